This is an optimization exercise on Yosys and OpenROAD, whose aim is small area and a short achievable clock period, not a production implementation.
Where RTL was checked, it was by simulation tests only, not by an equivalence proof against the original.
The runs stand in the order in which they began. Some may have run side by side, so a run need not build on the results above it, and the first need not be the original design.
Not every run is shown, and edits may drop behaviour that the tests do not exercise.
Function not checked in run 3: the RTL went through the layout flow alone.
Power and IR drop assume default switching activity.

<file path="constraint.sdc">
create_clock -name core_clock -period 8.0 [get_ports {clock}]
set_input_delay 1.6000 -clock core_clock [delete_from_list [all_inputs] [get_ports {clock}]]
set_output_delay 1.6000 -clock core_clock [all_outputs]
set_load 0.01 [all_outputs]
</file>
<file path="design.v">
package fu_pkg;
    typedef logic [32-1:0]     data_t;    
    typedef logic [6-1:0] tag_t;     
    typedef struct packed {
        logic [6:0] funct7;
        logic [4:0] rs2;
        logic [4:0] rs1;
        logic [2:0] funct3;
        logic [4:0] rd;
        logic [6:0] opcode;
    } r_view_t;
    typedef struct packed {
        logic [11:0] imm;    
        logic [4:0]  rs1;
        logic [2:0]  funct3;
        logic [4:0]  rd;
        logic [6:0]  opcode;
    } i_view_t;
    typedef union packed {
        r_view_t r;
        i_view_t i;
    } inst_word_t;
    typedef struct packed {
        logic       valid;       
        tag_t       tag;
        data_t      rs1_value;
        data_t      rs2_value;
        inst_word_t inst;
    } is_ex_packet_t;
    typedef struct packed {
        logic  valid;
        tag_t  tag;
        data_t value;
    } cdb_packet_t;
    typedef struct packed {
        logic  valid;
        tag_t  tag;
        data_t value;
    } ex_cp_packet_t;
endpackage
module alu_lane (
    input  logic                  clock,
    input  logic                  reset,
    input  logic                  squash,
    input  logic                  hold,      
    input  fu_pkg::is_ex_packet_t issue,
    output fu_pkg::ex_cp_packet_t result     
);
    fu_pkg::is_ex_packet_t is_ex;        
    fu_pkg::inst_word_t    inst;
    fu_pkg::data_t         opa;
    fu_pkg::data_t         opb;
    fu_pkg::data_t         alu_out;
    logic [4:0]            shamt;
    logic                  is_op;
    logic                  is_op_imm;
    logic                  alt;          
    logic                  lt_signed;
    logic                  lt_unsigned;
    always_ff @(posedge clock) begin
        if (reset || squash) begin
            is_ex.valid <= 1'b0;         
        end else if (!hold) begin
            is_ex <= issue;
        end
    end
    assign inst      = is_ex.inst;
    assign is_op     = (inst.r.opcode == 7'b0110011);
    assign is_op_imm = (inst.i.opcode == 7'b0010011);
    assign alt       = inst.r.funct7[5];   
    assign opa = is_ex.rs1_value;
    assign opb = is_op_imm ? {{(32-12){inst.i.imm[11]}}, inst.i.imm}
                           : is_ex.rs2_value;
    assign shamt = opb[4:0];     
    assign lt_signed   = ($signed(opa) < $signed(opb));
    assign lt_unsigned = (opa < opb);
    always_comb begin
        alu_out = '0;    
        if (is_op || is_op_imm) begin
            case (inst.r.funct3)
                3'b000: begin
                    if (is_op && alt) begin
                        alu_out = opa - opb;
                    end else begin
                        alu_out = opa + opb;
                    end
                end
                3'b001: alu_out = opa << shamt;
                3'b010: alu_out = {{(32-1){1'b0}}, lt_signed};
                3'b011: alu_out = {{(32-1){1'b0}}, lt_unsigned};
                3'b100: alu_out = opa ^ opb;
                3'b101: begin
                    if (alt) begin
                        alu_out = $signed(opa) >>> shamt;   
                    end else begin
                        alu_out = opa >> shamt;
                    end
                end
                3'b110: alu_out = opa | opb;
                default: alu_out = opa & opb;
            endcase
        end
    end
    always_ff @(posedge clock) begin
        if (reset || squash) begin
            result.valid <= 1'b0;
        end else if (!hold) begin
            result.valid <= is_ex.valid;     
            result.tag   <= is_ex.tag;
            result.value <= alu_out;
        end
    end
endmodule
module mult_pipe (
    input  logic                  clock,
    input  logic                  reset,
    input  logic                  squash,
    input  fu_pkg::is_ex_packet_t issue,
    output fu_pkg::ex_cp_packet_t result
);
    fu_pkg::is_ex_packet_t   is_ex;                      
    fu_pkg::data_t           product;
    logic [3-1:0] stage_valid;
    fu_pkg::tag_t            stage_tag  [3];
    fu_pkg::data_t           stage_prod [3];
    always_ff @(posedge clock) begin
        if (reset || squash) begin
            is_ex.valid <= 1'b0;
        end else begin
            is_ex <= issue;      
        end
    end
    assign product = is_ex.rs1_value * is_ex.rs2_value;
    always_ff @(posedge clock) begin
        if (reset || squash) begin
            stage_valid <= '0;
        end else begin
            stage_valid[0] <= is_ex.valid;
            for (int s = 1; s < 3; s++) begin
                stage_valid[s] <= stage_valid[s-1];
            end
        end
    end
    always_ff @(posedge clock) begin
        stage_tag[0]  <= is_ex.tag;
        stage_prod[0] <= product;
        for (int s = 1; s < 3; s++) begin
            stage_tag[s]  <= stage_tag[s-1];
            stage_prod[s] <= stage_prod[s-1];
        end
    end
    assign result.valid = stage_valid[3-1];
    assign result.tag   = stage_tag[3-1];
    assign result.value = stage_prod[3-1];
endmodule
module cdb_arbiter (
    input  fu_pkg::ex_cp_packet_t       alu0_result,
    input  fu_pkg::ex_cp_packet_t       alu1_result,
    input  fu_pkg::ex_cp_packet_t       mult_result,
    output fu_pkg::cdb_packet_t         cdb_lane0,
    output fu_pkg::cdb_packet_t         cdb_lane1,
    output logic                        alu1_stall
);
    fu_pkg::cdb_packet_t lane0;          
    fu_pkg::cdb_packet_t lane1;          
    always_comb begin
        lane0 = '0;
        lane1 = '0;
        if (mult_result.valid) begin
            lane0 = mult_result;
            if (alu0_result.valid) begin
                lane1 = alu0_result;
            end else if (alu1_result.valid) begin
                lane1 = alu1_result;
            end
        end else if (alu0_result.valid) begin
            lane0 = alu0_result;
            if (alu1_result.valid) begin
                lane1 = alu1_result;
            end
        end else if (alu1_result.valid) begin
            lane0 = alu1_result;
        end
    end
    assign cdb_lane0 = lane0;
    assign cdb_lane1 = lane1;
    assign alu1_stall = mult_result.valid & alu0_result.valid & alu1_result.valid;
endmodule
module fu_cluster (
    input  logic                        clock,
    input  logic                        reset,
    input  logic                        squash,       
    input  logic [102:0]                alu0_issue,   
    input  logic [102:0]                alu1_issue,
    input  logic [102:0]                mult_issue,
    output logic                        alu1_stall,
    output logic [77:0]                 cdb           
);
    fu_pkg::is_ex_packet_t       alu0_issue_p;
    fu_pkg::is_ex_packet_t       alu1_issue_p;
    fu_pkg::is_ex_packet_t       mult_issue_p;
    fu_pkg::cdb_packet_t         cdb_lane0;
    fu_pkg::cdb_packet_t         cdb_lane1;
    assign alu0_issue_p = alu0_issue;
    assign alu1_issue_p = alu1_issue;
    assign mult_issue_p = mult_issue;
    assign cdb          = {cdb_lane1, cdb_lane0};
    fu_pkg::ex_cp_packet_t alu0_result;
    fu_pkg::ex_cp_packet_t alu1_result;
    fu_pkg::ex_cp_packet_t mult_result;
    logic                  alu0_hold;
    assign alu0_hold = 1'b0;
    alu_lane alu_lane_0 (
        .clock  (clock),
        .reset  (reset),
        .squash (squash),
        .hold   (alu0_hold),
        .issue  (alu0_issue_p),
        .result (alu0_result)
    );
    alu_lane alu_lane_1 (
        .clock  (clock),
        .reset  (reset),
        .squash (squash),
        .hold   (alu1_stall),    
        .issue  (alu1_issue_p),
        .result (alu1_result)
    );
    mult_pipe mult_pipe_0 (
        .clock  (clock),
        .reset  (reset),
        .squash (squash),
        .issue  (mult_issue_p),
        .result (mult_result)
    );
    cdb_arbiter cdb_arbiter_0 (
        .alu0_result (alu0_result),
        .alu1_result (alu1_result),
        .mult_result (mult_result),
        .cdb_lane0   (cdb_lane0),
        .cdb_lane1   (cdb_lane1),
        .alu1_stall  (alu1_stall)
    );
endmodule
</file>
<file path="config.mk">
export PLATFORM = sky130hd
export DESIGN_NAME = fu_cluster
export DESIGN_NICKNAME = fu_cluster
export VERILOG_FILES = /design/flow/design.v
export SDC_FILE = /design/flow/constraint.sdc
export NUM_CORES = 4
export LEC_CHECK = 0
export CAP_MARGIN = 20
export CORE_MARGIN = 2
export CORE_UTILIZATION = 40
export SLEW_MARGIN = 20
</file>
<file path="run.sh">
#!/bin/bash
# synth_recipe.tcl (not shown) runs the flow's synth.tcl, then flattens the netlist and writes it again
# the make line also repeats each setting of config.mk as NAME=value (left out here)
make -C /OpenROAD-flow-scripts/flow DESIGN_CONFIG=/design/flow/config.mk WORK_HOME=/design/flow/orfs CLKGATE_MAP_FILE= SYNTH_SCRIPT=/design/flow/synth_recipe.tcl finish
</file>
==> results.py, run 1 <==
metrics = {
    "status": {
        "status": "no timing/DRC/antenna violations",
    },
    "placed_design": {
        "post-place-cells": 7110,
        "io_buffers": 338,
        "gp_congestion": 1.004,
        "dpl_cell_area_um2": 52860,
        "dpl.hpwl_um": 143600,
        "dp_slack_ns": 0.6288,
    },
    "route": {
        "highest_layer": "met4",
        "via_per_inst": 5.823,
        "drt_pass1_iterations": 6,
        "met2_length_um": 81540,
        "via_count": 41978,
        "wl_per_cell_um": 25.57,
        "wl_um": 184300,
        "drc": 0,
        "dr_wl_met3_um": 16640,
        "wl_met1_um": 79020,
        "ant_nets": 0,
        "drt_iter0_drc": 4624,
    },
    "yosys": {
        "synth_largest_area_cell": "edfxtp_1",
        "syn_area_um2": 48040,
        "avgSynthCellArea_um2": 8.875,
        "synth_edf_count": 330,
        "synthCells": 5413,
        "ys_top_cells_by_area": "edfxtp_1 (21%), fa_1 (17%), ha_1 (8.3%)",
        "synthDistinctLibCells": 109,
        "synth_warnings": 5,
        "synthArstFlopShare_pct": 0,
        "ys_ff_latch": 452,
        "yosysSeqAreaShare_pct": 25.71,
        "synth_top_area_share_pct": 20.63,
        "ys_dominant_reg_cell": "edfxtp_1",
    },
    "power": {
        "p_switching_mw": 12.63,
        "ir_drop_uv": 988.5,
        "power_density_nw_per_um2": 481.1,
        "power_mw": 26.28,
        "p_clk_share_pct": 9.4,
        "p_leak_nw": 23.06,
        "power.share.combinational_pct": 77.3,
        "p_seq_share_pct": 13.4,
        "p_int_mw": 13.66,
        "swShare_pct": 48.04,
    },
    "global_routing": {
        "antenna_found_initial": 5,
        "track_usage_pct": 29.57,
        "grt_pass1_vias": 41312,
        "grt_pass1_wl_um": 272600,
        "globalRouteOverflowTotal": 0,
        "grt_max_degree": 111,
    },
    "hold_path": {
        "hold_path_class": "register to register",
    },
    "finish": {
        "finalNetCount": 6593,
        "reg_top3": "mult_pipe_0.stage_prod (96), alu_lane_0.is_ex (93), alu_lane_1.is_ex (93)",
        "fin_area_um2": 54630,
        "nFillCells": 11674,
        "area_delta_synth_final_pct": 13.73,
        "largest_reg_flops": 96,
        "top_register": "mult_pipe_0.stage_prod",
        "final_cells": 7209,
        "drive_above_1_share_pct": 5.665,
        "fin_util_pct": 45.72,
    },
    "floorplanning": {
        "io_pins": 391,
        "rows": 127,
        "core_region_area_um2": 119500,
        "die_w_um": 350.6,
        "die_y_um": 350.6,
        "start_util_pct": 40.20,
        "dieArea_um2": 122900,
    },
    "clocking": {
        "cts_tree": "done",
        "cts.sink_count": 452,
        "root_buffer": "clkbuf_16",
        "cts_setup_buffers": 0,
        "clk_latency_ns": 0.68,
        "clockBufferDepth": 3,
        "holdBufCountCts": 0,
        "htree_num_levels": 2,
        "clk_pin_slew_worst_paths_ns": 0.07,
        "cts_buffers": 52,
        "cts_resized": 0,
    },
    "critical_path": {
        "worst_setup_path_end_kind": "register",
        "path_max_fanout": 16,
        "cp.arrival_ns": 7.90,
        "worst_ep_required_time_ns": 8.55,
        "worstSetupStartpointType": "register",
        "crit_type": "register to register",
    },
    "timing": {
        "relSlewSlack_pct": 19.81,
        "finalMaxSlewViolations": 0,
        "worst_clock_skew_ns": 0.05561,
        "finalHoldViolCount": 0,
        "fin_ws_ns": 0.6474,
        "post-route-period-util_pct": 91.91,
        "rsz0062_at_grt": "false",
        "max_slew.worst_pin.slew_ns": 1.198,
        "fin_crit_ns": 7.353,
        "max_freq_mhz": 136.0,
        "setup_viol": 0,
        "hold_slack_ns": 0.3134,
        "fin_tns_setup_ns": 0,
    },
    "job": {
        "cap_violations": 0,
    },
}
[layer usage]
metal / global-route usage, % / vias to the layer above
li1: - / 18904
met1: 40.66 / 20823
met2: 45.95 / 1939
met3: 6.235 / 312
met4: 10.41 / 0
met5: 0 / -
[synthesized netlist by cell type, types with 98 or more instances]
cell / count
a21oi_1: 335
and2_1: 278
clkbuf_1: 256
dfxtp_1: 122
edfxtp_1: 330
fa_1: 412
ha_1: 317
inv_1: 587
mux2i_1: 156
nand2_1: 633
nor2_1: 303
nor3_1: 98
o21ai_0: 349
xnor2_1: 102
[final cells by class]
type / instances / area (µm²) / share of cell area [%]
diodes: 1 / 2.502 / 0.004580
clock buffers: 78 / 1556 / 2.849
clock inverters: 20 / 207.7 / 0.3802
inverters: 596 / 2245 / 4.109
multi-input cells: 3999 / 32000 / 58.57
flip-flops and latches: 452 / 12360 / 22.63
well taps: 1612 / 2017 / 3.692
repair buffers: 451 / 4244 / 7.768
[cells by family after synthesis]
| group | Yosys count | share of synthesized area [%] |
|---|---|---|
| xor gates and xnor gates | 129 | 2.352 |
| buffers and inverters | 962 | 7.907 |
| DFF | 452 | 25.71 |
| muxes | 201 | 4.621 |
| AOI/OAI and AO/OA | 1367 | 18.58 |
| and+or+nand+nor | 1572 | 15.39 |
| adders and majority gates | 730 | 25.45 |
[worst max-delay path: stages (launching register included)]
cell and delay, ns:
edfxtp_1 0.64, buf_4 0.31, and2_1 0.17, fa_1 0.53, inv_1 0.06, fa_1 0.47, fa_1 0.51, inv_1 0.06
fa_1 0.54, ha_1 0.23, ha_1 0.28, inv_1 0.05, fa_1 0.47, inv_1 0.05, fa_1 0.44, ha_1 0.36
o21a_1 0.15, o21a_1 0.14, o2111ai_1 0.10, o21ai_0 0.38, o211ai_1 0.26, a311oi_1 0.43, a211oi_1 0.21, o21bai_1 0.18
a21oi_1 0.09, xnor2_1 0.13
[power by group through the flow]
stage / combinational, mW / sequential, mW / clock (mW)
after floorplan: 15.5 / 3.37 / 0
after global placement: 19.9 / 3.54 / 0
after detailed placement: 20.1 / 3.55 / 0
after CTS: 20.3 / 3.50 / 2.54
after global routing: 22.8 / 3.54 / 2.64
final: 20.3 / 3.51 / 2.46
[placed cells by master (no fill, tap or decap), types with 56 or more instances in the layout]
cell,Yosys,final
nand2_1,633,633
inv_1,587,587
fa_1,412,412
o21ai_0,349,349
clkdlybuf4s50_1,0,338
a21oi_1,335,335
edfxtp_1,330,330
ha_1,317,317
nor2_1,303,300
and2_1,278,274
mux2i_1,156,154
dfxtp_1,122,119
buf_4,12,112
xnor2_1,102,102
nor3_1,98,97
a21o_1,96,96
nand3_1,74,73
o211ai_1,72,72
a211oi_1,70,70
a31oi_1,61,61
clkbuf_16,0,56
[path summary, 6_finish.rpt]
path,slack [ns],end,depth (start not counted),startpoint
worst max-delay path,0.65,mult_pipe_0.stage_prod[0][31],25,mult_pipe_0.is_ex[34]
worst min register to register,0.31,mult_pipe_0.stage_prod[2][2],0,mult_pipe_0.stage_prod[1][2]
worst min-delay path,0.31,mult_pipe_0.stage_prod[2][2],0,mult_pipe_0.stage_prod[1][2]
worst max register to register,0.65,mult_pipe_0.stage_prod[0][31],25,mult_pipe_0.is_ex[34]
## Run 2: large edit since run 1, in outline
design.v: 244 -> 1368 lines; modules unchanged: 0
  alu_dec: new, 40 lines
  alu_exe: new, 20 lines
  mult_pipe: edited, 42 -> 1164 lines, shown in part
  csa_fa: new, 10 lines
  csa_ha: new, 9 lines
  cdb_arbiter: edited, 33 -> 18 lines
  fu_cluster: edited, 56 -> 67 lines
  removed: alu_lane
==> module alu_dec as of run 2 <==
module alu_dec (
    input  logic [102:0] issue,
    output logic [75:0]  dec
);
    logic [31:0] w, a, rs2, b, res;
    logic [4:0]  sh;
    logic        is_op, is_imm, alt, sub, nonop, reg_b;
    logic        use_sum, use_lts, use_ltu, use_res;
    logic [2:0]  f3;
    assign w      = issue[31:0];
    assign a      = issue[95:64];
    assign rs2    = issue[63:32];
    assign is_op  = (w[6:0] == 7'b0110011);
    assign is_imm = (w[6:0] == 7'b0010011);
    assign nonop  = !(is_op || is_imm);
    assign f3     = w[14:12];
    assign alt    = w[30];
    assign reg_b  = w[5];
    assign b      = reg_b ? rs2 : {{20{w[31]}}, w[31:20]};
    assign sh     = b[4:0];
    assign sub    = (f3 == 3'd0 && reg_b && alt) || f3 == 3'd2 || f3 == 3'd3;
    assign use_sum = !nonop && f3 == 3'd0;
    assign use_lts = !nonop && f3 == 3'd2;
    assign use_ltu = !nonop && f3 == 3'd3;
    assign use_res = !nonop && !use_sum && !use_lts && !use_ltu;
    always_comb begin
        case (f3)
            3'd1: res = a << sh;
            3'd4: res = a ^ b;
            3'd5: begin
                if (alt) res = $signed(a) >>> sh;
                else     res = a >> sh;
            end
            3'd6: res = a | b;
            3'd7: res = a & b;
            default: res = a;    
        endcase
    end
    assign dec = {issue[102], issue[101:96], res, b ^ {32{sub}}, use_sum, use_lts, use_ltu, use_res, sub};
endmodule
==> module alu_exe as of run 2 <==
module alu_exe (
    input  logic [75:0] dec,
    output logic [31:0] result
);
    logic [31:0] a, b, sum;
    logic        use_sum, use_lts, use_ltu, use_res, sub, cout, lt_s, lt_u;
    assign a       = dec[68:37];
    assign b       = dec[36:5];
    assign use_sum = dec[4];
    assign use_lts = dec[3];
    assign use_ltu = dec[2];
    assign use_res = dec[1];
    assign sub     = dec[0];
    assign {cout, sum} = {1'b0, a} + {1'b0, b} + {32'd0, sub};
    assign lt_s = (a[31] == b[31]) ? a[31] : sum[31];
    assign lt_u = !cout;
    assign result = ({32{use_sum}} & sum)
                  | ({32{use_res}} & a)
                  | {31'd0, (use_lts & lt_s) | (use_ltu & lt_u)};
endmodule
==> module mult_pipe, changes in run 2, first 51 of 1198 lines <==
@@ -1,42 +1,1164 @@
 module mult_pipe (
-    input  logic                  clock,
-    input  logic                  reset,
-    input  logic                  squash,
-    input  fu_pkg::is_ex_packet_t issue,
-    output fu_pkg::ex_cp_packet_t result
+    input  logic         clock,
+    input  logic         reset,
+    input  logic         squash,
+    input  logic [102:0] issue,
+    output logic         res_valid,
+    output logic [5:0]   res_tag,
+    output logic [31:0]  res_value
 );
-    fu_pkg::is_ex_packet_t   is_ex;                      
-    fu_pkg::data_t           product;
-    logic [3-1:0] stage_valid;
-    fu_pkg::tag_t            stage_tag  [3];
-    fu_pkg::data_t           stage_prod [3];
-    always_ff @(posedge clock) begin
-        if (reset || squash) begin
-            is_ex.valid <= 1'b0;
-        end else begin
-            is_ex <= issue;      
+    logic        kill;
+    logic [31:0] b;
+    logic [32:0] bx;
+    logic [15:0] one_d, two_d, neg_d;
+    assign kill = reset || squash;
+    assign b    = issue[63:32];
+    assign bx   = {b, 1'b0};
+    always_comb begin
+        for (int i = 0; i < 16; i++) begin
+            one_d[i] = bx[2*i+1] ^ bx[2*i];
+            two_d[i] = (bx[2*i+2] & ~bx[2*i+1] & ~bx[2*i]) | (~bx[2*i+2] & bx[2*i+1] & bx[2*i]);
+            neg_d[i] = bx[2*i+2];
         end
     end
-    assign product = is_ex.rs1_value * is_ex.rs2_value;
+    logic        v0;
+    logic [5:0]  t0;
+    logic [31:0] a0;
+    logic [15:0] one0, two0, neg0;
     always_ff @(posedge clock) begin
-        if (reset || squash) begin
-            stage_valid <= '0;
-        end else begin
-            stage_valid[0] <= is_ex.valid;
-            for (int s = 1; s < 3; s++) begin
-                stage_valid[s] <= stage_valid[s-1];
==> module csa_fa as of run 2 <==
module csa_fa (
    input  logic x,
    input  logic y,
    input  logic z,
    output logic s,
    output logic c
);
    assign s = x ^ y ^ z;
    assign c = (x & y) | (x & z) | (y & z);
endmodule
==> module csa_ha as of run 2 <==
module csa_ha (
    input  logic x,
    input  logic y,
    output logic s,
    output logic c
);
    assign s = x ^ y;
    assign c = x & y;
endmodule
==> module cdb_arbiter as of run 2 <==
module cdb_arbiter (
    input  logic [38:0] mult_next,
    input  logic [38:0] alu0_next,
    input  logic [38:0] alu1_next,
    output logic [38:0] lane0_next,
    output logic [38:0] lane1_next,
    output logic        stall_next
);
    logic mv, v0, v1;
    assign mv = mult_next[38];
    assign v0 = alu0_next[38];
    assign v1 = alu1_next[38];
    assign lane0_next[38]   = mv | v0 | v1;
    assign lane0_next[37:0] = mv ? mult_next[37:0] : (v0 ? alu0_next[37:0] : alu1_next[37:0]);
    assign lane1_next[38]   = (mv & (v0 | v1)) | (v0 & v1);
    assign lane1_next[37:0] = (mv & v0) ? alu0_next[37:0] : alu1_next[37:0];
    assign stall_next       = mv & v0 & v1;
endmodule
==> module fu_cluster as of run 2 <==
module fu_cluster (
    input  logic                        clock,
    input  logic                        reset,
    input  logic                        squash,
    input  logic [102:0]                alu0_issue,
    input  logic [102:0]                alu1_issue,
    input  logic [102:0]                mult_issue,
    output logic                        alu1_stall,
    output logic [77:0]                 cdb
);
    logic        kill;
    logic [75:0] dec0, dec1;
    logic [75:0] ix0, ix1;         
    logic [31:0] r0, r1;
    logic [38:0] x1_reg;           
    logic [38:0] m_n, x0_n, x1_n, l0_n, l1_n;
    logic        stall_n;
    logic [38:0] lane0, lane1;
    logic        stall;
    logic        run1;          
    assign kill = reset || squash;
    alu_dec dec_0 (.issue(alu0_issue), .dec(dec0));
    alu_dec dec_1 (.issue(alu1_issue), .dec(dec1));
    always_ff @(posedge clock) begin
        ix0[74:0] <= dec0[74:0];
        ix0[75]   <= dec0[75] && !kill;
        if (run1) ix1[74:0] <= dec1[74:0];
        if (kill) ix1[75] <= 1'b0;
        else if (run1) ix1[75] <= dec1[75];
    end
    alu_exe exe_0 (.dec(ix0), .result(r0));
    alu_exe exe_1 (.dec(ix1), .result(r1));
    always_ff @(posedge clock) begin
        if (run1) x1_reg[37:0] <= {ix1[74:69], r1};
        if (kill) x1_reg[38] <= 1'b0;
        else if (run1) x1_reg[38] <= ix1[75];
    end
    mult_pipe mult_pipe_0 (
        .clock     (clock),
        .reset     (reset),
        .squash    (squash),
        .issue     (mult_issue),
        .res_valid (m_n[38]),
        .res_tag   (m_n[37:32]),
        .res_value (m_n[31:0])
    );
    assign x0_n = {ix0[75], ix0[74:69], r0};
    assign x1_n = run1 ? {ix1[75], ix1[74:69], r1} : x1_reg;
    cdb_arbiter cdb_arbiter_0 (
        .mult_next  (m_n),
        .alu0_next  (x0_n),
        .alu1_next  (x1_n),
        .lane0_next (l0_n),
        .lane1_next (l1_n),
        .stall_next (stall_n)
    );
    always_ff @(posedge clock) begin
        lane0[37:0] <= l0_n[37:0];
        lane1[37:0] <= l1_n[37:0];
        lane0[38]   <= l0_n[38] && !kill;
        lane1[38]   <= l1_n[38] && !kill;
        stall       <= stall_n && !kill;
        run1        <= !(stall_n && !kill);
    end
    assign cdb        = {lane1, lane0};
    assign alu1_stall = stall;
endmodule
--- a/config.mk
+++ b/config.mk
@@ -6,6 +6,9 @@
 export NUM_CORES = 4
 export LEC_CHECK = 0
+export ABC_CLOCK_PERIOD_IN_PS = 3000
 export CAP_MARGIN = 20
 export CORE_MARGIN = 2
 export CORE_UTILIZATION = 40
+export SETUP_SLACK_MARGIN = 5
 export SLEW_MARGIN = 20
+export SYNTH_HIERARCHICAL = 1
==> results.py, run 2 <==
metrics = {
    "status": {
        "status": "no timing/DRC/antenna violations",
    },
    "critical_path": {
        "rr_startpoint": "ix1[37]",
        "path_max_fanout": 2,
        "worst_ep_required_time_ns": 8.49,
        "cp_slowest_stage_delay_ns": 0.48,
        "crit_chain": "fa_2 > inv_2 > fa_2 > nor2b_4 > o2111ai_2 > a311o_1 > a31o_4 > o21a_4 > o211ai_4 > mux2i_1 > or4b_4 > mux2_4 > mux2i_1 > o21ai_2",
        "crit_family": "compound AO/OA/AOI/OAI gates",
        "r2r_end": "lane0[30]",
        "worst_setup_path_end_kind": "register",
        "crit_type": "register to register",
        "worstSetupStartpointType": "register",
        "critPathSlowestCell": "or4b_4",
        "reg2reg_depth": 14,
        "path_buf_inv": 1,
        "cp.arrival_ns": 4.29,
        "r2r_slack_ns": 4.20,
    },
    "clocking": {
        "clk_latency_ns": 0.67,
        "cts.sink_count": 552,
        "root_buffer": "clkbuf_16",
        "cts_buffers": 61,
        "htree_num_levels": 2,
        "clk_pin_slew_worst_paths_ns": 0.06,
        "cts_tree": "done",
        "clockBufferDepth": 3,
        "holdBufCountCts": 0,
    },
    "hold_path": {
        "hp-start": "mult_pipe_0.cs1_2_1",
        "whs_path_depth": 0,
        "hold_path_class": "register to register",
        "whs_endpoint": "mult_pipe_0.cs2_2_1",
    },
    "job": {
        "cap_violations": 0,
    },
    "placed_design": {
        "io_buffers": 338,
        "post-place-cells": 6135,
        "dpl.hpwl_um": 125300,
        "gp_congestion": 1.028,
    },
    "yosys": {
        "yosysMostFrequentCell": "dfxtp_1",
        "ys_top_cells_by_area": "dfxtp_1 (20%), fa_1 (9.7%), edfxtp_1 (7.7%)",
        "synthCells": 4613,
        "ys_dominant_reg_cell": "dfxtp_1",
        "synthArstFlopShare_pct": 0,
        "synth_warnings": 9,
        "synth_edf_count": 113,
        "synth_largest_area_cell": "dfxtp_1",
        "yosysSeqAreaShare_pct": 27.49,
        "synthDistinctLibCells": 103,
        "synth_common_cells": "dfxtp_1 (439), xnor2_1 (371), nand2_1 (368), a22oi_1 (308), o21ai_0 (280)",
        "avgSynthCellArea_um2": 9.606,
        "ys_ff_latch": 552,
        "synth_top_area_share_pct": 19.83,
        "syn_area_um2": 44310,
    },
    "floorplanning": {
        "die_y_um": 336.8,
        "die_w_um": 336.8,
        "start_util_pct": 40.21,
        "rows": 122,
        "core_region_area_um2": 110200,
        "dieArea_um2": 113500,
        "io_pins": 391,
    },
    "route": {
        "ant_nets": 0,
        "via_per_inst": 6.254,
        "wl_per_cell_um": 28.20,
        "drt_iter0_drc": 5154,
        "drc": 0,
        "drt_pass1_iterations": 10,
        "via_count": 41540,
        "wl_um": 187300,
    },
    "finish": {
        "layout_commonest_cell": "dfxtp_1",
        "area_delta_synth_final_pct": 33.85,
        "final_cell_mix": "dfxtp_1 (413), xnor2_1 (367), nand2_1 (342)",
        "final_cells": 6642,
        "finalNetCount": 5879,
        "nFillCells": 9810,
        "drive_above_1_share_pct": 26.72,
        "reg_top3": "ix0 (76), ix1 (76)",
        "fin_util_pct": 53.82,
    },
    "power": {
        "p_int_mw": 8.255,
        "p_leak_nw": 23.26,
        "power_density_nw_per_um2": 231.8,
        "p_clk_share_pct": 21.1,
        "p_seq_share_pct": 28.0,
        "p_switching_mw": 5.491,
        "swShare_pct": 39.95,
        "power.share.combinational_pct": 50.9,
        "ir_drop_uv": 194.3,
    },
    "global_routing": {
        "grt_pass1_vias": 40333,
        "antenna_found_initial": 17,
        "track_usage_pct": 31.75,
        "grt_pass1_wl_um": 270300,
        "grt_max_degree": 81,
        "globalRouteOverflowTotal": 0,
    },
    "timing": {
        "post-route-period-util_pct": 47.51,
        "rsz0062_at_grt": "true",
        "setup_viol": 0,
        "worst_clock_skew_ns": 0.03195,
        "fin_tns_setup_ns": 0,
        "fin_crit_ns": 3.801,
        "max_slew.worst_pin.slew_ns": 0.9155,
        "hold_slack_ns": 0.3167,
        "finalMaxSlewViolations": 0,
        "finalHoldViolCount": 0,
        "relSlewSlack_pct": 38.97,
        "max_freq_mhz": 263.1,
    },
}
[run 2: worst max-delay path by stage]
stage,from,endpoint,slack [ns],cells past startpoint
after floorplan,alu1_issue[5],ix1[44],4.38,8
after global placement,alu1_issue[95],ix1[37],2.60,8
after detailed placement,alu1_issue[5],ix1[56],2.64,9
after CTS,ix1[37],lane0[30],4.19,14
after global routing,ix1[37],lane0[30],4.13,14
final,ix1[37],lane0[30],4.20,14
[run 2: final cells by class]
class                   count  area, µm²  share of cell area, %
inverters                 169      820.8                  1.384
flip-flops and latches    552      12230                  20.62
clock inverters            26      311.5                 0.5253
clock buffers              86       1765                  2.976
repair buffers            822       8935                  15.06
diodes                      5      12.51                0.02109
well taps                1488       1862                  3.139
multi-input cells        3485      33260                  56.07
repair inverters            9      121.4                 0.2046
[run 2: repair_timing]
item | CTS | global route
endpoints found under the setup margin | 310 | 199
setup buffers | 263 | 94
resized for setup | 990 | 306
pin swaps | 147 | 143
cloned | 30 | 3
[run 2: layer usage]
metal  GRT usage (%)  vias to the layer above  part of all wire [%]
met3           7.540                      665                    11
met5         0.08511                        -                 0.046
met2           47.10                     2728                    42
li1                -                    17887                     -
met4           15.57                       12                   6.0
met1           43.21                    20248                    40
[run 2: worst reg2reg max path, cell delays in order (launching register included)]
cell and delay (ns):
edfxtp_1 0.38, fa_2 0.24, inv_2 0.05, fa_2 0.37
nor2b_4 0.14, o2111ai_2 0.15, a311o_1 0.36, a31o_4 0.26
o21a_4 0.23, o211ai_4 0.18, mux2i_1 0.20, or4b_4 0.48
mux2_4 0.28, mux2i_1 0.16, o21ai_2 0.13
[run 2: cell families after synthesis]
| kind of cell | Yosys count | synth area share, % |
|---|---|---|
| AO/OA/AOI/OAI | 1340 | 20.79 |
| XOR/XNOR | 416 | 8.222 |
| adder cells (fa/ha/maj) | 468 | 16.85 |
| buffers and inverters | 577 | 5.808 |
| flip-flops | 552 | 27.49 |
| multiplexers | 360 | 11.35 |
| AND/OR/NAND/NOR | 900 | 9.490 |
[run 2: stage by stage]
| step | setup slack, ns | instance area (µm²) | power (mW) |
|---|---|---|---|
| 2_1_floorplan | 4.377 | 45150 | 7.872 |
| 3_3_place_gp | 2.598 | 48890 | 9.808 |
| 3_5_place_dp | 2.642 | 48890 | 9.910 |
| 4_1_cts | 4.194 | 57100 | 13.47 |
| 5_1_grt | 4.132 | 59310 | 14.63 |
| 6_report | 4.199 | 59310 | 13.75 |
[run 2: power groups by stage]
stage | Sequential, mW | Clock [mW] | Combinational, mW
4_1_cts | 3.84 | 2.97 | 6.67
5_1_grt | 3.89 | 3.07 | 7.67
3_5_place_dp | 3.89 | 0 | 6.02
2_1_floorplan | 3.70 | 0 | 4.17
3_3_place_gp | 3.88 | 0 | 5.93
6_report | 3.84 | 2.91 | 7.00
[run 2: Yosys stat by module, one instance, submodules excluded]
module       flip-flops and latches  cell area [µm²]  cells  times used
mult_pipe                       281            12700   1272           1
alu_dec                           0             7156    990           2
fu_cluster                      271             7128    323           1
alu_exe                           0             2116    312           2
cdb_arbiter                       0             1359    174           1
csa_fa                            0            20.02      1         211
csa_ha                            0            12.51      1          29
==> run 3: changes to the inputs <==
--- a/design.v
+++ b/design.v
@@ -2,50 +2,13 @@
     typedef logic [32-1:0]     data_t;    
     typedef logic [6-1:0] tag_t;     
-    typedef struct packed {
-        logic [6:0] funct7;
-        logic [4:0] rs2;
-        logic [4:0] rs1;
-        logic [2:0] funct3;
-        logic [4:0] rd;
-        logic [6:0] opcode;
-    } r_view_t;
-    typedef struct packed {
-        logic [11:0] imm;    
-        logic [4:0]  rs1;
-        logic [2:0]  funct3;
-        logic [4:0]  rd;
-        logic [6:0]  opcode;
-    } i_view_t;
-    typedef union packed {
-        r_view_t r;
-        i_view_t i;
-    } inst_word_t;
-    typedef struct packed {
-        logic       valid;       
-        tag_t       tag;
-        data_t      rs1_value;
-        data_t      rs2_value;
-        inst_word_t inst;
-    } is_ex_packet_t;
-    typedef struct packed {
-        logic  valid;
-        tag_t  tag;
-        data_t value;
-    } cdb_packet_t;
-    typedef struct packed {
-        logic  valid;
-        tag_t  tag;
-        data_t value;
-    } ex_cp_packet_t;
 endpackage
 module alu_dec (
     input  logic [102:0] issue,
-    output logic [75:0]  dec
+    output logic [79:0]  dec
 );
-    logic [31:0] w, a, rs2, b, res;
-    logic [4:0]  sh;
-    logic        is_op, is_imm, alt, sub, nonop, reg_b;
-    logic        use_sum, use_lts, use_ltu, use_res;
+    logic [31:0] w, a, rs2, b, a_rev, af;
+    logic        is_op, is_imm, alt, sub, ok, reg_b, same;
     logic [2:0]  f3;
+    logic [8:0]  ctl;
     assign w      = issue[31:0];
     assign a      = issue[95:64];
@@ -53,49 +16,31 @@
     assign is_op  = (w[6:0] == 7'b0110011);
     assign is_imm = (w[6:0] == 7'b0010011);
-    assign nonop  = !(is_op || is_imm);
+    assign ok     = is_op || is_imm;
     assign f3     = w[14:12];
     assign alt    = w[30];
     assign reg_b  = w[5];
     assign b      = reg_b ? rs2 : {{20{w[31]}}, w[31:20]};
-    assign sh     = b[4:0];
     assign sub    = (f3 == 3'd0 && reg_b && alt) || f3 == 3'd2 || f3 == 3'd3;
-    assign use_sum = !nonop && f3 == 3'd0;
-    assign use_lts = !nonop && f3 == 3'd2;
-    assign use_ltu = !nonop && f3 == 3'd3;
-    assign use_res = !nonop && !use_sum && !use_lts && !use_ltu;
+    assign same   = (a[31] == b[31]);
     always_comb begin
+        for (int i = 0; i < 32; i++) a_rev[i] = a[31-i];
         case (f3)
-            3'd1: res = a << sh;
-            3'd4: res = a ^ b;
-            3'd5: begin
-                if (alt) res = $signed(a) >>> sh;
-                else     res = a >> sh;
-            end
-            3'd6: res = a | b;
-            3'd7: res = a & b;
-            default: res = a;    
+            3'd1:    af = a_rev;
+            3'd4:    af = a ^ b;
+            3'd6:    af = a | b;
+            3'd7:    af = a & b;
+            default: af = a;
         endcase
     end
-    assign dec = {issue[102], issue[101:96], res, b ^ {32{sub}}, use_sum, use_lts, use_ltu, use_res, sub};
-endmodule
-module alu_exe (
-    input  logic [75:0] dec,
-    output logic [31:0] result
-);
-    logic [31:0] a, b, sum;
-    logic        use_sum, use_lts, use_ltu, use_res, sub, cout, lt_s, lt_u;
-    assign a       = dec[68:37];
-    assign b       = dec[36:5];
-    assign use_sum = dec[4];
-    assign use_lts = dec[3];
-    assign use_ltu = dec[2];
-    assign use_res = dec[1];
-    assign sub     = dec[0];
-    assign {cout, sum} = {1'b0, a} + {1'b0, b} + {32'd0, sub};
-    assign lt_s = (a[31] == b[31]) ? a[31] : sum[31];
-    assign lt_u = !cout;
-    assign result = ({32{use_sum}} & sum)
-                  | ({32{use_res}} & a)
-                  | {31'd0, (use_lts & lt_s) | (use_ltu & lt_u)};
+    assign ctl[8] = ok && f3 == 3'd0;
+    assign ctl[7] = ok && (f3 == 3'd4 || f3 == 3'd6 || f3 == 3'd7);
+    assign ctl[6] = ok && f3 == 3'd3;
+    assign ctl[5] = ok && f3 == 3'd2 && same;
+    assign ctl[4] = ok && f3 == 3'd2 && !same && a[31];
+    assign ctl[3] = sub;
+    assign ctl[2] = ok && f3 == 3'd5;
+    assign ctl[1] = ok && f3 == 3'd1;
+    assign ctl[0] = alt && a[31] && f3 == 3'd5;
+    assign dec = {issue[102], issue[101:96], af, b ^ {32{sub}}, ctl};
 endmodule
 module mult_pipe (
@@ -106,5 +51,6 @@
     output logic         res_valid,
     output logic [5:0]   res_tag,
-    output logic [31:0]  res_value
+    output logic [31:0]  res_x,       
+    output logic [31:0]  res_y
 );
     logic        kill;
@@ -1070,7 +1016,4 @@
     wire m1_g0_s479, m1_g0_c480;
     csa_fa u_m1_g0_s479 (.x(m1_g0_s475), .y(m1_g0_c472), .z(m1_g0_s477), .s(m1_g0_s479), .c(m1_g0_c480));
-    wire [31:0] m2_x = {cs2_31_0, cs2_30_0, cs2_29_0, cs2_28_0, cs2_27_0, cs2_26_0, cs2_25_0, cs2_24_0, cs2_23_0, cs2_22_0, cs2_21_0, cs2_20_0, cs2_19_0, cs2_18_0, cs2_17_0, cs2_16_0, cs2_15_0, cs2_14_0, cs2_13_0, cs2_12_0, cs2_11_0, cs2_10_0, cs2_9_0, cs2_8_0, cs2_7_0, cs2_6_0, cs2_5_0, cs2_4_0, cs2_3_0, cs2_2_0, cs2_1_0, cs2_0_0};
-    wire [31:0] m2_y = {1'b0, cs2_30_1, cs2_29_1, cs2_28_1, cs2_27_1, cs2_26_1, cs2_25_1, cs2_24_1, cs2_23_1, cs2_22_1, cs2_21_1, cs2_20_1, cs2_19_1, cs2_18_1, cs2_17_1, cs2_16_1, cs2_15_1, cs2_14_1, cs2_13_1, cs2_12_1, cs2_11_1, cs2_10_1, cs2_9_1, cs2_8_1, cs2_7_1, cs2_6_1, cs2_5_1, cs2_4_1, cs2_3_1, cs2_2_1, 1'b0, cs2_0_1};
-    wire [31:0] m2_p = m2_x + m2_y;
     always_ff @(posedge clock) begin
         v1 <= v0 && !kill;
@@ -1261,5 +1204,6 @@
     assign res_valid = v2;
     assign res_tag   = t2;
-    assign res_value = m2_p;
+    assign res_x = {cs2_31_0, cs2_30_0, cs2_29_0, cs2_28_0, cs2_27_0, cs2_26_0, cs2_25_0, cs2_24_0, cs2_23_0, cs2_22_0, cs2_21_0, cs2_20_0, cs2_19_0, cs2_18_0, cs2_17_0, cs2_16_0, cs2_15_0, cs2_14_0, cs2_13_0, cs2_12_0, cs2_11_0, cs2_10_0, cs2_9_0, cs2_8_0, cs2_7_0, cs2_6_0, cs2_5_0, cs2_4_0, cs2_3_0, cs2_2_0, cs2_1_0, cs2_0_0};
+    assign res_y = {1'b0, cs2_30_1, cs2_29_1, cs2_28_1, cs2_27_1, cs2_26_1, cs2_25_1, cs2_24_1, cs2_23_1, cs2_22_1, cs2_21_1, cs2_20_1, cs2_19_1, cs2_18_1, cs2_17_1, cs2_16_1, cs2_15_1, cs2_14_1, cs2_13_1, cs2_12_1, cs2_11_1, cs2_10_1, cs2_9_1, cs2_8_1, cs2_7_1, cs2_6_1, cs2_5_1, cs2_4_1, cs2_3_1, cs2_2_1, 1'b0, cs2_0_1};
 endmodule
 module csa_fa (
@@ -1283,19 +1227,96 @@
 endmodule
 module cdb_arbiter (
-    input  logic [38:0] mult_next,
-    input  logic [38:0] alu0_next,
-    input  logic [38:0] alu1_next,
+    input  logic        mult_valid,
+    input  logic [5:0]  mult_tag,
+    input  logic [31:0] mult_x,        
+    input  logic [31:0] mult_y,
+    input  logic [79:0] alu0_dec,      
+    input  logic [79:0] alu1_dec,      
+    input  logic [38:0] alu1_held,     
+    input  logic        run1,          
     output logic [38:0] lane0_next,
     output logic [38:0] lane1_next,
+    output logic [37:0] alu1_next,     
     output logic        stall_next
 );
-    logic mv, v0, v1;
-    assign mv = mult_next[38];
-    assign v0 = alu0_next[38];
-    assign v1 = alu1_next[38];
+    logic [31:0] ad_a [3];
+    logic [31:0] ad_b [3];
+    logic        ad_ci [3];
+    logic [31:0] ad_s [3];
+    logic        ad_co [3];
+    assign ad_a[0] = alu0_dec[72:41];
+    assign ad_b[0] = alu0_dec[40:9];
+    assign ad_ci[0] = alu0_dec[3];
+    assign ad_a[1] = alu1_dec[72:41];
+    assign ad_b[1] = alu1_dec[40:9];
+    assign ad_ci[1] = alu1_dec[3];
+    assign ad_a[2] = mult_x;
+    assign ad_b[2] = mult_y;
+    assign ad_ci[2] = 1'b0;
+    for (genvar k = 0; k < 3; k++) begin : adder
+        logic [32:0] g [7];
+        logic [32:0] p [7];
+        logic [31:0] x;
+        assign x    = ad_a[k] ^ ad_b[k];
+        assign g[0] = {ad_a[k] & ad_b[k], ad_ci[k]};
+        assign p[0] = {x, 1'b0};
+        for (genvar l = 0; l < 6; l++) begin : lvl
+            for (genvar j = 0; j < 33; j++) begin : node
+                if (j >= (1 << l)) begin : comb
+                    assign g[l+1][j] = g[l][j] | (p[l][j] & g[l][j - (1 << l)]);
+                    assign p[l+1][j] = p[l][j] & p[l][j - (1 << l)];
+                end else begin : pass
+                    assign g[l+1][j] = g[l][j];
+                    assign p[l+1][j] = p[l][j];
+                end
+            end
+        end
+        assign ad_s[k]  = x ^ g[6][31:0];
+        assign ad_co[k] = g[6][32];
+    end
+    logic [31:0] sr0, sr1, sl0, sl1;
+    assign sr0 = 32'($signed({alu0_dec[0], alu0_dec[72:41]}) >>> alu0_dec[13:9]);
+    assign sr1 = 32'($signed({alu1_dec[0], alu1_dec[72:41]}) >>> alu1_dec[13:9]);
+    always_comb begin
+        for (int i = 0; i < 32; i++) begin
+            sl0[i] = sr0[31-i];
+            sl1[i] = sr1[31-i];
+        end
+    end
+    logic [31:0] r0, r1;
+    assign r0[31:1] = ({31{alu0_dec[8]}} & ad_s[0][31:1]) | ({31{alu0_dec[7]}} & alu0_dec[72:42])
+                    | ({31{alu0_dec[2]}} & sr0[31:1])     | ({31{alu0_dec[1]}} & sl0[31:1]);
+    assign r0[0]    = (alu0_dec[8] & ad_s[0][0]) | (alu0_dec[7] & alu0_dec[41])
+                    | (alu0_dec[2] & sr0[0])     | (alu0_dec[1] & sl0[0])
+                    | (alu0_dec[6] & !ad_co[0])  | (alu0_dec[5] & ad_s[0][31]) | alu0_dec[4];
+    assign r1[31:1] = ({31{alu1_dec[8]}} & ad_s[1][31:1]) | ({31{alu1_dec[7]}} & alu1_dec[72:42])
+                    | ({31{alu1_dec[2]}} & sr1[31:1])     | ({31{alu1_dec[1]}} & sl1[31:1]);
+    assign r1[0]    = (alu1_dec[8] & ad_s[1][0]) | (alu1_dec[7] & alu1_dec[41])
+                    | (alu1_dec[2] & sr1[0])     | (alu1_dec[1] & sl1[0])
+                    | (alu1_dec[6] & !ad_co[1])  | (alu1_dec[5] & ad_s[1][31]) | alu1_dec[4];
+    assign alu1_next = {alu1_dec[78:73], r1};
+    logic mv, v0, vn, v1;
+    logic l0_m, l0_a0, l0_new, l0_held;
+    logic l1_a0, l1_new, l1_held;
+    assign mv = mult_valid;
+    assign v0 = alu0_dec[79];
+    assign vn = alu1_dec[79];
+    assign v1 = run1 ? vn : alu1_held[38];
+    assign l0_m    = mv;
+    assign l0_a0   = !mv && v0;
+    assign l0_new  = !mv && !v0 && run1;
+    assign l0_held = !mv && !v0 && !run1;
+    assign l1_a0   = mv && v0;
+    assign l1_new  = !(mv && v0) && run1;
+    assign l1_held = !(mv && v0) && !run1;
     assign lane0_next[38]   = mv | v0 | v1;
-    assign lane0_next[37:0] = mv ? mult_next[37:0] : (v0 ? alu0_next[37:0] : alu1_next[37:0]);
+    assign lane0_next[37:0] = ({38{l0_m}}    & {mult_tag, ad_s[2]})
+                            | ({38{l0_a0}}   & {alu0_dec[78:73], r0})
+                            | ({38{l0_new}}  & {alu1_dec[78:73], r1})
+                            | ({38{l0_held}} & alu1_held[37:0]);
     assign lane1_next[38]   = (mv & (v0 | v1)) | (v0 & v1);
-    assign lane1_next[37:0] = (mv & v0) ? alu0_next[37:0] : alu1_next[37:0];
+    assign lane1_next[37:0] = ({38{l1_a0}}   & {alu0_dec[78:73], r0})
+                            | ({38{l1_new}}  & {alu1_dec[78:73], r1})
+                            | ({38{l1_held}} & alu1_held[37:0]);
     assign stall_next       = mv & v0 & v1;
 endmodule
@@ -1311,29 +1332,25 @@
 );
     logic        kill;
-    logic [75:0] dec0, dec1;
-    logic [75:0] ix0, ix1;         
-    logic [31:0] r0, r1;
+    logic [79:0] dec0, dec1;
+    logic [79:0] ix0, ix1;         
     logic [38:0] x1_reg;           
-    logic [38:0] m_n, x0_n, x1_n, l0_n, l1_n;
+    logic [37:0] x1_n;
+    logic        m_v;
+    logic [5:0]  m_t;
+    logic [31:0] m_x, m_y;
+    logic [38:0] l0_n, l1_n;
     logic        stall_n;
     logic [38:0] lane0, lane1;
     logic        stall;
-    logic        run1;          
+    logic        run1;             
     assign kill = reset || squash;
     alu_dec dec_0 (.issue(alu0_issue), .dec(dec0));
     alu_dec dec_1 (.issue(alu1_issue), .dec(dec1));
     always_ff @(posedge clock) begin
-        ix0[74:0] <= dec0[74:0];
-        ix0[75]   <= dec0[75] && !kill;
-        if (run1) ix1[74:0] <= dec1[74:0];
-        if (kill) ix1[75] <= 1'b0;
-        else if (run1) ix1[75] <= dec1[75];
-    end
-    alu_exe exe_0 (.dec(ix0), .result(r0));
-    alu_exe exe_1 (.dec(ix1), .result(r1));
-    always_ff @(posedge clock) begin
-        if (run1) x1_reg[37:0] <= {ix1[74:69], r1};
-        if (kill) x1_reg[38] <= 1'b0;
-        else if (run1) x1_reg[38] <= ix1[75];
+        ix0[78:0] <= dec0[78:0];
+        ix0[79]   <= dec0[79] && !kill;
+        if (run1) ix1[78:0] <= dec1[78:0];
+        if (kill) ix1[79] <= 1'b0;
+        else if (run1) ix1[79] <= dec1[79];
     end
     mult_pipe mult_pipe_0 (
@@ -1342,19 +1359,29 @@
         .squash    (squash),
         .issue     (mult_issue),
-        .res_valid (m_n[38]),
-        .res_tag   (m_n[37:32]),
-        .res_value (m_n[31:0])
+        .res_valid (m_v),
+        .res_tag   (m_t),
+        .res_x     (m_x),
+        .res_y     (m_y)
     );
-    assign x0_n = {ix0[75], ix0[74:69], r0};
-    assign x1_n = run1 ? {ix1[75], ix1[74:69], r1} : x1_reg;
     cdb_arbiter cdb_arbiter_0 (
-        .mult_next  (m_n),
-        .alu0_next  (x0_n),
-        .alu1_next  (x1_n),
+        .mult_valid (m_v),
+        .mult_tag   (m_t),
+        .mult_x     (m_x),
+        .mult_y     (m_y),
+        .alu0_dec   (ix0),
+        .alu1_dec   (ix1),
+        .alu1_held  (x1_reg),
+        .run1       (run1),
         .lane0_next (l0_n),
         .lane1_next (l1_n),
+        .alu1_next  (x1_n),
         .stall_next (stall_n)
     );
     always_ff @(posedge clock) begin
+        if (run1) x1_reg[37:0] <= x1_n;
+        if (kill) x1_reg[38] <= 1'b0;
+        else if (run1) x1_reg[38] <= ix1[79];
+    end
+    always_ff @(posedge clock) begin
         lane0[37:0] <= l0_n[37:0];
         lane1[37:0] <= l1_n[37:0];
--- a/config.mk
+++ b/config.mk
@@ -6,5 +6,5 @@
 export NUM_CORES = 4
 export LEC_CHECK = 0
-export ABC_CLOCK_PERIOD_IN_PS = 3000
+export ABC_AREA = 1
 export CAP_MARGIN = 20
 export CORE_MARGIN = 2
==> results.py, run 3 <==
metrics = {
    "power": {
        "power.share.combinational_pct": 42.7,
        "power_density_nw_per_um2": 239.8,
        "p_switching_mw": 5.230,
        "swShare_pct": 41.20,
        "p_clk_share_pct": 26.5,
        "ir_drop_uv": 191.1,
        "p_seq_share_pct": 30.8,
        "p_int_mw": 7.465,
        "p_leak_nw": 27.12,
    },
    "placed_design": {
        "gp_congestion": 0.9844,
        "dpl.hpwl_um": 128900,
        "io_buffers": 338,
    },
    "clocking": {
        "clk_latency_ns": 0.67,
        "cts.sink_count": 560,
        "cts_tree": "done",
        "clockBufferDepth": 3,
        "cts_buffers": 67,
        "root_buffer": "clkbuf_16",
        "htree_num_levels": 3,
        "holdBufCountCts": 0,
        "clk_pin_slew_worst_paths_ns": 0.06,
    },
    "global_routing": {
        "use_met1_pct": 39.55,
        "globalRouteMet2Util_pct": 47.56,
        "antenna_found_initial": 8,
        "track_usage_pct": 29.55,
        "grt_pass1_vias": 43137,
        "grt_max_degree": 74,
        "top_usage_layer": "met2",
        "grt_pass1_wl_um": 266400,
        "globalRouteOverflowTotal": 0,
        "use_met3_pct": 4.675,
    },
    "floorplanning": {
        "io_pins": 391,
        "core_region_area_um2": 114300,
        "dieArea_um2": 118000,
        "die_y_um": 343.5,
        "start_util_pct": 40.31,
        "die_w_um": 343.5,
        "rows": 124,
    },
    "critical_path": {
        "r2r_slack_ns": 5.04,
        "path_buf_inv": 4,
        "path_max_fanout": 37,
        "cp_slowest_stage_delay_ns": 0.51,
        "r2r_end": "lane0[14]",
        "worst_ep_required_time_ns": 8.39,
        "crit_type": "input pin to register",
        "cp_num_cells": 6,
        "worst_setup_path_end_kind": "register",
        "critPathSlowestCell": "clkdlybuf4s50_1",
        "reg2reg_depth": 12,
        "cp.arrival_ns": 3.36,
        "worstSetupStartpointType": "input pin",
        "rr_startpoint": "ix1[13]",
        "crit_family": "buffers and inverters",
        "crit_chain": "clkdlybuf4s50_1 > buf_12 > inv_2 > nor2_8 > inv_1 > nor4_2",
    },
    "finish": {
        "drive_above_1_share_pct": 5.757,
        "ff_latch_area_um2": 12430,
        "fin_util_pct": 46.31,
        "layout_commonest_cell": "nand2_1",
        "area_delta_synth_final_pct": 14.87,
        "reg_top3": "ix0 (80), ix1 (80)",
        "final_cell_mix": "nand2_1 (3026), nand3_1 (954), inv_1 (484)",
        "multi_input_area_um2": 29480,
        "nFillCells": 11590,
        "finalNetCount": 7830,
    },
    "timing": {
        "setup_viol": 0,
        "fin_crit_ns": 2.969,
        "rsz0062_at_grt": "true",
        "max_slew.worst_pin.slew_ns": 1.148,
        "finalMaxSlewViolations": 0,
        "worst_clock_skew_ns": 0.04920,
        "max_freq_mhz": 336.8,
        "finalHoldViolCount": 0,
        "fin_tns_setup_ns": 0,
        "post-route-period-util_pct": 37.11,
        "relSlewSlack_pct": 23.39,
    },
    "hold_path": {
        "whs_endpoint": "mult_pipe_0.cs2_5_1",
        "hp-start": "mult_pipe_0.cs1_5_1",
        "hold_path_class": "register to register",
        "whs_path_depth": 0,
    },
    "yosys": {
        "synth_common_cells": "nand2_1 (3036), nand3_1 (966), inv_1 (493), dfxtp_1 (443), nor2_1 (254)",
        "yosysMostFrequentCell": "nand2_1",
        "synth_largest_area_cell": "nand2_1",
        "synthDistinctLibCells": 54,
        "avgSynthCellArea_um2": 6.632,
        "synthCells": 6951,
        "ys_ff_latch": 560,
        "synthArstFlopShare_pct": 0,
        "syn_area_um2": 46100,
        "ys_dominant_reg_cell": "dfxtp_1",
        "synth_top_area_share_pct": 24.72,
        "yosysSeqAreaShare_pct": 26.86,
        "ys_top_cells_by_area": "nand2_1 (25%), dfxtp_1 (19%), nand3_1 (10%)",
        "synth_edf_count": 117,
        "synth_warnings": 21,
    },
    "route": {
        "drt_pass1_iterations": 6,
        "drt_iter0_drc": 4428,
        "ant_nets": 0,
        "wl_per_cell_um": 20.74,
        "via_count": 46784,
        "wl_um": 178800,
        "drc": 0,
        "via_per_inst": 5.429,
    },
    "status": {
        "status": "no timing/DRC/antenna violations",
    },
    "job": {
        "cap_violations": 0,
    },
}
-- run 3: worst max path at each step --
stage | end | start | slack, ns
floorplan | ix1[62] | alu1_issue[5] | 5.09
global placement | ix1[35] | alu1_issue[14] | 3.04
detailed placement | ix1[35] | alu1_issue[14] | 3.03
CTS | mult_pipe_0.cs1_10_1 | mult_pipe_0.neg0[1] | 4.79
global route | lane0[16] | ix0[48] | 4.97
finish | ix1[0] | alu1_issue[12] | 5.03
-- run 3: cells by family (layout without fill, tap and decap cells) --
kind of cell / count (synthesis) / after routing / synth area share, %
flip-flops: 560 / 560 / 26.86
other: 1 / 3 / 0.008135
adder cells (fa/ha/maj): 466 / 466 / 16.13
AO/OA/AOI/OAI: 358 / 358 / 4.335
buffers and inverters: 963 / 1106 / 10.14
XOR/XNOR: 38 / 38 / 0.7220
AND/OR/NAND/NOR: 4565 / 4575 / 41.80
-- run 3: final cells by class --
cell class,count,area share [%]
Antenna cell,1,0.004726
Clock inverter,40,1.172
Clock buffer,82,3.457
Timing Repair inverter,2,0.02836
Inverter,512,3.729
Timing Repair Buffer,470,8.882
Tap cell,1512,3.573
Sequential cell,560,23.47
Multi-Input combinational cell,5439,55.68
-- run 3: per-stage QoR --
| stage | total power, mW | setup WS [ns] | cell area [µm²] | cells | hold WS, ns |
|---|---|---|---|---|---|
| finish | 12.70 | 5.031 | 52950 | 8618 | 0.3112 |
| global route | 13.58 | 4.973 | 52950 | 8617 | 0.3265 |
| CTS | 12.66 | 4.789 | 52350 | 8589 | 0.3114 |
| detailed placement | 9.207 | 3.032 | 49190 | 8423 | 0.3121 |
| global placement | 9.135 | 3.045 | 49190 | 8423 | 0.3104 |
| floorplan | 7.434 | 5.095 | 46100 | 6952 | 0.3096 |
-- run 3: routing by layer --
layer / share of wire (%) / wire length (µm)
met5: 0.0073 / 13
met4: 4.6 / 8277
met3: 8.2 / 14580
met2: 45 / 80060
met1: 42 / 75850
-- run 3: what timing repair did --
action,4_1_cts,5_1_grt
endpoints found under the hold margin,0,0
pin swaps,18,8
cloned,13,7
setup buffers,31,20
setup endpoints to repair,359,198
gates resized for setup,172,97
-- run 3: power groups by stage --
| stage | combinational (mW) | sequential (mW) | clock [mW] |
|---|---|---|---|
| CTS | 5.31 | 3.91 | 3.45 |
| detailed placement | 5.25 | 3.96 | 0 |
| global route | 6.09 | 3.95 | 3.54 |
| global placement | 5.17 | 3.96 | 0 |
| finish | 5.42 | 3.91 | 3.37 |
| floorplan | 3.73 | 3.70 | 0 |
-- run 3: modules after synthesis (local to each module, per instance) --
module | area, µm² | times used
mult_pipe | 13920 | 1
cdb_arbiter | 13340 | 1
csa_fa | 20.02 | 211
csa_ha | 12.51 | 29
alu_dec | 3710 | 2
fu_cluster | 6834 | 1
==> run 4: changes to the inputs <==
--- a/design.v
+++ b/design.v
@@ -5,7 +5,8 @@
 module alu_dec (
     input  logic [102:0] issue,
-    output logic [79:0]  dec
+    output logic [68:0]  dec
 );
-    logic [31:0] w, a, rs2, b, a_rev, af;
+    logic [31:0] w, a, rs2, b, bx, a_rev, f1;
+    logic [16:0] lo;
     logic        is_op, is_imm, alt, sub, ok, reg_b, same;
     logic [2:0]  f3;
@@ -22,13 +23,16 @@
     assign b      = reg_b ? rs2 : {{20{w[31]}}, w[31:20]};
     assign sub    = (f3 == 3'd0 && reg_b && alt) || f3 == 3'd2 || f3 == 3'd3;
+    assign bx     = b ^ {32{sub}};
     assign same   = (a[31] == b[31]);
+    assign lo     = {1'b0, a[15:0]} + {1'b0, bx[15:0]} + {16'd0, sub};
     always_comb begin
         for (int i = 0; i < 32; i++) a_rev[i] = a[31-i];
         case (f3)
-            3'd1:    af = a_rev;
-            3'd4:    af = a ^ b;
-            3'd6:    af = a | b;
-            3'd7:    af = a & b;
-            default: af = a;
+            3'd1:    f1 = a_rev;
+            3'd4:    f1 = a ^ b;
+            3'd5:    f1 = a;
+            3'd6:    f1 = a | b;
+            3'd7:    f1 = a & b;
+            default: f1 = {a[31:16], bx[31:16]};
         endcase
     end
@@ -38,9 +42,9 @@
     assign ctl[5] = ok && f3 == 3'd2 && same;
     assign ctl[4] = ok && f3 == 3'd2 && !same && a[31];
-    assign ctl[3] = sub;
+    assign ctl[3] = lo[16];
     assign ctl[2] = ok && f3 == 3'd5;
     assign ctl[1] = ok && f3 == 3'd1;
     assign ctl[0] = alt && a[31] && f3 == 3'd5;
-    assign dec = {issue[102], issue[101:96], af, b ^ {32{sub}}, ctl};
+    assign dec = {issue[102], issue[101:96], b[4:0], f1, lo[15:0], ctl};
 endmodule
 module mult_pipe (
@@ -51,6 +55,8 @@
     output logic         res_valid,
     output logic [5:0]   res_tag,
-    output logic [31:0]  res_x,       
-    output logic [31:0]  res_y
+    output logic [15:0]  res_lo,      
+    output logic         res_ci,      
+    output logic [15:0]  res_xh,      
+    output logic [15:0]  res_yh
 );
     logic        kill;
@@ -202,35 +208,6 @@
     logic cs1_31_3;
     logic cs1_31_4;
-    logic cs2_0_0;
-    logic cs2_0_1;
-    logic cs2_1_0;
-    logic cs2_2_0;
-    logic cs2_2_1;
-    logic cs2_3_0;
-    logic cs2_3_1;
-    logic cs2_4_0;
-    logic cs2_4_1;
-    logic cs2_5_0;
-    logic cs2_5_1;
-    logic cs2_6_0;
-    logic cs2_6_1;
-    logic cs2_7_0;
-    logic cs2_7_1;
-    logic cs2_8_0;
-    logic cs2_8_1;
-    logic cs2_9_0;
-    logic cs2_9_1;
-    logic cs2_10_0;
-    logic cs2_10_1;
-    logic cs2_11_0;
-    logic cs2_11_1;
-    logic cs2_12_0;
-    logic cs2_12_1;
-    logic cs2_13_0;
-    logic cs2_13_1;
-    logic cs2_14_0;
-    logic cs2_14_1;
-    logic cs2_15_0;
-    logic cs2_15_1;
+    logic [15:0] plo;
+    logic pci;
     logic cs2_16_0;
     logic cs2_16_1;
@@ -1016,4 +993,5 @@
     wire m1_g0_s479, m1_g0_c480;
     csa_fa u_m1_g0_s479 (.x(m1_g0_s475), .y(m1_g0_c472), .z(m1_g0_s477), .s(m1_g0_s479), .c(m1_g0_c480));
+    wire [16:0] m1_lo = {1'b0, m1_g0_c376, m1_g0_c372, m1_g0_s369, m1_g0_s365, m1_g0_c362, neg1_5, cs1_9_0, cs1_8_0, cs1_7_0, cs1_6_0, cs1_5_0, cs1_4_0, cs1_3_0, cs1_2_0, cs1_1_0, cs1_0_0} + {1'b0, m1_g0_s379, m1_g0_s375, m1_g0_s371, m1_g0_s367, m1_g0_s363, m1_g0_s361, cs1_9_1, cs1_8_1, cs1_7_1, cs1_6_1, cs1_5_1, cs1_4_1, cs1_3_1, cs1_2_1, 1'b0, cs1_0_1};
     always_ff @(posedge clock) begin
         v1 <= v0 && !kill;
@@ -1139,35 +1117,6 @@
         cs1_31_3 <= m0_g1_s335;
         cs1_31_4 <= m0_g2_s359;
-        cs2_0_0 <= cs1_0_0;
-        cs2_0_1 <= cs1_0_1;
-        cs2_1_0 <= cs1_1_0;
-        cs2_2_0 <= cs1_2_0;
-        cs2_2_1 <= cs1_2_1;
-        cs2_3_0 <= cs1_3_0;
-        cs2_3_1 <= cs1_3_1;
-        cs2_4_0 <= cs1_4_0;
-        cs2_4_1 <= cs1_4_1;
-        cs2_5_0 <= cs1_5_0;
-        cs2_5_1 <= cs1_5_1;
-        cs2_6_0 <= cs1_6_0;
-        cs2_6_1 <= cs1_6_1;
-        cs2_7_0 <= cs1_7_0;
-        cs2_7_1 <= cs1_7_1;
-        cs2_8_0 <= cs1_8_0;
-        cs2_8_1 <= cs1_8_1;
-        cs2_9_0 <= cs1_9_0;
-        cs2_9_1 <= cs1_9_1;
-        cs2_10_0 <= neg1_5;
-        cs2_10_1 <= m1_g0_s361;
-        cs2_11_0 <= m1_g0_c362;
-        cs2_11_1 <= m1_g0_s363;
-        cs2_12_0 <= m1_g0_s365;
-        cs2_12_1 <= m1_g0_s367;
-        cs2_13_0 <= m1_g0_s369;
-        cs2_13_1 <= m1_g0_s371;
-        cs2_14_0 <= m1_g0_c372;
-        cs2_14_1 <= m1_g0_s375;
-        cs2_15_0 <= m1_g0_c376;
-        cs2_15_1 <= m1_g0_s379;
+        plo <= m1_lo[15:0];
+        pci <= m1_lo[16];
         cs2_16_0 <= m1_g0_c380;
         cs2_16_1 <= m1_g0_s383;
@@ -1204,6 +1153,8 @@
     assign res_valid = v2;
     assign res_tag   = t2;
-    assign res_x = {cs2_31_0, cs2_30_0, cs2_29_0, cs2_28_0, cs2_27_0, cs2_26_0, cs2_25_0, cs2_24_0, cs2_23_0, cs2_22_0, cs2_21_0, cs2_20_0, cs2_19_0, cs2_18_0, cs2_17_0, cs2_16_0, cs2_15_0, cs2_14_0, cs2_13_0, cs2_12_0, cs2_11_0, cs2_10_0, cs2_9_0, cs2_8_0, cs2_7_0, cs2_6_0, cs2_5_0, cs2_4_0, cs2_3_0, cs2_2_0, cs2_1_0, cs2_0_0};
-    assign res_y = {1'b0, cs2_30_1, cs2_29_1, cs2_28_1, cs2_27_1, cs2_26_1, cs2_25_1, cs2_24_1, cs2_23_1, cs2_22_1, cs2_21_1, cs2_20_1, cs2_19_1, cs2_18_1, cs2_17_1, cs2_16_1, cs2_15_1, cs2_14_1, cs2_13_1, cs2_12_1, cs2_11_1, cs2_10_1, cs2_9_1, cs2_8_1, cs2_7_1, cs2_6_1, cs2_5_1, cs2_4_1, cs2_3_1, cs2_2_1, 1'b0, cs2_0_1};
+    assign res_lo = plo;
+    assign res_ci = pci;
+    assign res_xh = {cs2_31_0, cs2_30_0, cs2_29_0, cs2_28_0, cs2_27_0, cs2_26_0, cs2_25_0, cs2_24_0, cs2_23_0, cs2_22_0, cs2_21_0, cs2_20_0, cs2_19_0, cs2_18_0, cs2_17_0, cs2_16_0};
+    assign res_yh = {1'b0, cs2_30_1, cs2_29_1, cs2_28_1, cs2_27_1, cs2_26_1, cs2_25_1, cs2_24_1, cs2_23_1, cs2_22_1, cs2_21_1, cs2_20_1, cs2_19_1, cs2_18_1, cs2_17_1, cs2_16_1};
 endmodule
 module csa_fa (
@@ -1229,53 +1180,28 @@
     input  logic        mult_valid,
     input  logic [5:0]  mult_tag,
-    input  logic [31:0] mult_x,        
-    input  logic [31:0] mult_y,
-    input  logic [79:0] alu0_dec,      
-    input  logic [79:0] alu1_dec,      
+    input  logic [15:0] mult_lo,       
+    input  logic        mult_ci,       
+    input  logic [15:0] mult_xh,       
+    input  logic [15:0] mult_yh,
+    input  logic [68:0] alu0_dec,      
+    input  logic [68:0] alu1_dec,      
     input  logic [38:0] alu1_held,     
+    input  logic [38:0] alu1_saved,    
     input  logic        run1,          
+    input  logic        after,         
     output logic [38:0] lane0_next,
     output logic [38:0] lane1_next,
-    output logic [37:0] alu1_next,     
+    output logic [38:0] alu1_fresh,    
+    output logic [38:0] alu1_next,     
     output logic        stall_next
 );
-    logic [31:0] ad_a [3];
-    logic [31:0] ad_b [3];
-    logic        ad_ci [3];
-    logic [31:0] ad_s [3];
-    logic        ad_co [3];
-    assign ad_a[0] = alu0_dec[72:41];
-    assign ad_b[0] = alu0_dec[40:9];
-    assign ad_ci[0] = alu0_dec[3];
-    assign ad_a[1] = alu1_dec[72:41];
-    assign ad_b[1] = alu1_dec[40:9];
-    assign ad_ci[1] = alu1_dec[3];
-    assign ad_a[2] = mult_x;
-    assign ad_b[2] = mult_y;
-    assign ad_ci[2] = 1'b0;
-    for (genvar k = 0; k < 3; k++) begin : adder
-        logic [32:0] g [7];
-        logic [32:0] p [7];
-        logic [31:0] x;
-        assign x    = ad_a[k] ^ ad_b[k];
-        assign g[0] = {ad_a[k] & ad_b[k], ad_ci[k]};
-        assign p[0] = {x, 1'b0};
-        for (genvar l = 0; l < 6; l++) begin : lvl
-            for (genvar j = 0; j < 33; j++) begin : node
-                if (j >= (1 << l)) begin : comb
-                    assign g[l+1][j] = g[l][j] | (p[l][j] & g[l][j - (1 << l)]);
-                    assign p[l+1][j] = p[l][j] & p[l][j - (1 << l)];
-                end else begin : pass
-                    assign g[l+1][j] = g[l][j];
-                    assign p[l+1][j] = p[l][j];
-                end
-            end
-        end
-        assign ad_s[k]  = x ^ g[6][31:0];
-        assign ad_co[k] = g[6][32];
-    end
+    logic [15:0] hs0, hs1, hs2;
+    logic        co0, co1;
+    assign {co0, hs0} = {1'b0, alu0_dec[56:41]} + {1'b0, alu0_dec[40:25]} + {16'd0, alu0_dec[3]};
+    assign {co1, hs1} = {1'b0, alu1_dec[56:41]} + {1'b0, alu1_dec[40:25]} + {16'd0, alu1_dec[3]};
+    assign hs2        = mult_xh + mult_yh + {15'd0, mult_ci};
     logic [31:0] sr0, sr1, sl0, sl1;
-    assign sr0 = 32'($signed({alu0_dec[0], alu0_dec[72:41]}) >>> alu0_dec[13:9]);
-    assign sr1 = 32'($signed({alu1_dec[0], alu1_dec[72:41]}) >>> alu1_dec[13:9]);
+    assign sr0 = 32'($signed({alu0_dec[0], alu0_dec[56:25]}) >>> alu0_dec[61:57]);
+    assign sr1 = 32'($signed({alu1_dec[0], alu1_dec[56:25]}) >>> alu1_dec[61:57]);
     always_comb begin
         for (int i = 0; i < 32; i++) begin
@@ -1284,38 +1210,45 @@
         end
     end
-    logic [31:0] r0, r1;
-    assign r0[31:1] = ({31{alu0_dec[8]}} & ad_s[0][31:1]) | ({31{alu0_dec[7]}} & alu0_dec[72:42])
-                    | ({31{alu0_dec[2]}} & sr0[31:1])     | ({31{alu0_dec[1]}} & sl0[31:1]);
-    assign r0[0]    = (alu0_dec[8] & ad_s[0][0]) | (alu0_dec[7] & alu0_dec[41])
-                    | (alu0_dec[2] & sr0[0])     | (alu0_dec[1] & sl0[0])
-                    | (alu0_dec[6] & !ad_co[0])  | (alu0_dec[5] & ad_s[0][31]) | alu0_dec[4];
-    assign r1[31:1] = ({31{alu1_dec[8]}} & ad_s[1][31:1]) | ({31{alu1_dec[7]}} & alu1_dec[72:42])
-                    | ({31{alu1_dec[2]}} & sr1[31:1])     | ({31{alu1_dec[1]}} & sl1[31:1]);
-    assign r1[0]    = (alu1_dec[8] & ad_s[1][0]) | (alu1_dec[7] & alu1_dec[41])
-                    | (alu1_dec[2] & sr1[0])     | (alu1_dec[1] & sl1[0])
-                    | (alu1_dec[6] & !ad_co[1])  | (alu1_dec[5] & ad_s[1][31]) | alu1_dec[4];
-    assign alu1_next = {alu1_dec[78:73], r1};
+    logic [31:0] s0, s1, r0, r1;
+    assign s0 = {hs0, alu0_dec[24:9]};
+    assign s1 = {hs1, alu1_dec[24:9]};
+    assign r0[31:1] = ({31{alu0_dec[8]}} & s0[31:1])  | ({31{alu0_dec[7]}} & alu0_dec[56:26])
+                    | ({31{alu0_dec[2]}} & sr0[31:1]) | ({31{alu0_dec[1]}} & sl0[31:1]);
+    assign r0[0]    = (alu0_dec[8] & s0[0])  | (alu0_dec[7] & alu0_dec[25])
+                    | (alu0_dec[2] & sr0[0]) | (alu0_dec[1] & sl0[0])
+                    | (alu0_dec[6] & !co0)   | (alu0_dec[5] & hs0[15]) | alu0_dec[4];
+    assign r1[31:1] = ({31{alu1_dec[8]}} & s1[31:1])  | ({31{alu1_dec[7]}} & alu1_dec[56:26])
+                    | ({31{alu1_dec[2]}} & sr1[31:1]) | ({31{alu1_dec[1]}} & sl1[31:1]);
+    assign r1[0]    = (alu1_dec[8] & s1[0])  | (alu1_dec[7] & alu1_dec[25])
+                    | (alu1_dec[2] & sr1[0]) | (alu1_dec[1] & sl1[0])
+                    | (alu1_dec[6] & !co1)   | (alu1_dec[5] & hs1[15]) | alu1_dec[4];
+    assign alu1_fresh = {{alu1_dec[68], alu1_dec[67:62]}, r1};
+    assign alu1_next  = after ? alu1_saved : alu1_fresh;
     logic mv, v0, vn, v1;
-    logic l0_m, l0_a0, l0_new, l0_held;
-    logic l1_a0, l1_new, l1_held;
+    logic l0_m, l0_a0, l0_new, l0_sv, l0_held;
+    logic l1_a0, l1_new, l1_sv, l1_held;
     assign mv = mult_valid;
-    assign v0 = alu0_dec[79];
-    assign vn = alu1_dec[79];
-    assign v1 = run1 ? vn : alu1_held[38];
+    assign v0 = alu0_dec[68];
+    assign vn = alu1_dec[68];
+    assign v1 = run1 ? (after ? alu1_saved[38] : vn) : alu1_held[38];
     assign l0_m    = mv;
     assign l0_a0   = !mv && v0;
-    assign l0_new  = !mv && !v0 && run1;
+    assign l0_new  = !mv && !v0 && run1 && !after;
+    assign l0_sv   = !mv && !v0 && run1 && after;
     assign l0_held = !mv && !v0 && !run1;
     assign l1_a0   = mv && v0;
-    assign l1_new  = !(mv && v0) && run1;
+    assign l1_new  = !(mv && v0) && run1 && !after;
+    assign l1_sv   = !(mv && v0) && run1 && after;
     assign l1_held = !(mv && v0) && !run1;
     assign lane0_next[38]   = mv | v0 | v1;
-    assign lane0_next[37:0] = ({38{l0_m}}    & {mult_tag, ad_s[2]})
-                            | ({38{l0_a0}}   & {alu0_dec[78:73], r0})
-                            | ({38{l0_new}}  & {alu1_dec[78:73], r1})
+    assign lane0_next[37:0] = ({38{l0_m}}    & {mult_tag, hs2, mult_lo})
+                            | ({38{l0_a0}}   & {alu0_dec[67:62], r0})
+                            | ({38{l0_new}}  & {alu1_dec[67:62], r1})
+                            | ({38{l0_sv}}   & alu1_saved[37:0])
                             | ({38{l0_held}} & alu1_held[37:0]);
     assign lane1_next[38]   = (mv & (v0 | v1)) | (v0 & v1);
-    assign lane1_next[37:0] = ({38{l1_a0}}   & {alu0_dec[78:73], r0})
-                            | ({38{l1_new}}  & {alu1_dec[78:73], r1})
+    assign lane1_next[37:0] = ({38{l1_a0}}   & {alu0_dec[67:62], r0})
+                            | ({38{l1_new}}  & {alu1_dec[67:62], r1})
+                            | ({38{l1_sv}}   & alu1_saved[37:0])
                             | ({38{l1_held}} & alu1_held[37:0]);
     assign stall_next       = mv & v0 & v1;
@@ -1332,11 +1265,14 @@
 );
     logic        kill;
-    logic [79:0] dec0, dec1;
-    logic [79:0] ix0, ix1;         
+    logic [68:0] dec0, dec1;
+    logic [68:0] ix0, ix1;         
     logic [38:0] x1_reg;           
-    logic [37:0] x1_n;
+    logic [38:0] x1_n, x1_fresh;
+    logic [38:0] x1_saved;         
+    logic        after;            
     logic        m_v;
     logic [5:0]  m_t;
-    logic [31:0] m_x, m_y;
+    logic [15:0] m_lo, m_xh, m_yh;
+    logic        m_ci;
     logic [38:0] l0_n, l1_n;
     logic        stall_n;
@@ -1348,9 +1284,8 @@
     alu_dec dec_1 (.issue(alu1_issue), .dec(dec1));
     always_ff @(posedge clock) begin
-        ix0[78:0] <= dec0[78:0];
-        ix0[79]   <= dec0[79] && !kill;
-        if (run1) ix1[78:0] <= dec1[78:0];
-        if (kill) ix1[79] <= 1'b0;
-        else if (run1) ix1[79] <= dec1[79];
+        ix0[67:0] <= dec0[67:0];
+        ix0[68]   <= dec0[68] && !kill;
+        ix1[67:0] <= dec1[67:0];
+        ix1[68]   <= dec1[68] && !kill;
     end
     mult_pipe mult_pipe_0 (
@@ -1361,16 +1296,23 @@
         .res_valid (m_v),
         .res_tag   (m_t),
-        .res_x     (m_x),
-        .res_y     (m_y)
+        .res_lo    (m_lo),
+        .res_ci    (m_ci),
+        .res_xh    (m_xh),
+        .res_yh    (m_yh)
     );
     cdb_arbiter cdb_arbiter_0 (
         .mult_valid (m_v),
         .mult_tag   (m_t),
-        .mult_x     (m_x),
-        .mult_y     (m_y),
+        .mult_lo    (m_lo),
+        .mult_ci    (m_ci),
+        .mult_xh    (m_xh),
+        .mult_yh    (m_yh),
         .alu0_dec   (ix0),
         .alu1_dec   (ix1),
         .alu1_held  (x1_reg),
+        .alu1_saved (x1_saved),
         .run1       (run1),
+        .after      (after),
+        .alu1_fresh (x1_fresh),
         .lane0_next (l0_n),
         .lane1_next (l1_n),
@@ -1379,7 +1321,9 @@
     );
     always_ff @(posedge clock) begin
-        if (run1) x1_reg[37:0] <= x1_n;
+        if (run1) x1_reg[37:0] <= x1_n[37:0];
         if (kill) x1_reg[38] <= 1'b0;
-        else if (run1) x1_reg[38] <= ix1[79];
+        else if (run1) x1_reg[38] <= x1_n[38];
+        if (!after) x1_saved <= x1_fresh;
+        after <= !run1 && !kill;
     end
     always_ff @(posedge clock) begin
==> results.py, run 4 <==
metrics = {
    "status": {
        "status": "no timing/DRC/antenna violations",
    },
    "yosys": {
        "synthArstFlopShare_pct": 0,
        "synthDistinctLibCells": 65,
        "synth_comb_area_leader": "simple AND/OR/NAND/NOR gates",
        "yosysSeqAreaShare_pct": 29.58,
        "synth_common_cells": "nand2_1 (1211), dfxtp_1 (487), inv_1 (455), nand3_1 (399), xor2_1 (307)",
        "synthMuxAreaShare_pct": 0.4142,
        "synth_edf_count": 77,
        "ys_ff_latch": 564,
        "synthAdderAreaFrac_pct": 18.39,
        "ys_dominant_reg_cell": "dfxtp_1",
        "synth_top_area_share_pct": 23.91,
        "synth-simple-area-share_pct": 20.78,
        "syn_area_um2": 40780,
        "ys_top_cells_by_area": "dfxtp_1 (24%), nand2_1 (11%), fa_1 (11%)",
        "synth-compound-area-share_pct": 14.22,
        "synth_warnings": 10,
        "synth_xor_area_share_pct": 7.539,
        "synth_largest_area_cell": "dfxtp_1",
        "yosysMostFrequentCell": "nand2_1",
        "avgSynthCellArea_um2": 7.988,
        "synthCells": 5105,
    },
    "floorplanning": {
        "io_pins": 391,
        "die_w_um": 323.3,
        "rows": 117,
        "start_util_pct": 40.20,
        "dieArea_um2": 104500,
        "core_region_area_um2": 101400,
        "die_y_um": 323.3,
    },
    "route": {
        "drt_iter0_drc": 3663,
        "wl_um": 145500,
        "via_count": 37325,
        "drt_pass1_iterations": 7,
        "drc": 0,
        "wl_per_cell_um": 21.38,
        "via_per_inst": 5.486,
        "ant_nets": 0,
    },
    "timing": {
        "worst_clock_skew_ns": 0.04693,
        "setup_viol": 0,
        "fin_tns_setup_ns": 0,
        "max_slew.worst_pin.slew_ns": 0.8505,
        "finalHoldViolCount": 0,
        "max_freq_mhz": 316.8,
        "post-route-period-util_pct": 39.46,
        "rsz0062_at_grt": "true",
        "relSlewSlack_pct": 43.24,
        "fin_crit_ns": 3.157,
        "finalMaxSlewViolations": 0,
        "fin_ws_ns": 4.843,
    },
    "critical_path": {
        "cp.arrival_ns": 3.66,
        "reg2reg_depth": 6,
        "critPathSlowestCell": "ha_1",
        "r2r_end": "mult_pipe_0.cs1_22_1",
        "crit_chain": "buf_8 > buf_12 > nand2_8 > nand2_8 > nand3_4 > buf_4 > xor2_1 > ha_1 > nand2_2 > o21ai_4 > a21oi_4 > o21ai_4 > nand2_1 > nand3_1 > nand2_1",
        "worst_ep_required_time_ns": 8.50,
        "crit_start": "alu1_issue[5]",
        "r2r_slack_ns": 5.01,
        "rr_startpoint": "mult_pipe_0.one0[4]",
        "cp_slowest_stage_delay_ns": 0.37,
        "worstSetupStartpointType": "input pin",
        "worst_setup_path_end_kind": "register",
        "path_max_fanout": 7,
        "crit_type": "input pin to register",
        "crit_path_end": "ix1[21]",
    },
    "power": {
        "p_leak_nw": 22.20,
        "ir_drop_uv": 258.2,
        "power_density_nw_per_um2": 251.7,
    },
    "finish": {
        "finalNetCount": 6165,
        "area_delta_synth_final_pct": 20.93,
        "reg_top3": "ix0 (69), ix1 (69)",
        "layout_commonest_cell": "nand2_1",
        "multi_input_area_um2": 26150,
        "antenna_cells": 0,
        "ff_latch_area_um2": 12090,
        "nFillCells": 9732,
        "drive_above_1_share_pct": 12.71,
        "final_cell_mix": "nand2_1 (1172), dfxtp_1 (472), inv_1 (434)",
    },
    "global_routing": {
        "globalRouteOverflowTotal": 0,
        "track_usage_pct": 26.84,
        "grt_max_degree": 74,
        "grt_pass1_wl_um": 216100,
        "grt_pass1_vias": 35717,
        "antenna_found_initial": 5,
    },
    "hold_path": {
        "hp-start": "mult_pipe_0.t1[3]",
        "hold_path_class": "register to register",
    },
    "clocking": {
        "holdBufCountCts": 0,
        "clk_pin_slew_worst_paths_ns": 0.05,
        "clk_latency_ns": 0.65,
        "root_buffer": "clkbuf_16",
        "clockBufferDepth": 3,
        "cts_tree": "done",
        "htree_num_levels": 3,
        "cts.sink_count": 564,
        "cts_buffers": 66,
    },
    "placed_design": {
        "io_buffers": 338,
        "dpl.hpwl_um": 103300,
        "gp_congestion": 0.9783,
        "dp_slack_ns": 3.341,
    },
    "job": {
        "cap_violations": 0,
    },
}
## run 4: cell types whose count changed in the layout (fill, tap and decap cells not counted), sizes merged, moves of 44 or more
cell and change:
buf +73, dfxtp +44, nand2 -1824, nand3 -557, nand4 -157, nor2 -95, o21ai +140, o22ai +279
xor2 +275
## run 4: logic make-up after synthesis
kind of cell,Yosys count
flops,564
simple gates,1954
mux,15
buf+inv,835
compound gates,917
other cells,1
fa+ha+maj,468
xor+xnor,351
## run 4: modules after synthesis, one instance, submodules excluded
| module | copies in the design | flip-flops and latches | cell area [µm²] |
|---|---|---|---|
| cdb_arbiter | 1 | 0 | 10260 |
| mult_pipe | 1 | 267 | 11950 |
| csa_fa | 211 | 0 | 20.02 |
| csa_ha | 29 | 0 | 12.51 |
| alu_dec | 2 | 0 | 3593 |
| fu_cluster | 1 | 297 | 6790 |
## run 4: power by group
group          total, mW  switching, mW  internal [mW]
Sequential          3.92          0.425           3.49
Combinational       5.41           3.17           2.24
Clock               3.09           1.28           1.82
Total               12.4           4.87           7.55
## run 4: worst min path at each step
stage	to	slack, ns	cells past startpoint
floorplan	mult_pipe_0.t1[0]	0.31	0
global placement	mult_pipe_0.t2[0]	0.31	0
detailed placement	mult_pipe_0.t1[2]	0.31	0
CTS	mult_pipe_0.t2[3]	0.32	0
global route	mult_pipe_0.t2[3]	0.33	0
finish	mult_pipe_0.t2[3]	0.32	0
## run 4: critical path, delay by kind of cell
| family | cells | cell delay, ns |
|---|---|---|
| adders and majority gates | 1 | 0.37 |
| buffers and inverters | 3 | 0.42 |
| and+or+nand+nor | 7 | 0.64 |
| AOI/OAI and AO/OA | 3 | 0.47 |
| xor gates and xnor gates | 1 | 0.13 |
## run 4: final cells by class
cell class              instances  area share [%]
well taps                    1368           3.471
multi-input cells            3709           53.04
flip-flops and latches        564           24.52
clock buffers                  85           3.679
repair inverters               15          0.2157
inverters                     498           4.123
clock inverters                34          0.8018
repair buffers                531           10.15
## run 4: timing repair
item | 4_1_cts | 5_1_grt
endpoints found under the setup margin | 292 | 161
resized for setup | 321 | 143
pin swaps | 104 | 89
setup buffers | 89 | 54
cloned | 10 | 10
## run 4: metal layers
layer	GRT usage, %	share of wire (%)	vias to the layer above
li1	-	-	17523
met1	36.27	42	17773
met2	42.82	45	1703
met3	4.577	8.2	324
met4	10.11	4.2	2
met5	0	0.0089	-
## run 4: stage by stage
stage	power [mW]	utilization, %	hold WS [ns]	cells	area [µm²]
3_3_place_gp	8.969	43.91	0.3119	6522	44550
5_1_grt	13.33	48.61	0.3279	6804	49310
4_1_cts	12.31	47.59	0.3233	6740	48280
3_5_place_dp	9.010	43.91	0.3121	6522	44550
2_1_floorplan	7.296	-	0.3096	5105	40960
6_report	12.41	48.61	0.3241	6804	49310
==> run 5: changes to the inputs <==
==> flow/run.sh (new file) <==
#!/bin/bash
# The standard layout, with plain buffers on the ports in place of the
# delay cells the resizer picks by default (every port still gets one)
set -o pipefail
cp standard.sh standard_sh.txt
export BUFFER_PORTS_ARGS="-buffer_cell sky130_fd_sc_hd__buf_2"
bash standard.sh > standard.log 2>&1
==> standard.sh (new file) <==
#!/bin/bash
# synth_recipe.tcl (not shown) runs the flow's synth.tcl, then flattens the netlist and writes it again
# the make line also repeats each setting of config.mk as NAME=value (left out here)
make -C /OpenROAD-flow-scripts/flow DESIGN_CONFIG=/design/flow/config.mk WORK_HOME=/design/flow/orfs CLKGATE_MAP_FILE= SYNTH_SCRIPT=/design/flow/synth_recipe.tcl "${@:-finish}"
removed: run.sh
==> results.py, run 5 <==
metrics = {
    "status": {
        "status": "no timing/DRC/antenna violations",
    },
    "timing": {
        "max_slew.worst_pin.slew_ns": 0.7969,
        "fin_crit_ns": 3.085,
        "fin_tns_setup_ns": 0,
        "relSlewSlack_pct": 46.31,
        "post-route-period-util_pct": 38.56,
        "finalHoldViolCount": 0,
        "finalMaxSlewViolations": 0,
        "rsz0062_at_grt": "true",
        "worst_clock_skew_ns": 0.03887,
        "max_freq_mhz": 324.2,
        "setup_viol": 0,
    },
    "yosys": {
        "avgSynthCellArea_um2": 7.988,
        "syn_area_um2": 40780,
        "ys_dominant_reg_cell": "dfxtp_1",
        "yosysSeqAreaShare_pct": 29.58,
        "ys_ff_latch": 564,
        "ys_top_cells_by_area": "dfxtp_1 (24%), nand2_1 (11%), fa_1 (11%)",
        "synthCells": 5105,
        "synth_largest_area_cell": "dfxtp_1",
        "synth_edf_count": 77,
        "synth_warnings": 10,
        "synth_top_area_share_pct": 23.91,
        "synthDistinctLibCells": 65,
        "yosysMostFrequentCell": "nand2_1",
        "synthArstFlopShare_pct": 0,
        "synth_common_cells": "nand2_1 (1211), dfxtp_1 (487), inv_1 (455), nand3_1 (399), xor2_1 (307)",
    },
    "global_routing": {
        "grt_pass1_wl_um": 210200,
        "antenna_found_initial": 7,
        "grt_pass1_vias": 34643,
        "globalRouteOverflowTotal": 0,
        "track_usage_pct": 26.15,
        "grt_max_degree": 74,
    },
    "route": {
        "via_per_inst": 5.473,
        "drt_pass1_iterations": 10,
        "ant_nets": 0,
        "wl_per_cell_um": 20.93,
        "via_count": 36999,
        "drc": 0,
        "drt_iter0_drc": 3653,
        "wl_um": 141500,
    },
    "critical_path": {
        "worst_setup_path_end_kind": "register",
        "cp.arrival_ns": 3.66,
        "worstSetupStartpointType": "input pin",
        "crit_type": "input pin to register",
        "path_max_fanout": 7,
        "r2r_slack_ns": 5.03,
        "worst_ep_required_time_ns": 8.57,
    },
    "clocking": {
        "clk_latency_ns": 0.68,
        "holdBufCountCts": 0,
        "cts_tree": "done",
        "cts.sink_count": 564,
        "clk_pin_slew_worst_paths_ns": 0.06,
        "clockBufferDepth": 3,
        "cts_buffers": 61,
        "root_buffer": "clkbuf_16",
        "htree_num_levels": 2,
    },
    "floorplanning": {
        "core_region_area_um2": 101400,
        "start_util_pct": 40.20,
        "die_y_um": 323.3,
        "dieArea_um2": 104500,
        "io_pins": 391,
        "rows": 117,
        "die_w_um": 323.3,
    },
    "power": {
        "ir_drop_uv": 227.7,
        "swShare_pct": 39.32,
        "p_int_mw": 7.406,
        "power_density_nw_per_um2": 259.3,
        "p_clk_share_pct": 24.6,
        "p_switching_mw": 4.800,
        "power.share.combinational_pct": 43.4,
        "p_seq_share_pct": 31.9,
        "p_leak_nw": 21.67,
    },
    "finish": {
        "final_cell_mix": "nand2_1 (1180), dfxtp_1 (473), inv_1 (438)",
        "layout_commonest_cell": "nand2_1",
        "reg_top3": "ix0 (69), ix1 (69)",
        "fin_util_pct": 46.41,
        "area_delta_synth_final_pct": 15.46,
        "drive_above_1_share_pct": 17.53,
        "finalNetCount": 6120,
    },
    "placed_design": {
        "gp_congestion": 0.9686,
        "dpl.hpwl_um": 102100,
        "io_buffers": 338,
    },
    "job": {
        "cap_violations": 0,
    },
    "hold_path": {
        "hold_path_class": "register to register",
    },
}
-- run 5: cell families (layout without fill, tap and decap cells) --
| logic type | Yosys count | count (layout) | share of synthesized area [%] |
|---|---|---|---|
| fa+ha+maj | 468 | 468 | 18.39 |
| other cells | 1 | 3 | 0.009196 |
| simple gates | 1954 | 1958 | 20.78 |
| mux | 15 | 15 | 0.4142 |
| buf+inv | 835 | 1116 | 9.070 |
| flops | 564 | 564 | 29.58 |
| xor+xnor | 351 | 351 | 7.539 |
| compound gates | 917 | 917 | 14.22 |
-- run 5: modules after synthesis (local to each module, per instance) --
module | flip-flops and latches | times used
mult_pipe | 267 | 1
cdb_arbiter | 0 | 1
fu_cluster | 297 | 1
alu_dec | 0 | 2
csa_fa | 0 | 211
csa_ha | 0 | 29
-- run 5: final cells by class --
cell class	instances	area [µm²]
inverter	498	2021
clock buffer	82	1769
antenna	2	5.005
timing repair inverter	9	61.31
clock inverter	31	372.9
timing repair buffer	496	3201
tap	1368	1712
multi-input combinational	3710	25850
sequential	564	12090
fill	9922	54370
-- run 5: metal layers --
metal	vias up	track usage (%)	part of all wire (%)
met5	-	0	0.042
met4	10	10.18	4.4
met3	306	4.971	8.8
met2	1682	41.06	45
met1	17597	35.45	42
li1	17404	-	-
-- run 5: what timing repair did --
item / CTS / global route
cloned: 8 / 8
hold endpoints to repair: 0 / 0
endpoints found under the setup margin: 161 / 108
setup buffers: 37 / 67
pin swaps: 19 / 74
resized for setup: 108 / 154
-- run 5: worst paths after layout --
check | depth (start not counted) | endpoint | startpoint
worst max register to register | 6 | mult_pipe_0.cs1_22_1 | mult_pipe_0.two0[5]
worst max-delay path | 14 | ix0[24] | alu0_issue[30]
worst min register to register | 0 | mult_pipe_0.t1[0] | mult_pipe_0.t0[0]
worst min-delay path | 0 | mult_pipe_0.t1[0] | mult_pipe_0.t0[0]
-- run 5: metrics by stage --
stage / instances / area [µm²] / hold slack [ns] / power (mW) / setup WS [ns]
after floorplan: 5105 / 40960 / 0.3096 / 7.296 / 4.480
after global placement: 6525 / 42890 / 0.3128 / 8.905 / 3.301
after detailed placement: 6525 / 42890 / 0.3121 / 8.965 / 3.273
after CTS: 6683 / 45830 / 0.3202 / 12.10 / 4.967
after global routing: 6759 / 47080 / 0.3216 / 13.09 / 4.842
final: 6760 / 47080 / 0.3211 / 12.21 / 4.915
-- run 5: power by group through the flow --
stage	combinational [mW]	clock, mW	sequential (mW)
after floorplan	3.56	0	3.73
after global placement	4.97	0	3.93
after detailed placement	5.03	0	3.94
after CTS	5.13	3.08	3.88
after global routing	5.97	3.19	3.93
final	5.30	3.01	3.90
-- run 5: critical path: stages --
cell and delay (ns):
clkbuf_4 0.20, nand2_8 0.07, nand2_8 0.08, nand3_4 0.17
buf_6 0.20, xor2_4 0.19, ha_2 0.22, a21o_1 0.22
a21oi_2 0.17, nor2_1 0.09, nor3_2 0.24, nand2_1 0.08
nand2_1 0.07, nand2_1 0.06
==> run 6: changes to the inputs <==
--- a/config.mk
+++ b/config.mk
@@ -9,5 +9,5 @@
 export CAP_MARGIN = 20
 export CORE_MARGIN = 2
-export CORE_UTILIZATION = 40
+export CORE_UTILIZATION = 50
 export SETUP_SLACK_MARGIN = 5
 export SLEW_MARGIN = 20
==> results.py, run 6 <==
metrics = {
    "critical_path": {
        "crit_type": "input pin to register",
        "worst_ep_required_time_ns": 8.52,
        "path_max_fanout": 5,
        "cp.arrival_ns": 3.57,
        "worstSetupStartpointType": "input pin",
        "reg2reg_depth": 6,
        "rr_startpoint": "mult_pipe_0.one0[4]",
        "worst_setup_path_end_kind": "register",
        "r2r_end": "mult_pipe_0.cs1_23_1",
        "r2r_slack_ns": 5.04,
    },
    "yosys": {
        "yosysSeqAreaShare_pct": 29.58,
        "avgSynthCellArea_um2": 7.988,
        "synth_edf_count": 77,
        "synth_common_cells": "nand2_1 (1211), dfxtp_1 (487), inv_1 (455), nand3_1 (399), xor2_1 (307)",
        "synth_warnings": 10,
        "ys_top_cells_by_area": "dfxtp_1 (24%), nand2_1 (11%), fa_1 (11%)",
        "synthArstFlopShare_pct": 0,
        "yosysMostFrequentCell": "nand2_1",
        "syn_area_um2": 40780,
        "synth_largest_area_cell": "dfxtp_1",
        "ys_dominant_reg_cell": "dfxtp_1",
        "synthDistinctLibCells": 65,
        "synth_top_area_share_pct": 23.91,
        "synthCells": 5105,
        "ys_ff_latch": 564,
    },
    "timing": {
        "relSlewSlack_pct": 31.10,
        "hold_slack_ns": 0.3245,
        "setup_viol": 0,
        "post-route-period-util_pct": 38.12,
        "rsz0062_at_grt": "true",
        "worst_clock_skew_ns": 0.04906,
        "max_freq_mhz": 327.9,
        "fin_tns_setup_ns": 0,
        "fin_crit_ns": 3.050,
        "finalMaxSlewViolations": 0,
        "finalHoldViolCount": 0,
        "max_slew.worst_pin.slew_ns": 1.032,
        "fin_ws_ns": 4.950,
    },
    "clocking": {
        "cts_buffers": 61,
        "clk_latency_ns": 0.67,
        "clockBufferDepth": 3,
        "clk_pin_slew_worst_paths_ns": 0.06,
        "cts_tree": "done",
        "cts.sink_count": 564,
        "root_buffer": "clkbuf_16",
        "htree_num_levels": 2,
    },
    "power": {
        "ir_drop_uv": 282.9,
        "p_leak_nw": 21.63,
        "power_density_nw_per_um2": 260.4,
        "power_mw": 12.16,
    },
    "placed_design": {
        "gp_congestion": 0.9829,
        "dp_slack_ns": 3.312,
        "io_buffers": 338,
        "dpl.hpwl_um": 102200,
        "dpl_cell_area_um2": 42430,
    },
    "finish": {
        "final_cell_mix": "nand2_1 (1171), dfxtp_1 (475), inv_1 (437)",
        "antenna_cells": 0,
        "finalNetCount": 6106,
        "drive_above_1_share_pct": 17.75,
        "fin_area_um2": 46700,
        "layout_commonest_cell": "nand2_1",
        "reg_top3": "ix0 (69), ix1 (69)",
        "area_delta_synth_final_pct": 14.52,
    },
    "floorplanning": {
        "io_pins": 391,
        "start_util_pct": 50.54,
        "dieArea_um2": 83860,
        "core_region_area_um2": 80680,
        "die_w_um": 289.6,
        "rows": 104,
        "die_y_um": 289.6,
    },
    "route": {
        "via_count": 36968,
        "drt_iter0_drc": 4004,
        "ant_nets": 0,
        "drt_pass1_iterations": 6,
        "wl_um": 139000,
        "wl_per_cell_um": 21.58,
        "drc": 0,
        "via_per_inst": 5.741,
    },
    "global_routing": {
        "grt_max_degree": 73,
        "track_usage_pct": 32.13,
        "globalRouteOverflowTotal": 0,
        "antenna_found_initial": 8,
        "grt_pass1_wl_um": 207400,
        "grt_pass1_vias": 33901,
    },
    "status": {
        "status": "no timing/DRC/antenna violations",
    },
    "hold_path": {
        "hold_path_class": "register to register",
        "whs_endpoint": "mult_pipe_0.t2[2]",
        "whs_path_depth": 0,
        "hp-start": "mult_pipe_0.t1[2]",
    },
    "job": {
        "cap_violations": 0,
    },
}
[run 6: cell counts after synthesis]
Identical to the previous run, type by type.
[run 6: report_power, final]
part | switching [mW] | leakage (nW) | internal (mW) | total (mW)
clock | 1.26 | 1.07 | 1.75 | 3.01
sequential | 0.450 | 5.00 | 3.49 | 3.94
combinational | 3.11 | 15.6 | 2.10 | 5.21
[run 6: final cells by class]
class / instances / area [µm²]
Multi-Input combinational cell: 3708 / 25930
Tap cell: 1060 / 1326
Timing Repair Buffer: 480 / 3060
Sequential cell: 564 / 12090
Clock buffer: 78 / 1702
Fill cell: 7468 / 33980
Inverter: 498 / 2004
Clock inverter: 38 / 491.7
Timing Repair inverter: 13 / 91.34
[run 6: kinds of logic after synthesis]
kind of cell               after synthesis  synth area share, %
adders and majority gates              468                18.39
other                                    1             0.009196
and+or+nand+nor                       1954                20.78
muxes                                   15               0.4142
buffers and inverters                  835                9.070
AOI/OAI and AO/OA                      917                14.22
DFF                                    564                29.58
xor gates and xnor gates               351                7.539
[run 6: worst max path at each step]
| stage | start | to | slack, ns |
|---|---|---|---|
| 3_3_place_gp | alu1_issue[5] | ix1[19] | 3.37 |
| 4_1_cts | alu0_issue[5] | ix0[21] | 4.98 |
| 6_report | alu0_issue[5] | ix0[21] | 4.95 |
| 2_1_floorplan | alu0_issue[5] | ix0[19] | 4.48 |
| 3_5_place_dp | alu0_issue[5] | ix0[21] | 3.31 |
| 5_1_grt | alu1_issue[5] | ix1[21] | 4.85 |
[run 6: what timing repair did]
| item | CTS | global route |
|---|---|---|
| endpoints found under the setup margin | 147 | 128 |
| pin swaps | 45 | 72 |
| gates cloned | 11 | 6 |
| hold endpoints to repair | 0 | 0 |
| resized for setup | 143 | 115 |
| setup buffers | 60 | 39 |
| hold buffers | 0 | 0 |
[run 6: metrics by stage]
| stage | util [%] | instances |
|---|---|---|
| final | 57.88 | 6439 |
| after detailed placement | 52.59 | 6207 |
| after global routing | 57.88 | 6439 |
| after floorplan | - | 5105 |
| after global placement | 52.59 | 6207 |
| after CTS | 56.86 | 6394 |
[run 6: Yosys stat by module (local to each module, per instance)]
module	cells inside	copies in the design	flops+latches
alu_dec	573	2	0
mult_pipe	1274	1	267
fu_cluster	316	1	297
cdb_arbiter	2129	1	0
csa_fa	1	211	0
csa_ha	1	29	0
[run 6: critical path, stage by stage]
cell and delay, ns:
buf_8 0.08, buf_12 0.11, nand2_4 0.05, nand2_4 0.08, nand3_4 0.13, buf_6 0.16
xor2_2 0.16, inv_1 0.07, fa_2 0.37, o21ai_4 0.19, a21oi_4 0.11, o21ai_4 0.24
nand2_2 0.09, nand3_2 0.07, nand2_1 0.05
[run 6: routing by layer]
metal | track usage (%) | up-vias | share of wire (%)
met4 | 8.372 | 2 | 2.7
met1 | 49.51 | 17633 | 46
met2 | 46.90 | 1728 | 42
met5 | 0 | - | 0.0094
li1 | - | 17379 | -
met3 | 4.403 | 226 | 9.5
==> run 7: changes to the inputs <==
--- a/flow/run.sh
+++ b/flow/run.sh
@@ -4,4 +4,4 @@
 set -o pipefail
 cp standard.sh standard_sh.txt
-export BUFFER_PORTS_ARGS="-buffer_cell sky130_fd_sc_hd__buf_2"
+export BUFFER_PORTS_ARGS="-buffer_cell sky130_fd_sc_hd__buf_1"
 bash standard.sh > standard.log 2>&1
--- a/config.mk
+++ b/config.mk
@@ -10,4 +10,5 @@
 export CORE_MARGIN = 2
 export CORE_UTILIZATION = 50
+export CTS_BUF_LIST = sky130_fd_sc_hd__clkbuf_8
 export SETUP_SLACK_MARGIN = 5
 export SLEW_MARGIN = 20
==> results.py, run 7 <==
metrics = {
    "status": {
        "status": "no timing/DRC/antenna violations",
    },
    "yosys": {
        "syn_area_um2": 40780,
        "synth_common_cells": "nand2_1 (1211), dfxtp_1 (487), inv_1 (455), nand3_1 (399), xor2_1 (307)",
        "ys_top_cells_by_area": "dfxtp_1 (24%), nand2_1 (11%), fa_1 (11%)",
        "synthArstFlopShare_pct": 0,
        "avgSynthCellArea_um2": 7.988,
        "synth_edf_count": 77,
        "synth_largest_area_cell": "dfxtp_1",
        "yosysMostFrequentCell": "nand2_1",
        "yosysSeqAreaShare_pct": 29.58,
        "synthCells": 5105,
        "synthDistinctLibCells": 65,
        "synth_top_area_share_pct": 23.91,
        "synth_warnings": 10,
        "ys_ff_latch": 564,
        "ys_dominant_reg_cell": "dfxtp_1",
    },
    "global_routing": {
        "track_usage_pct": 31.94,
        "top_usage_layer": "met1",
        "antenna_found_initial": 7,
        "grt_max_degree": 73,
        "use_met3_pct": 6.523,
        "grt_pass1_vias": 34096,
        "grt_pass1_wl_um": 205800,
        "use_met1_pct": 48.06,
        "globalRouteMet2Util_pct": 46.15,
        "globalRouteOverflowTotal": 0,
    },
    "placed_design": {
        "post-place-cells": 6209,
        "dp_slack_ns": 3.306,
        "io_buffers": 338,
        "dpl.hpwl_um": 101200,
        "gp_congestion": 0.9805,
        "dpl_cell_area_um2": 42030,
    },
    "timing": {
        "hold_slack_ns": 0.3216,
        "max_freq_mhz": 321.0,
        "fin_tns_setup_ns": 0,
        "worst_clock_skew_ns": 0.05606,
        "fin_crit_ns": 3.115,
        "fin_ws_ns": 4.885,
        "rsz0062_at_grt": "true",
        "max_slew.worst_pin.slew_ns": 1.073,
        "relSlewSlack_pct": 28.34,
        "finalHoldViolCount": 0,
        "finalMaxSlewViolations": 0,
        "post-route-period-util_pct": 38.94,
        "setup_viol": 0,
    },
    "critical_path": {
        "rr_startpoint": "mult_pipe_0.a0[1]",
        "worst_ep_required_time_ns": 8.65,
        "r2r_end": "mult_pipe_0.cs1_10_1",
        "cp_slowest_stage_delay_ns": 0.38,
        "crit_type": "input pin to register",
        "r2r_slack_ns": 5.01,
        "reg2reg_depth": 8,
        "critPathSlowestCell": "fa_2",
        "crit_top_cell": "nand2_4",
        "worst_setup_path_end_kind": "register",
        "path_max_fanout": 5,
        "worstSetupStartpointType": "input pin",
        "crit_chain": "clkbuf_16 > buf_12 > nand2_4 > nand2_4 > nand3_4 > buf_12 > buf_8 > buf_4 > nand2_4 > nand2_2 > fa_2 > o21ai_4 > a21oi_4 > o21ai_4 > nand2_1 > nand3_1 > nand2_1",
        "cp.arrival_ns": 3.76,
    },
    "floorplanning": {
        "core_region_area_um2": 80680,
        "start_util_pct": 50.54,
        "rows": 104,
        "dieArea_um2": 83860,
        "die_y_um": 289.6,
        "io_pins": 391,
        "die_w_um": 289.6,
    },
    "clocking": {
        "clockBufferDepth": 3,
        "htree_num_levels": 3,
        "clk_pin_slew_worst_paths_ns": 0.07,
        "root_buffer": "clkbuf_8",
        "cts_tree": "done",
        "cts_buffers": 96,
        "clk_latency_ns": 0.74,
        "holdBufCountCts": 0,
        "cts.sink_count": 564,
    },
    "hold_path": {
        "hp-start": "mult_pipe_0.t1[0]",
        "whs_endpoint": "mult_pipe_0.t2[0]",
        "hold_path_class": "register to register",
        "whs_path_depth": 0,
    },
    "route": {
        "drc": 0,
        "ant_nets": 0,
        "drt_iter0_drc": 4232,
        "via_per_inst": 5.723,
        "wl_per_cell_um": 21.29,
        "wl_um": 138400,
        "via_count": 37203,
        "drt_pass1_iterations": 6,
    },
    "finish": {
        "area_delta_synth_final_pct": 13.20,
        "reg_top3": "ix0 (69), ix1 (69)",
        "final_cell_mix": "nand2_1 (1183), dfxtp_1 (474), inv_1 (448)",
        "fin_area_um2": 46160,
        "final_cells": 6501,
        "finalNetCount": 6135,
        "nFillCells": 7660,
        "layout_commonest_cell": "nand2_1",
        "fin_util_pct": 57.21,
        "drive_above_1_share_pct": 12.05,
    },
    "job": {
        "cap_violations": 0,
    },
    "power": {
        "p_leak_nw": 20.70,
        "ir_drop_uv": 196.9,
        "power_mw": 12.08,
        "power_density_nw_per_um2": 261.8,
    },
}
[run 7: cell type report]
cell class / instances / area [µm²] / area share (%)
clock buffers: 126 / 1734 / 3.757
well taps: 1060 / 1326 / 2.873
clock inverters: 54 / 559.3 / 1.212
inverters: 498 / 1991 / 4.313
multi-input cells: 3708 / 25790 / 55.88
flip-flops and latches: 564 / 12090 / 26.18
repair inverters: 11 / 72.57 / 0.1572
diodes: 4 / 10.01 / 0.02168
repair buffers: 476 / 2589 / 5.608
[run 7: what timing repair did]
action                     4_1_cts  5_1_grt
pin swaps                       37       57
cloned                           8        8
gates resized for setup        109      116
setup endpoints to repair      150      132
setup buffers                   46       46
[run 7: how the worst max path moves through the flow]
stage | startpoint | endpoint
2_1_floorplan | alu0_issue[5] | ix0[19]
3_3_place_gp | alu1_issue[5] | ix1[24]
3_5_place_dp | alu1_issue[5] | ix1[19]
4_1_cts | alu0_issue[14] | ix0[19]
5_1_grt | alu0_issue[5] | ix0[21]
6_report | alu0_issue[5] | ix0[21]
[run 7: critical path: cells and delay by family]
| family | cells | cell delay (ns) |
|---|---|---|
| buffers and inverters | 5 | 0.64 |
| AOI/OAI and AO/OA | 3 | 0.59 |
| and+or+nand+nor | 8 | 0.54 |
| adders and majority gates | 1 | 0.38 |
[run 7: report_power, final]
part / switching (mW) / total, mW / leakage, nW / internal, mW
Clock: 1.30 / 3.03 / 1.22 / 1.73
Combinational: 3.06 / 5.12 / 14.5 / 2.05
Sequential: 0.449 / 3.94 / 5.00 / 3.49
Total: 4.81 / 12.1 / 20.7 / 7.27
[run 7: cell families after synthesis]
| group | after synthesis | share of synthesized area, % |
|---|---|---|
| buffers and inverters | 835 | 9.070 |
| xor gates and xnor gates | 351 | 7.539 |
| adders and majority gates | 468 | 18.39 |
| muxes | 15 | 0.4142 |
| and+or+nand+nor | 1954 | 20.78 |
| AOI/OAI and AO/OA | 917 | 14.22 |
| other | 1 | 0.009196 |
| DFF | 564 | 29.58 |
[run 7: layer usage]
| layer | wire length [µm] | up-vias |
|---|---|---|
| li1 | - | 17462 |
| met1 | 62310 | 17621 |
| met2 | 57870 | 1892 |
| met3 | 14490 | 228 |
| met4 | 3747 | 0 |
| met5 | 0 | - |
[run 7: per-module statistics from Yosys (local to each module, per instance)]
module       flip-flops and latches  area, µm²  cells  copies in the design
fu_cluster                      297       6790    316                     1
csa_ha                            0      12.51      1                    29
alu_dec                           0       3593    573                     2
cdb_arbiter                       0      10260   2129                     1
csa_fa                            0      20.02      1                   211
mult_pipe                       267      11950   1274                     1
==> run 8: changes to the inputs <==
--- a/flow/run.sh
+++ b/flow/run.sh
@@ -4,4 +4,4 @@
 set -o pipefail
 cp standard.sh standard_sh.txt
-export BUFFER_PORTS_ARGS="-buffer_cell sky130_fd_sc_hd__buf_1"
+export BUFFER_PORTS_ARGS="-buffer_cell sky130_fd_sc_hd__buf_2"
 bash standard.sh > standard.log 2>&1
--- a/config.mk
+++ b/config.mk
@@ -9,6 +9,7 @@
 export CAP_MARGIN = 20
 export CORE_MARGIN = 2
-export CORE_UTILIZATION = 50
-export CTS_BUF_LIST = sky130_fd_sc_hd__clkbuf_8
+export CORE_UTILIZATION = 40
+export CTS_CLUSTER_DIAMETER = 120
+export CTS_CLUSTER_SIZE = 25
 export SETUP_SLACK_MARGIN = 5
 export SLEW_MARGIN = 20
==> results.py, run 8 <==
metrics = {
    "status": {
        "status": "no timing/DRC/antenna violations",
    },
    "yosys": {
        "synthCells": 5105,
        "synth_warnings": 10,
        "yosysMostFrequentCell": "nand2_1",
        "yosysSeqAreaShare_pct": 29.58,
        "synth_edf_count": 77,
        "ys_ff_latch": 564,
        "synth_common_cells": "nand2_1 (1211), dfxtp_1 (487), inv_1 (455), nand3_1 (399), xor2_1 (307)",
        "syn_area_um2": 40780,
        "synthArstFlopShare_pct": 0,
        "avgSynthCellArea_um2": 7.988,
        "synth_top_area_share_pct": 23.91,
        "ys_dominant_reg_cell": "dfxtp_1",
        "ys_top_cells_by_area": "dfxtp_1 (24%), nand2_1 (11%), fa_1 (11%)",
        "synth_largest_area_cell": "dfxtp_1",
        "synthDistinctLibCells": 65,
    },
    "timing": {
        "max_slew.worst_pin.slew_ns": 0.8045,
        "finalMaxSlewViolations": 0,
        "hold_slack_ns": 0.3343,
        "fin_tns_setup_ns": 0,
        "rsz0062_at_grt": "true",
        "max_freq_mhz": 320.9,
        "setup_viol": 0,
        "finalHoldViolCount": 0,
        "fin_ws_ns": 4.884,
        "post-route-period-util_pct": 38.95,
        "fin_crit_ns": 3.116,
        "worst_clock_skew_ns": 0.02712,
        "relSlewSlack_pct": 45.80,
    },
    "route": {
        "ant_nets": 0,
        "drt_pass1_iterations": 6,
        "via_count": 36744,
        "drc": 0,
        "wl_um": 140800,
        "via_per_inst": 5.480,
        "wl_per_cell_um": 21.00,
        "drt_iter0_drc": 3725,
    },
    "global_routing": {
        "grt_pass1_wl_um": 207600,
        "grt_pass1_vias": 34145,
        "grt_max_degree": 74,
        "globalRouteOverflowTotal": 0,
        "track_usage_pct": 25.70,
        "antenna_found_initial": 8,
    },
    "hold_path": {
        "hp-start": "mult_pipe_0.t0[3]",
        "whs_path_depth": 0,
        "hold_path_class": "register to register",
        "whs_endpoint": "mult_pipe_0.t1[3]",
    },
    "critical_path": {
        "crit_type": "input pin to register",
        "cp.arrival_ns": 3.67,
        "r2r_slack_ns": 5.01,
        "r2r_end": "mult_pipe_0.cs1_22_1",
        "crit_chain": "buf_4 > clkinvlp_4 > nand3_4 > buf_4 > xor2_1 > ha_1 > a21o_1 > a21oi_2 > nor2_1 > nor3_2 > nand2_1 > nand2_1 > nand2_1",
        "path_max_fanout": 7,
        "crit_top_cell": "nand2_1",
        "rr_startpoint": "mult_pipe_0.two0[5]",
        "critPathSlowestCell": "ha_1",
        "cp_slowest_stage_delay_ns": 0.34,
        "worstSetupStartpointType": "input pin",
        "worst_setup_path_end_kind": "register",
        "worst_ep_required_time_ns": 8.55,
        "reg2reg_depth": 6,
    },
    "clocking": {
        "clockBufferDepth": 3,
        "clk_latency_ns": 0.66,
        "cts.sink_count": 564,
        "clk_pin_slew_worst_paths_ns": 0.10,
        "cts_tree": "done",
        "htree_num_levels": 1,
        "cts_buffers": 29,
        "holdBufCountCts": 0,
        "root_buffer": "clkbuf_16",
    },
    "finish": {
        "final_cell_mix": "nand2_1 (1179), dfxtp_1 (473), inv_1 (438)",
        "fin_util_pct": 45.32,
        "layout_commonest_cell": "nand2_1",
        "reg_top3": "ix0 (69), ix1 (69)",
        "drive_above_1_share_pct": 16.82,
        "area_delta_synth_final_pct": 12.74,
        "finalNetCount": 6096,
    },
    "placed_design": {
        "gp_congestion": 0.9686,
        "dpl.hpwl_um": 102100,
        "dp_slack_ns": 3.273,
        "io_buffers": 338,
    },
    "floorplanning": {
        "rows": 117,
        "start_util_pct": 40.20,
        "die_w_um": 323.3,
        "die_y_um": 323.3,
        "io_pins": 391,
        "dieArea_um2": 104500,
        "core_region_area_um2": 101400,
    },
    "job": {
        "cap_violations": 0,
    },
    "power": {
        "power_density_nw_per_um2": 237.3,
        "p_leak_nw": 21.09,
        "power_mw": 10.91,
        "ir_drop_uv": 232.9,
    },
}
[run 8: area by class of cell]
type	instances	area [µm²]
clock inverter	10	115.1
tap	1368	1712
sequential	564	12090
clock buffer	39	763.2
timing repair buffer	504	3266
antenna	3	7.507
multi-input combinational	3709	25940
inverter	498	2013
timing repair inverter	10	68.82
fill	10027	55470
[run 8: per-stage QoR]
stage,cells,area (µm²)
after global routing,6702,45970
after CTS,6616,44520
final,6705,45970
after detailed placement,6525,42890
after global placement,6525,42890
after floorplan,5105,40960
[run 8: kinds of logic (layout without fill, tap and decap cells)]
group | after synthesis | count (layout) | synth area share [%]
AND/OR/NAND/NOR | 1954 | 1957 | 20.78
AO/OA/AOI/OAI | 917 | 917 | 14.22
buffers and inverters | 835 | 1061 | 9.070
flip-flops | 564 | 564 | 29.58
adder cells (fa/ha/maj) | 468 | 468 | 18.39
XOR/XNOR | 351 | 351 | 7.539
multiplexers | 15 | 15 | 0.4142
other | 1 | 4 | 0.009196
[run 8: worst max-delay path by stage]
stage / slack [ns] / startpoint / cells after the start / to
final: 4.88 / alu0_issue[14] / 13 / ix0[24]
after global routing: 4.79 / alu0_issue[5] / 14 / ix0[24]
after CTS: 4.91 / alu0_issue[13] / 14 / ix0[24]
after detailed placement: 3.27 / alu1_issue[5] / 13 / ix1[21]
after global placement: 3.30 / alu1_issue[5] / 13 / ix1[21]
after floorplan: 4.48 / alu0_issue[5] / 14 / ix0[19]
[run 8: Yosys stat by module (local to each module, per instance)]
module,times used,cells,area [µm²]
csa_fa,211,1,20.02
alu_dec,2,573,3593
fu_cluster,1,316,6790
csa_ha,29,1,12.51
mult_pipe,1,1274,11950
cdb_arbiter,1,2129,10260
[run 8: critical path, delay by kind of cell]
| kind | cells | cell delay (ns) |
|---|---|---|
| AND/OR/NAND/NOR | 6 | 0.67 |
| buffers and inverters | 3 | 0.52 |
| AO/OA/AOI/OAI | 2 | 0.38 |
| adder cells (fa/ha/maj) | 1 | 0.34 |
| XOR/XNOR | 1 | 0.15 |
[run 8: repair_timing]
item,in CTS,in global routing
setup endpoints to repair,166,113
cloned,7,9
pin swaps,18,65
setup buffers,35,77
resized for setup,104,177
[run 8: routing by layer]
metal	track usage (%)	share of wire, %	up-vias
met4	9.034	4.1	6
li1	-	-	17323
met1	35.60	43	17546
met3	3.688	8.1	264
met5	0	0.023	-
met2	40.78	45	1605
[run 8: power breakdown]
group / leakage (nW) / switching (mW) / internal, mW / total (mW)
Sequential: 5.00 / 0.405 / 3.48 / 3.89
Combinational: 15.7 / 3.17 / 2.14 / 5.31
Clock: 0.418 / 1.02 / 0.697 / 1.71
Total: 21.1 / 4.59 / 6.32 / 10.9
==> run 9: changes to the inputs <==
--- a/flow/run.sh
+++ b/flow/run.sh
@@ -4,4 +4,4 @@
 set -o pipefail
 cp standard.sh standard_sh.txt
-export BUFFER_PORTS_ARGS="-buffer_cell sky130_fd_sc_hd__buf_2"
+export BUFFER_PORTS_ARGS="-buffer_cell sky130_fd_sc_hd__buf_1"
 bash standard.sh > standard.log 2>&1
==> results.py, run 9 <==
metrics = {
    "status": {
        "status": "no timing/DRC/antenna violations",
    },
    "route": {
        "ant_nets": 0,
        "drt_iter0_drc": 3796,
        "via_per_inst": 5.473,
        "drc": 0,
        "drt_pass1_iterations": 8,
        "wl_per_cell_um": 21.31,
        "wl_um": 142700,
        "via_count": 36656,
    },
    "yosys": {
        "synthCells": 5105,
        "syn_area_um2": 40780,
        "synth_largest_area_cell": "dfxtp_1",
        "synth_top_area_share_pct": 23.91,
        "ys_dominant_reg_cell": "dfxtp_1",
        "yosysSeqAreaShare_pct": 29.58,
        "synth_warnings": 10,
        "synthArstFlopShare_pct": 0,
        "avgSynthCellArea_um2": 7.988,
        "ys_top_cells_by_area": "dfxtp_1 (24%), nand2_1 (11%), fa_1 (11%)",
        "ys_ff_latch": 564,
        "synthDistinctLibCells": 65,
        "synth_common_cells": "nand2_1 (1211), dfxtp_1 (487), inv_1 (455), nand3_1 (399), xor2_1 (307)",
        "synth_edf_count": 77,
        "yosysMostFrequentCell": "nand2_1",
    },
    "timing": {
        "max_slew.worst_pin.slew_ns": 0.7715,
        "hold_slack_ns": 0.3340,
        "fin_ws_ns": 4.897,
        "finalHoldViolCount": 0,
        "post-route-period-util_pct": 38.78,
        "finalMaxSlewViolations": 0,
        "relSlewSlack_pct": 48.51,
        "fin_crit_ns": 3.103,
        "max_freq_mhz": 322.3,
        "setup_viol": 0,
        "fin_tns_setup_ns": 0,
        "worst_clock_skew_ns": 0.03414,
        "rsz0062_at_grt": "true",
    },
    "hold_path": {
        "whs_endpoint": "mult_pipe_0.t2[0]",
        "hp-start": "mult_pipe_0.t1[0]",
        "hold_path_class": "register to register",
        "whs_path_depth": 0,
    },
    "clocking": {
        "cts.sink_count": 564,
        "clockBufferDepth": 3,
        "holdBufCountCts": 0,
        "clk_pin_slew_worst_paths_ns": 0.10,
        "htree_num_levels": 1,
        "cts_tree": "done",
        "clk_latency_ns": 0.66,
        "cts_buffers": 30,
        "root_buffer": "clkbuf_16",
    },
    "power": {
        "p_leak_nw": 20.11,
        "power_density_nw_per_um2": 242.2,
        "ir_drop_uv": 241.5,
    },
    "finish": {
        "reg_top3": "ix0 (69), ix1 (69)",
        "fin_area_um2": 45650,
        "layout_commonest_cell": "nand2_1",
        "nFillCells": 10038,
        "final_cells": 6698,
        "finalNetCount": 6092,
        "drive_above_1_share_pct": 10.56,
        "area_delta_synth_final_pct": 11.94,
        "final_cell_mix": "nand2_1 (1175), dfxtp_1 (474), inv_1 (434)",
    },
    "critical_path": {
        "rr_startpoint": "mult_pipe_0.a0[1]",
        "worst_setup_path_end_kind": "register",
        "path_max_fanout": 13,
        "crit_type": "input pin to register",
        "r2r_end": "mult_pipe_0.cs1_10_1",
        "crit_chain": "clkbuf_16 > buf_12 > inv_6 > or2_2 > o21ai_4 > xor2_1 > ha_1 > a21o_1 > a21oi_2 > nor2_1 > nor3_2 > nand2_1 > nand2_1 > nand2_1",
        "crit_top_cell": "nand2_1",
        "worstSetupStartpointType": "input pin",
        "cp.arrival_ns": 3.66,
        "reg2reg_depth": 8,
        "critPathSlowestCell": "or2_2",
        "cp_slowest_stage_delay_ns": 0.30,
        "r2r_slack_ns": 5.01,
        "worst_ep_required_time_ns": 8.56,
    },
    "global_routing": {
        "grt_max_degree": 67,
        "antenna_found_initial": 5,
        "grt_pass1_vias": 34557,
        "track_usage_pct": 26.32,
        "globalRouteOverflowTotal": 0,
        "grt_pass1_wl_um": 212100,
    },
    "placed_design": {
        "io_buffers": 338,
        "gp_congestion": 0.9746,
        "dp_slack_ns": 3.152,
        "post-place-cells": 6522,
        "dpl.hpwl_um": 102800,
        "dpl_cell_area_um2": 42440,
    },
    "floorplanning": {
        "die_w_um": 323.3,
        "die_y_um": 323.3,
        "io_pins": 391,
        "core_region_area_um2": 101400,
        "dieArea_um2": 104500,
        "rows": 117,
        "start_util_pct": 40.20,
    },
    "job": {
        "cap_violations": 0,
    },
}
==> run 9: cell counts after synthesis <==
No cell type changed its count.
==> run 9: cells by family after synthesis <==
logic type                 count (synthesis)  synth area share [%]
xor gates and xnor gates                 351                 7.539
buffers and inverters                    835                 9.070
AOI/OAI and AO/OA                        917                 14.22
other                                      1              0.009196
muxes                                     15                0.4142
and+or+nand+nor                         1954                 20.78
DFF                                      564                 29.58
adders and majority gates                468                 18.39
==> run 9: worst max-delay path by stage <==
stage / cells past startpoint / slack (ns) / endpoint / from
global placement: 13 / 3.19 / ix1[21] / alu1_issue[5]
global route: 14 / 4.80 / ix0[24] / alu0_issue[5]
finish: 14 / 4.90 / ix0[24] / alu0_issue[5]
floorplan: 14 / 4.48 / ix0[19] / alu0_issue[5]
CTS: 6 / 4.97 / mult_pipe_0.cs1_27_3 / mult_pipe_0.a0[10]
detailed placement: 13 / 3.15 / ix1[21] / alu1_issue[5]
==> run 9: timing repair <==
item                                    in CTS  in global routing
gates cloned                                11                  8
endpoints found under the hold margin        0                  0
endpoints found under the setup margin     155                124
setup buffers                               46                 59
gates resized for setup                    113                158
pin swaps                                   33                 79
==> run 9: per-stage QoR <==
stage                     power [mW]  util (%)
after CTS                      10.89     43.72
final                          11.05     44.99
after global placement         8.917     41.84
after global routing           11.91     44.99
after detailed placement       8.968     41.84
after floorplan                7.296         -
==> run 9: final cells by class <==
cell class,count,area (µm²),area share (%)
Antenna cell,1,2.502,0.005482
Clock buffer,40,829.5,1.817
Clock inverter,9,161.4,0.3536
Inverter,498,2012,4.408
Multi-Input combinational cell,3708,25880,56.70
Sequential cell,564,12090,26.49
Tap cell,1368,1712,3.750
Timing Repair Buffer,496,2863,6.272
Timing Repair inverter,14,92.59,0.2028
==> run 9: power breakdown <==
group	internal, mW	switching [mW]
registers	3.48	0.411
logic	2.13	3.20
clock network	0.791	1.03
total	6.40	4.65
==> run 9: routing by layer <==
layer / global-route usage [%] / part of all wire [%] / routed length, µm / vias up
li1: - / - / - / 17315
met1: 36.58 / 43 / 61580 / 17520
met2: 42.29 / 45 / 64640 / 1582
met3: 3.450 / 7.9 / 11220 / 237
met4: 8.382 / 3.7 / 5283 / 2
met5: 0 / 0.0077 / 11 / -
==> run 9: worst max-delay path: cells and delay by family <==
family                     cells  cell delay (ns)
buffers and inverters          3             0.30
adders and majority gates      1             0.28
xor gates and xnor gates       1             0.18
and+or+nand+nor                6             0.76
AOI/OAI and AO/OA              3             0.54
==> run 9: modules after synthesis (local to each module, per instance) <==
module | area, µm² | cells | times used | flops+latches
mult_pipe | 11950 | 1274 | 1 | 267
fu_cluster | 6790 | 316 | 1 | 297
cdb_arbiter | 10260 | 2129 | 1 | 0
csa_fa | 20.02 | 1 | 211 | 0
csa_ha | 12.51 | 1 | 29 | 0
alu_dec | 3593 | 573 | 2 | 0
==> run 10: changes to the inputs <==
--- a/design.v
+++ b/design.v
@@ -9,5 +9,5 @@
     logic [31:0] w, a, rs2, b, bx, a_rev, f1;
     logic [16:0] lo;
-    logic        is_op, is_imm, alt, sub, ok, reg_b, same;
+    logic        is_op, is_imm, alt, sub, ok, reg_b, same, logic_op;
     logic [2:0]  f3;
     logic [8:0]  ctl;
@@ -38,13 +38,14 @@
     end
     assign ctl[8] = ok && f3 == 3'd0;
-    assign ctl[7] = ok && (f3 == 3'd4 || f3 == 3'd6 || f3 == 3'd7);
+    assign ctl[7] = 1'b0;
     assign ctl[6] = ok && f3 == 3'd3;
     assign ctl[5] = ok && f3 == 3'd2 && same;
     assign ctl[4] = ok && f3 == 3'd2 && !same && a[31];
     assign ctl[3] = lo[16];
-    assign ctl[2] = ok && f3 == 3'd5;
+    assign ctl[2] = ok && (f3 == 3'd5 || logic_op);
     assign ctl[1] = ok && f3 == 3'd1;
     assign ctl[0] = alt && a[31] && f3 == 3'd5;
-    assign dec = {issue[102], issue[101:96], b[4:0], f1, lo[15:0], ctl};
+    assign logic_op = (f3 == 3'd4 || f3 == 3'd6 || f3 == 3'd7);
+    assign dec = {issue[102], issue[101:96], logic_op ? 5'd0 : b[4:0], f1, lo[15:0], ctl};
 endmodule
 module mult_pipe (
@@ -1213,43 +1214,42 @@
     assign s0 = {hs0, alu0_dec[24:9]};
     assign s1 = {hs1, alu1_dec[24:9]};
-    assign r0[31:1] = ({31{alu0_dec[8]}} & s0[31:1])  | ({31{alu0_dec[7]}} & alu0_dec[56:26])
+    assign r0[31:1] = ({31{alu0_dec[8]}} & s0[31:1])
                     | ({31{alu0_dec[2]}} & sr0[31:1]) | ({31{alu0_dec[1]}} & sl0[31:1]);
-    assign r0[0]    = (alu0_dec[8] & s0[0])  | (alu0_dec[7] & alu0_dec[25])
+    assign r0[0]    = (alu0_dec[8] & s0[0])
                     | (alu0_dec[2] & sr0[0]) | (alu0_dec[1] & sl0[0])
                     | (alu0_dec[6] & !co0)   | (alu0_dec[5] & hs0[15]) | alu0_dec[4];
-    assign r1[31:1] = ({31{alu1_dec[8]}} & s1[31:1])  | ({31{alu1_dec[7]}} & alu1_dec[56:26])
+    assign r1[31:1] = ({31{alu1_dec[8]}} & s1[31:1])
                     | ({31{alu1_dec[2]}} & sr1[31:1]) | ({31{alu1_dec[1]}} & sl1[31:1]);
-    assign r1[0]    = (alu1_dec[8] & s1[0])  | (alu1_dec[7] & alu1_dec[25])
+    assign r1[0]    = (alu1_dec[8] & s1[0])
                     | (alu1_dec[2] & sr1[0]) | (alu1_dec[1] & sl1[0])
                     | (alu1_dec[6] & !co1)   | (alu1_dec[5] & hs1[15]) | alu1_dec[4];
-    assign alu1_fresh = {{alu1_dec[68], alu1_dec[67:62]}, r1};
-    assign alu1_next  = after ? alu1_saved : alu1_fresh;
-    logic mv, v0, vn, v1;
-    logic l0_m, l0_a0, l0_new, l0_sv, l0_held;
-    logic l1_a0, l1_new, l1_sv, l1_held;
+    assign alu1_fresh = {alu1_dec[68], alu1_dec[67:62], r1};
+    logic [38:0] alu1_other;
+    logic        fresh;
+    assign alu1_other = run1 ? alu1_saved : alu1_held;
+    assign fresh      = run1 && !after;
+    assign alu1_next  = after ? alu1_other : alu1_fresh;
+    logic mv, v0, v1;
+    logic l0_m, l0_a0, l0_new, l0_oth;
+    logic l1_a0, l1_new, l1_oth;
     assign mv = mult_valid;
     assign v0 = alu0_dec[68];
-    assign vn = alu1_dec[68];
-    assign v1 = run1 ? (after ? alu1_saved[38] : vn) : alu1_held[38];
+    assign v1 = fresh ? alu1_dec[68] : alu1_other[38];
     assign l0_m    = mv;
     assign l0_a0   = !mv && v0;
-    assign l0_new  = !mv && !v0 && run1 && !after;
-    assign l0_sv   = !mv && !v0 && run1 && after;
-    assign l0_held = !mv && !v0 && !run1;
+    assign l0_new  = !mv && !v0 && fresh;
+    assign l0_oth  = !mv && !v0 && !fresh;
     assign l1_a0   = mv && v0;
-    assign l1_new  = !(mv && v0) && run1 && !after;
-    assign l1_sv   = !(mv && v0) && run1 && after;
-    assign l1_held = !(mv && v0) && !run1;
+    assign l1_new  = !(mv && v0) && fresh;
+    assign l1_oth  = !(mv && v0) && !fresh;
     assign lane0_next[38]   = mv | v0 | v1;
     assign lane0_next[37:0] = ({38{l0_m}}    & {mult_tag, hs2, mult_lo})
                             | ({38{l0_a0}}   & {alu0_dec[67:62], r0})
                             | ({38{l0_new}}  & {alu1_dec[67:62], r1})
-                            | ({38{l0_sv}}   & alu1_saved[37:0])
-                            | ({38{l0_held}} & alu1_held[37:0]);
+                            | ({38{l0_oth}}  & alu1_other[37:0]);
     assign lane1_next[38]   = (mv & (v0 | v1)) | (v0 & v1);
     assign lane1_next[37:0] = ({38{l1_a0}}   & {alu0_dec[67:62], r0})
                             | ({38{l1_new}}  & {alu1_dec[67:62], r1})
-                            | ({38{l1_sv}}   & alu1_saved[37:0])
-                            | ({38{l1_held}} & alu1_held[37:0]);
+                            | ({38{l1_oth}}  & alu1_other[37:0]);
     assign stall_next       = mv & v0 & v1;
 endmodule
==> results.py, run 10 <==
metrics = {
    "status": {
        "status": "no timing/DRC/antenna violations",
    },
    "finish": {
        "fin_util_pct": 45.43,
        "reg_top3": "ix0 (68), ix1 (68)",
        "fin_area_um2": 45570,
        "final_cells": 6595,
        "finalNetCount": 5998,
        "layout_commonest_cell": "nand2_1",
        "antenna_cells": 0,
        "area_delta_synth_final_pct": 12.38,
        "drive_above_1_share_pct": 12.52,
        "final_cell_mix": "nand2_1 (1068), dfxtp_1 (476), nand3_1 (473)",
    },
    "critical_path": {
        "crit_type": "input pin to register",
        "reg2reg_depth": 6,
        "rr_startpoint": "mult_pipe_0.one0[5]",
        "worst_ep_required_time_ns": 8.51,
        "path_max_fanout": 13,
        "r2r_slack_ns": 5.01,
        "worstSetupStartpointType": "input pin",
        "cp.arrival_ns": 3.64,
        "r2r_end": "mult_pipe_0.cs1_30_1",
        "worst_setup_path_end_kind": "register",
        "crit_path_end": "ix0[17]",
        "crit_start": "alu0_issue[5]",
    },
    "floorplanning": {
        "dieArea_um2": 103900,
        "core_region_area_um2": 100300,
        "die_y_um": 322.4,
        "start_util_pct": 40.43,
        "die_w_um": 322.4,
        "rows": 116,
        "io_pins": 391,
    },
    "timing": {
        "fin_tns_setup_ns": 0,
        "post-route-period-util_pct": 39.15,
        "max_slew.worst_pin.slew_ns": 1.086,
        "worst_clock_skew_ns": 0.02724,
        "rsz0062_at_grt": "true",
        "setup_viol": 0,
        "finalMaxSlewViolations": 0,
        "max_freq_mhz": 319.3,
        "finalHoldViolCount": 0,
        "relSlewSlack_pct": 27.51,
        "fin_crit_ns": 3.132,
    },
    "placed_design": {
        "post-place-cells": 6382,
        "dpl.hpwl_um": 99230,
        "dpl_cell_area_um2": 42030,
        "gp_congestion": 0.9813,
        "io_buffers": 338,
    },
    "yosys": {
        "synthCells": 4973,
        "synth_warnings": 10,
        "syn_area_um2": 40550,
        "avgSynthCellArea_um2": 8.153,
    },
    "clocking": {
        "clk_latency_ns": 0.60,
        "cts_tree": "done",
        "holdBufCountCts": 0,
        "clockBufferDepth": 3,
        "htree_num_levels": 2,
        "cts_buffers": 34,
        "cts.sink_count": 562,
        "clk_pin_slew_worst_paths_ns": 0.09,
        "root_buffer": "clkbuf_16",
    },
    "global_routing": {
        "use_met3_pct": 3.780,
        "antenna_found_initial": 7,
        "top_usage_layer": "met2",
        "grt_pass1_vias": 33827,
        "track_usage_pct": 25.36,
        "globalRouteOverflowTotal": 0,
        "globalRouteMet2Util_pct": 42.36,
        "grt_pass1_wl_um": 204200,
        "use_met1_pct": 33.84,
        "grt_max_degree": 69,
    },
    "route": {
        "wl_per_cell_um": 20.72,
        "drc": 0,
        "ant_nets": 0,
        "drt_iter0_drc": 3711,
        "via_count": 35901,
        "via_per_inst": 5.444,
        "drt_pass1_iterations": 6,
        "wl_um": 136700,
    },
    "job": {
        "cap_violations": 0,
    },
    "hold_path": {
        "hold_path_class": "register to register",
        "hp-start": "mult_pipe_0.t0[1]",
    },
    "power": {
        "p_leak_nw": 20.45,
        "power_density_nw_per_um2": 248.8,
        "ir_drop_uv": 343.6,
    },
}
run 10: changes by cell type in the layout (fill, tap and decap cells not counted), sizes merged, moves of 31 or more:
cell / before / now
a221oi: 37 / 6
inv: 476 / 409
nand2: 1230 / 1122
nand3: 417 / 516
nand4: 43 / 12
o21ai: 267 / 221
or2: 26 / 59
run 10: worst min-delay path by stage:
stage / to / slack [ns] / depth (start not counted)
2_1_floorplan: mult_pipe_0.t1[0] / 0.31 / 0
3_3_place_gp: mult_pipe_0.t2[0] / 0.31 / 0
3_5_place_dp: mult_pipe_0.t1[0] / 0.31 / 0
4_1_cts: mult_pipe_0.t2[3] / 0.33 / 0
5_1_grt: mult_pipe_0.t2[4] / 0.34 / 0
6_report: mult_pipe_0.t1[1] / 0.33 / 0
run 10: layer usage:
layer / share of wire (%) / vias to the layer above
met4: 3.4 / 0
met2: 47 / 1476
met5: 0 / -
li1: - / 16997
met3: 7.4 / 236
met1: 42 / 17192
run 10: repair_timing:
item                       CTS  global route
resized for setup          125           136
setup buffers               66            71
setup endpoints to repair  187           151
gates cloned                13             7
pin swaps                   59            88
run 10: report_power, final:
part | switching (mW) | internal, mW
clock network | 1.09 | 0.904
logic | 3.28 | 2.19
registers | 0.396 | 3.47
run 10: stage by stage:
| step | setup WS, ns | hold slack (ns) | power, mW |
|---|---|---|---|
| 2_1_floorplan | 4.460 | 0.3096 | 7.352 |
| 3_3_place_gp | 3.394 | 0.3136 | 8.984 |
| 5_1_grt | 4.813 | 0.3443 | 12.21 |
| 3_5_place_dp | 3.350 | 0.3128 | 9.033 |
| 4_1_cts | 4.912 | 0.3329 | 11.18 |
| 6_report | 4.868 | 0.3331 | 11.34 |
run 10: layout make-up:
cell class                      count  area, µm²
Clock inverter                     12      190.2
Clock buffer                       44      962.2
Inverter                          426       1747
Multi-Input combinational cell   3659      25850
Tap cell                         1357       1698
Timing Repair inverter             14      95.09
Timing Repair Buffer              521       2980
Sequential cell                   562      12040
Fill cell                        9913      54730
run 10: critical path, cell delays in order:
cell       delay, ns
clkbuf_16       0.10
buf_12          0.12
inv_8           0.05
or2_2           0.29
o21ai_4         0.09
xor2_1          0.17
ha_1            0.31
a21oi_2         0.20
o21ai_4         0.09
a21oi_4         0.22
o21ai_4         0.10
buf_4           0.14
xor2_1          0.13

==> port drivers added, routing unchanged <==
How much do the figures lean on ideal ports? The routed layouts below were timed once more, with nothing changed but the port constraints. Step 1 (the two cells are an assumption about what drives the block):
set clk [get_ports {clock}]
set_driving_cell -lib_cell sky130_fd_sc_hd__clkbuf_16 $clk
set_driving_cell -lib_cell sky130_fd_sc_hd__buf_2 [delete_from_list [all_inputs] $clk]
Step 2 adds t to the input delays and takes it off the output delays; t is the mean of the earliest and latest rising clock arrival at the registers after step 1. Input paths then give back, and output paths get back, about the clock's delay inside the block. a / b / c = ideal / step 1 / step 2; a / b = the first two.
run | shift t [ns] | setup WS [ns] | cell pins on the clock port's net
run 1 | 0.722 | 0.647 / 0.647 / 0.647 | 1
run 2 | 0.726 | 4.199 / 4.199 / 3.633 | 1
run 3 | 0.724 | 5.031 / 5.009 / 4.351 | 1
run 4 | 0.702 | 4.843 / 4.867 / 4.165 | 1
run 5 | 0.729 | 4.915 / 4.933 / 4.204 | 1
run 6 | 0.713 | 4.950 / 4.970 / 4.257 | 1
run 7 | 0.786 | 4.885 / 4.887 / 4.101 | 1
run 8 | 0.720 | 4.884 / 4.906 / 4.186 | 1
run 9 | 0.714 | 4.897 / 4.908 / 4.194 | 1
run 10 | 0.659 | 4.868 / 4.877 / 4.218 | 1
After both steps every run listed still meets setup and hold. For run 7, which loses most, drivers alone change the setup slack by +0.002 ns; drivers and shift together by -0.784 ns.
